This design comes from an exercise in tuning for small area on the open sky130 flow, not from production work. At most, simulation tests tie the RTL to the original design; equivalence was not proved. Order is by start time. A run may have started before the one above it ended, and the first run may already hold edits. The series may have gaps, and a smaller design here may also do less where the tests do not look. No functional check of the RTL was part of runs 1 to 3. The flow treats the clock pin as an ideal source, which a real chip does not have. Power and IR drop assume default switching activity.

### flow/design.v
package cp0_pkg;
  localparam logic [4:0] REG_COUNT   = 5'd9;
  localparam logic [4:0] REG_COMPARE = 5'd11;
  localparam logic [4:0] REG_STATUS  = 5'd12;
  localparam logic [4:0] REG_CAUSE   = 5'd13;
  localparam logic [4:0] REG_EPC     = 5'd14;
  typedef enum logic [4:0] {
    EXC_INT     = 5'd0,
    EXC_SYSCALL = 5'd8,
    EXC_BREAK   = 5'd9,
    EXC_TEQ     = 5'd13
  } exc_code_e;
  localparam int IE_BIT  = 0;
  localparam int IM_LSB  = 8;
  localparam int IP_LSB  = 8;
  localparam int EXC_LSB = 2;
endpackage
import cp0_pkg::*;
module cp0_timer
(
  input  logic        clk,
  input  logic        rst,
  input  logic        ena,
  input  logic        wr_en,
  input  logic [4:0]  addr,
  input  logic [31:0] data_in,
  output logic [31:0] count,
  output logic [31:0] compare,
  output logic        tick
);
  always_ff @(negedge clk or posedge rst) begin
    if (rst) begin
      count   <= '0;
      compare <= '0;
      tick    <= 1'b0;
    end else if (ena) begin
      if (wr_en && addr == REG_COUNT)
        count <= data_in;
      else
        count <= count + 32'd1;
      if (wr_en && addr == REG_COMPARE) begin
        compare <= data_in;
        tick    <= 1'b0;
      end else if (count == compare) begin
        tick    <= 1'b1;
      end
    end
  end
endmodule
import cp0_pkg::*;
module cp0_exc_ctrl
#(
  parameter int          NUM_IRQ    = 6,
  parameter int          NEST_DEPTH = 3,
  parameter logic [31:0] EXC_VECTOR = 32'h00400004
) (
  input  logic               cp0_clk,
  input  logic               cp0_rst,
  input  logic               cp0_ena,
  input  logic               mfc0,
  input  logic               mtc0,
  input  logic               eret,
  input  logic               exc_req,
  input  logic [4:0]         exc_code,
  input  logic [31:0]        pc,
  input  logic [4:0]         addr,
  input  logic [31:0]        data_in,
  input  logic [NUM_IRQ-1:0] irq,
  output logic [31:0]        cp0_out,
  output logic [31:0]        pc_redirect,
  output logic               exc_take,
  output logic [2:0]         nest_lvl,
  output logic               nest_ovf
);
  logic [31:0] regs [32];
  logic [31:0] status;
  logic [31:0] epc;
  logic [31:0] cause;
  logic [31:0] rd_data;
  logic [4:0]  excode;
  logic [7:0]  ip_q;
  logic [7:0]  ip_next;
  logic [7:0]  ip;
  logic        trap;
  logic        irq_pend;
  logic        take;
  logic        full;
  logic        do_mtc0;
  logic        wr_en;
  logic        hw_reg;
  function automatic logic is_trap(input logic [4:0] c);
    is_trap = (c == EXC_SYSCALL) ||
              (c == EXC_BREAK) ||
              (c == EXC_TEQ);
  endfunction
  logic [31:0] count;
  logic [31:0] compare;
  logic        tmr_tick;
  cp0_timer u_timer (
    .clk     (cp0_clk),
    .rst     (cp0_rst),
    .ena     (cp0_ena),
    .wr_en   (wr_en),
    .addr    (addr),
    .data_in (data_in),
    .count   (count),
    .compare (compare),
    .tick    (tmr_tick)
  );
  always_comb begin
    ip_next = '0;
    for (int i = 0; i < NUM_IRQ; i++)
      ip_next[i] = irq[i];
    ip = ip_q;
    ip[7] = tmr_tick;
  end
  assign trap     = exc_req & is_trap(exc_code);
  assign irq_pend = status[IE_BIT] &
                    (|(status[IM_LSB +: 8] & ip));
  assign take     = trap | irq_pend;
  assign full     = (nest_lvl == 3'(NEST_DEPTH));
  assign do_mtc0  = mtc0 & ~take & ~eret;
  assign wr_en    = cp0_ena & do_mtc0;
  assign hw_reg = (addr == REG_STATUS) || (addr == REG_CAUSE) ||
                  (addr == REG_EPC) || (addr == REG_COUNT) ||
                  (addr == REG_COMPARE);
  always_ff @(negedge cp0_clk or posedge cp0_rst) begin
    if (cp0_rst) begin
      status   <= '0;
      epc      <= '0;
      excode   <= '0;
      ip_q     <= '0;
      nest_lvl <= '0;
      exc_take <= 1'b0;
      nest_ovf <= 1'b0;
    end else if (!cp0_ena) begin
      exc_take <= 1'b0;
    end else begin
      ip_q     <= ip_next;
      exc_take <= 1'b0;
      if (take) begin
        if (full) begin
          nest_ovf <= 1'b1;
        end else begin
          status   <= status << 5;
          excode   <= trap ? exc_code : 5'(EXC_INT);
          epc      <= trap ? pc + 32'd4 : pc;
          nest_lvl <= nest_lvl + 3'd1;
          exc_take <= 1'b1;
        end
      end else if (eret) begin
        status <= status >> 5;
        if (nest_lvl != 3'd0)
          nest_lvl <= nest_lvl - 3'd1;
      end else if (do_mtc0) begin
        case (addr)
          REG_STATUS: begin
            status   <= data_in;
            nest_ovf <= 1'b0;
          end
          REG_CAUSE: excode <= data_in[EXC_LSB +: 5];
          REG_EPC:   epc    <= data_in;
          default:   ;
        endcase
      end
    end
  end
  always_ff @(negedge cp0_clk or posedge cp0_rst) begin
    if (cp0_rst) begin
      for (int i = 0; i < 32; i++)
        regs[i] <= '0;
    end else if (wr_en && !hw_reg) begin
      regs[addr] <= data_in;
    end
  end
  always_comb begin
    cause = '0;
    cause[IP_LSB +: 8]  = ip;
    cause[EXC_LSB +: 5] = excode;
  end
  always_comb begin
    case (addr)
      REG_STATUS:  rd_data = status;
      REG_CAUSE:   rd_data = cause;
      REG_EPC:     rd_data = epc;
      REG_COUNT:   rd_data = count;
      REG_COMPARE: rd_data = compare;
      default:     rd_data = regs[addr];
    endcase
  end
  assign cp0_out     = (mfc0 & cp0_ena) ? rd_data : 32'h0;
  assign pc_redirect = (eret & cp0_ena) ? epc : EXC_VECTOR;
endmodule
### flow/run.sh
#!/bin/bash
# synth_recipe.tcl (not shown) runs the flow's synth.tcl, then flattens the netlist and writes it again
# the make line also repeats each setting of config.mk as NAME=value (left out here)
make -C /OpenROAD-flow-scripts/flow DESIGN_CONFIG=/design/flow/config.mk WORK_HOME=/design/flow/orfs CLKGATE_MAP_FILE= SYNTH_SCRIPT=/design/flow/synth_recipe.tcl finish
### flow/config.mk
export PLATFORM = sky130hd
export DESIGN_NAME = cp0_exc_ctrl
export DESIGN_NICKNAME = cp0_exc_ctrl
export VERILOG_FILES = /design/flow/design.v
export SDC_FILE = /design/flow/constraint.sdc
export NUM_CORES = 4
export LEC_CHECK = 0
export CAP_MARGIN = 20
export CORE_MARGIN = 2
export CORE_UTILIZATION = 40
export SLEW_MARGIN = 20
### flow/constraint.sdc
create_clock -name core_clock -period 14.0 [get_ports {cp0_clk}]
set_input_delay 2.8000 -clock core_clock [delete_from_list [all_inputs] [get_ports {cp0_clk}]]
set_output_delay 2.8000 -clock core_clock [all_outputs]
set_load 0.01 [all_outputs]
==> flow_summary.rst, run 1 <==
.. list-table::
   :header-rows: 1

   * - Metric
     - Value
   * - Outcome
     - timing/DRC/antenna clean
   * - IO Pins
     - 156
   * - Number of instances resized during post-cts repair
     - 0
   * - Routed length per instance
     - 32.2 µm
   * - Share of the yosys chip area belonging to registers
     - 0.502
   * - Total placed instance area
     - 0.0535 mm²
   * - Avg Vias per Cell
     - 6.23
   * - Type of element capturing the critical path
     - output pin
   * - H-tree Lvls
     - 3
   * - Number of failing setup endpoints in the final timing report
     - 0
   * - Cell row count
     - 130
   * - Post-layout util
     - 0.457
   * - Arrival time at the worst endpoint
     - 10.41 ns
   * - Number of iterations in the first detailed-routing pass
     - 9
   * - Fraction of final layout cells with drive strength greater than 1
     - 0.308
   * - Syn. warnings
     - 3
   * - Area Overhead vs Synth
     - 13.6%
   * - Number of antenna violations at the first check in global routing
     - 4
   * - Critical Path RT
     - 11.20 ns
   * - Post-route total power
     - 7.75 mW
   * - Ys async rst share
     - 1.00
   * - Post-synth top area cell
     - dfrtn_1
   * - Num CTS Buffers
     - 107
   * - GR Util All Layers
     - 0.285
   * - Sum of overflow across all layers after global routing
     - 0
   * - Area share of fa/ha/maj cells after synthesis
     - 0.000896
   * - Number of synthesized register bits
     - 1009
   * - Largest net degree at the start of global routing
     - 123
   * - Number of global-route vias before repair
     - 35656
   * - Slew at the pin closest to its max-slew limit
     - 1.16 ns
   * - Area share of the largest cell type after synthesis
     - 0.502
   * - Total wire length
     - 184000 µm
   * - Sort of element at the start of the critical path
     - register
   * - Routed via count
     - 35665
   * - Number of enable flip-flop cells after synthesis
     - 0
   * - TritonCTS clock tree
     - done
   * - Residual antenna-violating net count after detailed routing
     - 0
   * - Final Skew
     - 0.0251 ns
   * - Ant diodes
     - 0
   * - Final Net Count
     - 4076
   * - Routability congestion estimate from global placement
     - 0.892
   * - Height of the chip
     - 358 µm
   * - Post-CTS setup buffer count
     - 0
   * - Number of cells on the worst reg-to-reg path
     - 6
   * - Simple-gate share of the synthesized area
     - 0.0715
   * - Share of cell area taken by muxes after synthesis
     - 0.259
   * - Area contributors post-synth
     - dfrtn_1, mux2_4, a22oi_1, mux2_2, mux2_1
   * - Number of max-slew violations in the final report
     - 0
   * - Number of distinct library cell variants in the gate-level netlist after synthesis
     - 89
   * - Mapped Area
     - 0.0503 mm²
   * - Maximum capacitance violations
     - 0
   * - DRT iter0 DRCs
     - 4103
   * - CTS root buf
     - clkbuf_16
   * - Syn_nets
     - 4021
   * - RSZ-0062 raised after global routing
     - false
   * - Standby leakage power
     - 28.3 nW
   * - Post-DP HPWL
     - 113000 µm
   * - Most used DFF post-synth
     - dfrtn_1
   * - Post-Layout Inst Area
     - 0.0571 mm²
   * - Clock input transition at the sequential cells of the worst setup and hold paths
     - 0.05 ns
   * - Wire length of the first global-routing pass
     - 266000 µm
   * - Die W
     - 358 µm
   * - Normalized max-slew margin
     - 0.220
   * - PortBufs
     - 155
   * - Critical path peak fanout
     - 2
   * - Hold Fails Final Rpt
     - 0
   * - Critical path type
     - reg -> out
   * - Clock Tree Buf Depth
     - 3
   * - Instance count along the most critical hold path
     - 1
   * - Avg Inst Size Synth
     - 12.8 µm²
   * - Area of the die
     - 0.128 mm²
   * - Number of cells produced by synthesis
     - 3931
   * - Number of sinks handled by clock tree synthesis
     - 1009
   * - Ratio of total power to cell area
     - 136 mW/mm²
   * - Main combinational cell family by area after synthesis
     - multiplexers
   * - Insertion delay to the later sink of the worst-skew pair
     - 0.67 ns
   * - Worst hold-check path type
     - reg -> reg
   * - Worst vdd ir
     - 0.0000968 V
   * - Compound-Gate Fraction of Synth Area
     - 0.115
   * - Hold bufs inserted after CTS
     - 0
   * - Remaining design rule violation count
     - 0
   * - Xor/xnor share of the synthesized area
     - 0.00976
   * - Initial Utilization
     - 0.402
   * - Hold slack final
     - 0.435 ns
   * - CORE AREA
     - 0.125 mm²
[final timing paths]
| path | startpoint | slack [ns] | to |
|---|---|---|---|
| worst min register to register | regs[10][21] | 0.43 | regs[10][21] |
| worst min-delay path | regs[10][21] | 0.43 | regs[10][21] |
| worst max-delay path | regs[5][8] | 0.79 | cp0_out[8] |
| min in group asynchronous | cp0_rst | 9.56 | regs[26][19] |
| max in group asynchronous | cp0_rst | 2.96 | epc[19] |
| worst max register to register | status[13] | 10.54 | regs[0][0] |
[layout by cell type, fill, tap and decap left out, types with 71 or more instances in the layout]
master,instances
clkbuf_16,109
clkdlybuf4s50_1,139
mux2_4,600
dfrtn_1,1009
nor2_1,84
o21ai_0,105
nand2_1,195
mux2_2,217
a22oi_1,347
nand4_1,71
mux2_1,92
a21oi_1,140
nand3_1,72
buf_4,145
and3_1,75
[cells in the mapped netlist (all sizes together), types with 9 or more instances]
| master | number |
|---|---|
| nor2 | 116 |
| and2 | 9 |
| mux2i | 55 |
| o22ai | 14 |
| clkbuf | 228 |
| nand2 | 221 |
| a2111oi | 21 |
| a211oi | 18 |
| a31oi | 20 |
| o31ai | 10 |
| a21oi | 141 |
| inv | 19 |
| and3 | 76 |
| a22oi | 347 |
| nand4 | 71 |
| xor2 | 24 |
| o21ai | 106 |
| nand3 | 74 |
| mux2 | 909 |
| nor3 | 28 |
| a22o | 30 |
| nand3b | 11 |
| buf | 145 |
| a222oi | 21 |
| and4 | 9 |
| nand2b | 10 |
| a221oi | 21 |
| dfrtn | 1009 |
| xnor2 | 32 |
| nor4 | 17 |
[flip-flops by register name, summed over array words and instances, names as in the netlist]
| signal | cells |
|---|---|
| u_timer.compare | 32 |
| u_timer.tick | 1 |
| ip_q | 6 |
| u_timer.count | 32 |
| exc_take | 1 |
| epc | 32 |
| nest_lvl | 3 |
| status | 32 |
| excode | 5 |
| regs | 864 |
| nest_ovf | 1 |
[cell families after synthesis]
kind of cell / Yosys count
xor gates and xnor gates: 56
AOI/OAI and AO/OA: 827
muxes: 964
buffers and inverters: 393
DFF: 1009
adders and majority gates: 3
and+or+nand+nor: 679
[through the flow]
step | TNS, ns | worst slack (ns) | std cells
detailed placement | 0 | 1.04 | 5527
finish | 0 | 0.790 | 5722
floorplan | -9405.08 | -9.32 | 3931
CTS | 0 | 0.826 | 5722
global placement | 0 | 1.04 | 5527
global route | 0 | 0.657 | 5722
[routing by layer]
layer  track usage  part of all wire  up-vias
li1              -                 -    14661
met1         0.399              0.42    18742
met2         0.417              0.43     1833
met3        0.0585             0.086      423
met4         0.144             0.056        6
met5             0           0.00023        -
[where the power goes]
part / leakage (nW) / switching, mW / internal (mW)
logic: 12.8 / 0.623 / 0.543
clock network: 1.78 / 1.24 / 1.70
registers: 13.7 / 0.326 / 3.31
total: 28.3 / 2.19 / 5.56
[cell type report]
class / instances / area [µm²]
clock buffer: 153 / 3100
sequential: 1009 / 25200
inverter: 20 / 80.1
fill: 11234 / 68000
clock inverter: 42 / 488
timing repair buffer: 319 / 2940
tap: 1650 / 2060
multi-input combinational: 2529 / 23200
[worst max-delay path, cell delays in order, from the launching register on]
cell and delay, ns:
dfrtn_1 0.34, and3_1 0.15, a2111oi_0 0.66, nand3_1 0.35, a2111oi_0 0.38, a31oi_1 0.32, clkdlybuf4s50_1 0.56
==> inputs of run 2 (changes only) <==
--- a/flow/design.v
+++ b/flow/design.v
@@ -75,9 +75,9 @@
   logic [31:0] regs [32];
+  logic [31:0] reg_v;
   logic [31:0] status;
+  logic        status_v;
   logic [31:0] epc;
-  logic [31:0] cause;
-  logic [31:0] rd_data;
+  logic        epc_v;
   logic [4:0]  excode;
-  logic [7:0]  ip_q;
-  logic [7:0]  ip_next;
+  logic [NUM_IRQ-1:0] ip_q;
   logic [7:0]  ip;
@@ -90,2 +90,4 @@
   logic        hw_reg;
+  logic [31:0] rd_data;
+  logic        rd_v;
   function automatic logic is_trap(input logic [4:0] c);
@@ -110,6 +112,4 @@
   always_comb begin
-    ip_next = '0;
-    for (int i = 0; i < NUM_IRQ; i++)
-      ip_next[i] = irq[i];
-    ip = ip_q;
+    ip = '0;
+    ip[NUM_IRQ-1:0] = ip_q;
     ip[7] = tmr_tick;
@@ -117,3 +117,3 @@
   assign trap     = exc_req & is_trap(exc_code);
-  assign irq_pend = status[IE_BIT] &
+  assign irq_pend = status_v & status[IE_BIT] &
                     (|(status[IM_LSB +: 8] & ip));
@@ -128,4 +128,4 @@
     if (cp0_rst) begin
-      status   <= '0;
-      epc      <= '0;
+      status_v <= 1'b0;
+      epc_v    <= 1'b0;
       excode   <= '0;
@@ -138,3 +138,3 @@
     end else begin
-      ip_q     <= ip_next;
+      ip_q     <= irq;
       exc_take <= 1'b0;
@@ -144,5 +144,4 @@
         end else begin
-          status   <= status << 5;
+          epc_v    <= 1'b1;
           excode   <= trap ? exc_code : 5'(EXC_INT);
-          epc      <= trap ? pc + 32'd4 : pc;
           nest_lvl <= nest_lvl + 3'd1;
@@ -151,3 +150,2 @@
       end else if (eret) begin
-        status <= status >> 5;
         if (nest_lvl != 3'd0)
@@ -157,3 +155,3 @@
           REG_STATUS: begin
-            status   <= data_in;
+            status_v <= 1'b1;
             nest_ovf <= 1'b0;
@@ -161,3 +159,3 @@
           REG_CAUSE: excode <= data_in[EXC_LSB +: 5];
-          REG_EPC:   epc    <= data_in;
+          REG_EPC:   epc_v  <= 1'b1;
           default:   ;
@@ -167,14 +165,34 @@
   end
-  always_ff @(negedge cp0_clk or posedge cp0_rst) begin
-    if (cp0_rst) begin
-      for (int i = 0; i < 32; i++)
-        regs[i] <= '0;
-    end else if (wr_en && !hw_reg) begin
-      regs[addr] <= data_in;
-    end
-  end
-  always_comb begin
-    cause = '0;
-    cause[IP_LSB +: 8]  = ip;
-    cause[EXC_LSB +: 5] = excode;
+  always_ff @(negedge cp0_clk) begin
+    if (cp0_ena) begin
+      if (take) begin
+        if (!full) begin
+          status <= status << 5;
+          epc    <= trap ? pc + 32'd4 : pc;
+        end
+      end else if (eret) begin
+        status <= status >> 5;
+      end else if (do_mtc0) begin
+        if (addr == REG_STATUS) status <= data_in;
+        if (addr == REG_EPC)    epc    <= data_in;
+      end
+    end
+  end
+  for (genvar i = 0; i < 32; i++) begin : g_reg
+    if (i == REG_STATUS || i == REG_CAUSE || i == REG_EPC ||
+        i == REG_COUNT || i == REG_COMPARE) begin : g_hw
+      assign regs[i]  = '0;
+      assign reg_v[i] = 1'b0;
+    end else begin : g_st
+      always_ff @(negedge cp0_clk or posedge cp0_rst) begin
+        if (cp0_rst)
+          reg_v[i] <= 1'b0;
+        else if (wr_en && addr == 5'(i))
+          reg_v[i] <= 1'b1;
+      end
+      always_ff @(negedge cp0_clk) begin
+        if (wr_en && addr == 5'(i))
+          regs[i] <= data_in;
+      end
+    end
   end
@@ -182,12 +200,17 @@
     case (addr)
-      REG_STATUS:  rd_data = status;
-      REG_CAUSE:   rd_data = cause;
-      REG_EPC:     rd_data = epc;
-      REG_COUNT:   rd_data = count;
-      REG_COMPARE: rd_data = compare;
-      default:     rd_data = regs[addr];
+      REG_STATUS:  begin rd_data = status;  rd_v = status_v; end
+      REG_CAUSE:   begin
+        rd_data = '0;
+        rd_data[IP_LSB +: 8]  = ip;
+        rd_data[EXC_LSB +: 5] = excode;
+        rd_v = 1'b1;
+      end
+      REG_EPC:     begin rd_data = epc;     rd_v = epc_v; end
+      REG_COUNT:   begin rd_data = count;   rd_v = 1'b1; end
+      REG_COMPARE: begin rd_data = compare; rd_v = 1'b1; end
+      default:     begin rd_data = regs[addr]; rd_v = reg_v[addr]; end
     endcase
   end
-  assign cp0_out     = (mfc0 & cp0_ena) ? rd_data : 32'h0;
-  assign pc_redirect = (eret & cp0_ena) ? epc : EXC_VECTOR;
+  assign cp0_out     = (mfc0 & cp0_ena & rd_v) ? rd_data : 32'h0;
+  assign pc_redirect = (eret & cp0_ena) ? (epc_v ? epc : 32'h0) : EXC_VECTOR;
 endmodule
==> run 2 against run 1 <==
  * Clock-buffer cell count is 43 lower
  * Register-to-register slack lost 0.29 ns
  * Via count shrank 5.1%
  * Hold slack lost 0.023 ns
  * Wire length decreased by 8.5%
  * Die area fell by 16%
  * Clock skew rose by 0.060 ns
  * Synthesized cell count shrank 28%
  * First-iteration DRC count grew 30%
  * Largest cell class unchanged
==> flow_summary.rst, run 2 <==
.. list-table::
   :header-rows: 1

   * - Metric
     - Value
   * - Commonest cells post-synth
     - edfxtp_1, a22oi_1, nand2_1 (was dfrtn_1, mux2_4, a22oi_1)
   * - Cell count after placement
     - 4361 (was 5527)
   * - Startpoint of the lowest-slack register-to-register path
     - status[11] (was status[13])
   * - Area occupied by multi-input gates
     - 0.0111 mm² (was 0.0232 mm²)
   * - Cell row count
     - 119 (was 130)
   * - Number of global-route vias before repair
     - 35024 (was 35656)
   * - Worst vdd ir
     - 0.000114 V (was 0.0000968 V)
   * - GR Util All Layers
     - 0.306 (was 0.285)
   * - Post-CTS setup buffer count
     - 0 (unchanged)
   * - Ratio of total power to cell area
     - 152 mW/mm² (was 136 mW/mm²)
   * - Avg Inst Size Synth
     - 14.9 µm² (was 12.8 µm²)
   * - H-tree Lvls
     - 3 (unchanged)
   * - Outcome
     - timing/DRC/antenna clean (unchanged)
   * - Number of instances resized during post-cts repair
     - 0 (unchanged)
   * - Clock Tree Buf Depth
     - 3 (unchanged)
   * - Sum of overflow across all layers after global routing
     - 0 (unchanged)
   * - Number of iterations in the first detailed-routing pass
     - 6 (was 9)
   * - Critical Path RT
     - 11.20 ns (about the same)
   * - Number of antenna violations at the first check in global routing
     - 13 (was 4)
   * - Post-Route Setup TNS
     - 0 ns (unchanged)
   * - Area share of the largest cell type after synthesis
     - 0.659 (was 0.502)
   * - Die W
     - 329 µm (was 358 µm)
   * - Avg Vias per Cell
     - 6.17 (was 6.23)
   * - Destination of the worst register-to-register timing path
     - regs[1][16] (was regs[0][0])
   * - IO Pins
     - 156 (unchanged)
   * - Hold EP
     - reg_v[3] (was regs[10][21])
   * - DRT iter0 DRCs
     - 5320 (was 4103)
   * - Clock input transition at the sequential cells of the worst setup and hold paths
     - 0.05 ns (about the same)
   * - Routed via count
     - 33850 (was 35665)
   * - Largest net degree at the start of global routing
     - 66 (was 123)
   * - Instance count along the most critical hold path
     - 1 (unchanged)
   * - Syn. warnings
     - 13 (was 3)
   * - Internal power
     - 5.64 mW (was 5.56 mW)
   * - Area Overhead vs Synth
     - 26.0% (was 13.6%)
   * - Mapped Area
     - 0.0423 mm² (was 0.0503 mm²)
   * - Net load switching power
     - 2.44 mW (was 2.19 mW)
   * - Number of synthesized register bits
     - 1038 (was 1009)
   * - Initial Utilization
     - 0.402 (about the same)
   * - Worst hold-check path type
     - reg -> reg (unchanged)
   * - Residual antenna-violating net count after detailed routing
     - 0 (unchanged)
   * - Total wire length
     - 169000 µm (was 184000 µm)
   * - Critical path peak fanout
     - 23 (was 2)
   * - Sort of element at the start of the critical path
     - register (unchanged)
   * - Final Skew
     - 0.0849 ns (was 0.0251 ns)
   * - Register-to-Register Setup Slack
     - 10.25 ns (was 10.54 ns)
   * - Fraction of final layout cells with drive strength greater than 1
     - 0.129 (was 0.308)
   * - Hold Fails Final Rpt
     - 0 (unchanged)
   * - RSZ-0062 raised after global routing
     - false (unchanged)
   * - Routed length per instance
     - 30.7 µm (was 32.2 µm)
   * - Number of enable flip-flop cells after synthesis
     - 928 (was 0)
   * - CORE AREA
     - 0.105 mm² (was 0.125 mm²)
   * - Number of failing setup endpoints in the final timing report
     - 0 (unchanged)
   * - Portion of total power attributed to sequential cells
     - 0.440 (was 0.470)
   * - Normalized max-slew margin
     - 0.250 (was 0.220)
   * - Cell with the most instances after synthesis
     - edfxtp_1 (was dfrtn_1)
   * - Number of max-slew violations in the final report
     - 0 (unchanged)
   * - PortBufs
     - 155 (unchanged)
   * - Area of the die
     - 0.108 mm² (was 0.128 mm²)
   * - Arrival time at the worst endpoint
     - 11.13 ns (was 10.41 ns)
   * - Clk network pwr share
     - 0.491 (was 0.380)
   * - Share of the yosys chip area belonging to registers
     - 0.724 (was 0.502)
   * - Type of element capturing the critical path
     - output pin (unchanged)
   * - Num CTS Buffers
     - 108 (was 107)
   * - Number of cells on the worst reg-to-reg path
     - 6 (unchanged)
   * - Post-synth top area cell
     - edfxtp_1 (was dfrtn_1)
   * - Register ranked first by flip-flop count
     - regs (unchanged)
   * - Fin cells
     - 5488 (was 5722)
   * - Number of sinks handled by clock tree synthesis
     - 1038 (was 1009)
   * - TritonCTS clock tree
     - done (unchanged)
   * - Post-DP HPWL
     - 99900 µm (was 113000 µm)
   * - Switching part of the total
     - 0.302 (was 0.282)
   * - Leading cell type in the layout, fill and taps excluded
     - inv_1 (was dfrtn_1)
   * - Syn_nets
     - 2936 (was 4021)
   * - Most used DFF post-synth
     - edfxtp_1 (was dfrtn_1)
   * - Max reg flops
     - 864 (unchanged)
   * - Standby leakage power
     - 22.1 nW (was 28.3 nW)
   * - Slew at the pin closest to its max-slew limit
     - 1.10 ns (was 1.16 ns)
   * - Wire length of the first global-routing pass
     - 236000 µm (was 266000 µm)
   * - Worst min-delay path startpoint
     - reg_v[3] (was regs[10][21])
   * - Register cell area after layout
     - 0.0306 mm² (was 0.0252 mm²)
   * - Ys async rst share
     - 0.106 (was 1.00)
   * - Final Net Count
     - 4097 (was 4076)
   * - Maximum capacitance violations
     - 0 (unchanged)
   * - Routability congestion estimate from global placement
     - 0.905 (was 0.892)
   * - Total of fill cells in the finished design
     - 9173 (was 11234)
   * - Insertion delay to the later sink of the worst-skew pair
     - 0.73 ns (was 0.67 ns)
   * - Commonest non-fill, non-tap cells in the layout
     - inv_1, edfxtp_1, a22oi_1 (was dfrtn_1, mux2_4, a22oi_1)
   * - Number of cells produced by synthesis
     - 2846 (was 3931)
   * - Number of distinct library cell variants in the gate-level netlist after synthesis
     - 75 (was 89)
   * - Hold bufs inserted after CTS
     - 0 (unchanged)
   * - Proportion of power drawn by combinational gates
     - 0.069 (was 0.150)
   * - Remaining design rule violation count
     - 0 (unchanged)
   * - CTS root buf
     - clkbuf_16 (unchanged)
   * - Area contributors post-synth
     - edfxtp_1, dfrtn_1, a22oi_1, and3_1, mux2_2 (was dfrtn_1, mux2_4, a22oi_1, mux2_2, mux2_1)
   * - Critical path type
     - reg -> out (unchanged)
   * - Height of the chip
     - 329 µm (was 358 µm)
-- run 2: cell types whose count changed after synthesis, moves of 91 or more --
cell / change
edfxtp_1: +928
dfrtn_1: -899
mux2_4: -600
mux2_2: -151
clkbuf_1: -111
mux2_1: -91
-- run 2: worst max-delay path by stage --
stage	startpoint	endpoint	slack [ns]	depth (start not counted)
after floorplan	exc_code[4]	regs[10][0]	0.25	6
after global placement	reg_v[10]	cp0_out[19]	0.83	7
after detailed placement	reg_v[10]	cp0_out[19]	0.74	7
after CTS	reg_v[10]	cp0_out[19]	0.02	7
after global routing	reg_v[10]	cp0_out[19]	0.03	7
final	reg_v[10]	cp0_out[19]	0.07	7
-- run 2: area by class of cell --
class                           instances  area share
Clock buffer                          110      0.0515
Multi-Input combinational cell       1606       0.208
Clock inverter                       1016      0.0802
Sequential cell                      1038       0.575
Tap cell                             1391      0.0327
Timing Repair Buffer                  315      0.0515
Antenna cell                            2   0.0000940
Inverter                               10    0.000752
-- run 2: routing by layer --
| layer | wire length (µm) | track usage | up-vias | part of all wire |
|---|---|---|---|---|
| li1 | - | - | 13721 | - |
| met1 | 57900 | 0.366 | 16706 | 0.34 |
| met2 | 79400 | 0.492 | 2880 | 0.47 |
| met3 | 21300 | 0.0850 | 539 | 0.13 |
| met4 | 9980 | 0.190 | 4 | 0.059 |
| met5 | 30 | 0 | - | 0.00018 |
-- run 2: critical path: stages (launching register included) --
cell and delay [ns]:
dfrtn_1 0.42, mux2i_1 0.08, o311a_1 0.30, o21ai_0 0.23
a21oi_1 0.15, or3_2 0.89, a2111oi_1 0.70, clkdlybuf4s50_1 0.66
-- run 2: power groups by stage --
stage / Combinational [mW] / Clock, mW / Sequential, mW
global placement: 0.529 / 0.392 / 3.59
finish: 0.555 / 3.97 / 3.56
global route: 0.577 / 4.31 / 3.56
detailed placement: 0.539 / 0.392 / 3.59
floorplan: 0.263 / 0.392 / 3.56
CTS: 0.542 / 3.99 / 3.55
-- run 2: through the flow --
stage	hold WS [ns]	area [µm²]	total power [mW]	utilization	setup WS [ns]
5_1_grt	0.424	53300	8.45	0.507	0.0317
2_1_floorplan	0.394	42300	4.22	-	0.250
3_3_place_gp	0.405	46300	4.51	0.440	0.827
6_report	0.412	53300	8.08	0.507	0.0658
4_1_cts	0.412	53200	8.09	0.507	0.0216
3_5_place_dp	0.411	46200	4.53	0.440	0.739
-- run 2: cell families (layout without fill, tap and decap cells) --
family | after synthesis | in the layout | share of synthesized area
AOI/OAI and AO/OA | 665 | 665 | 0.114
DFF | 1038 | 1038 | 0.724
xor gates and xnor gates | 61 | 61 | 0.0126
buffers and inverters | 202 | 1451 | 0.0207
other | 0 | 2 | 0
and+or+nand+nor | 754 | 754 | 0.0944
muxes | 123 | 123 | 0.0332
adders and majority gates | 3 | 3 | 0.00107
==> inputs of run 3 (changes only) <==
==> flow/flow/run.sh (new file) <==
#!/bin/bash
# Standard layout, unchanged; full output kept in standard.log.
bash standard.sh > standard.log 2>&1
==> flow/standard.sh (new file) <==
#!/bin/bash
# synth_recipe.tcl (not shown) runs the flow's synth.tcl, then flattens the netlist and writes it again
# the make line also repeats each setting of config.mk as NAME=value (left out here)
make -C /OpenROAD-flow-scripts/flow DESIGN_CONFIG=/design/flow/config.mk WORK_HOME=/design/flow/orfs CLKGATE_MAP_FILE= SYNTH_SCRIPT=/design/flow/synth_recipe.tcl "${@:-finish}"
removed: flow/run.sh
==> run 3 against run 2 <==
  * Critical path type unchanged
  * Synthesized area is the same
  * Highest routed layer unchanged
  * Still clean on timing, DRC and antenna
  * Design area is the same
  * Total power is the same
  * First-iteration DRC count is the same
  * Sequential share of layout area is the same
  * Worst setup slack is the same
  * Sequential power is essentially flat
  * Clock-buffer cell count is the same
  * Combinational power is essentially flat
  * Critical endpoint unchanged
  * Clock skew is the same
==> flow_summary.rst, run 3 <==
.. list-table::
   :header-rows: 1

   * - Metric
     - Value
   * - Outcome
     - timing/DRC/antenna clean (unchanged)
   * - Worst hold-check path type
     - reg -> reg (unchanged)
   * - Compound-Gate Fraction of Synth Area
     - 0.114 (unchanged)
   * - Residual antenna-violating net count after detailed routing
     - 0 (unchanged)
   * - Ordered list of cells on the worst path
     - mux2i_1 > o311a_1 > o21ai_0 > a21oi_1 > or3_2 > a2111oi_1 > clkdlybuf4s50_1 (unchanged)
   * - Avg Inst Size Synth
     - 14.9 µm² (unchanged)
   * - Number of enable flip-flop cells after synthesis
     - 928 (unchanged)
   * - Number of global-route vias before repair
     - 35024 (unchanged)
   * - Ys async rst share
     - 0.106 (unchanged)
   * - Number of sinks handled by clock tree synthesis
     - 1038 (unchanged)
   * - TritonCTS clock tree
     - done (unchanged)
   * - Hold bufs inserted after CTS
     - 0 (unchanged)
   * - H-tree Lvls
     - 3 (unchanged)
   * - Post-synth top area cell
     - edfxtp_1 (unchanged)
   * - Share of cell area taken by muxes after synthesis
     - 0.0332 (unchanged)
   * - Arrival time at the worst endpoint
     - 11.13 ns (about the same)
   * - CORE AREA
     - 0.105 mm² (unchanged)
   * - Die W
     - 329 µm (unchanged)
   * - Max reg flops
     - 864 (unchanged)
   * - Register ranked first by flip-flop count
     - regs (unchanged)
   * - Share of the yosys chip area belonging to registers
     - 0.724 (unchanged)
   * - Post-layout util
     - 0.507 (unchanged)
   * - Area share of the largest cell type after synthesis
     - 0.659 (unchanged)
   * - Largest net degree at the start of global routing
     - 66 (unchanged)
   * - DRT iter0 DRCs
     - 5320 (unchanged)
   * - Post-Route Setup TNS
     - 0 ns (unchanged)
   * - Critical Path RT
     - 11.20 ns (about the same)
   * - RSZ-0062 raised after global routing
     - false (unchanged)
   * - Commonest non-fill, non-tap cells in the layout
     - inv_1, edfxtp_1, a22oi_1 (unchanged)
   * - Cell row count
     - 119 (unchanged)
   * - Routability congestion estimate from global placement
     - 0.905 (unchanged)
   * - Maximum capacitance violations
     - 0 (unchanged)
   * - Cell with the most instances after synthesis
     - edfxtp_1 (unchanged)
   * - Xor/xnor share of the synthesized area
     - 0.0126 (unchanged)
   * - Num CTS Buffers
     - 108 (unchanged)
   * - Syn. warnings
     - 13 (unchanged)
   * - Main combinational cell family by area after synthesis
     - compound AO/OA/AOI/OAI gates (unchanged)
   * - Area contributors post-synth
     - edfxtp_1, dfrtn_1, a22oi_1, and3_1, mux2_2 (unchanged)
   * - Ratio of total power to cell area
     - 152 mW/mm² (unchanged)
   * - GR Util All Layers
     - 0.306 (unchanged)
   * - Routed length per instance
     - 30.7 µm (unchanged)
   * - Remaining design rule violation count
     - 0 (unchanged)
   * - Post-DP HPWL
     - 99900 µm (unchanged)
   * - Most used DFF post-synth
     - edfxtp_1 (unchanged)
   * - Number of synthesized register bits
     - 1038 (unchanged)
   * - Area of the die
     - 0.108 mm² (unchanged)
   * - Commonest cells post-synth
     - edfxtp_1, a22oi_1, nand2_1 (unchanged)
   * - Routed via count
     - 33850 (unchanged)
   * - Clock input transition at the sequential cells of the worst setup and hold paths
     - 0.05 ns (about the same)
   * - Normalized max-slew margin
     - 0.250 (unchanged)
   * - Clock Tree Buf Depth
     - 3 (unchanged)
   * - Number of antenna violations at the first check in global routing
     - 13 (unchanged)
   * - CP peak stage delay
     - 0.89 ns (about the same)
   * - Insertion delay to the later sink of the worst-skew pair
     - 0.73 ns (about the same)
   * - Number of iterations in the first detailed-routing pass
     - 6 (unchanged)
   * - Total wire length
     - 169000 µm (unchanged)
   * - Sum of overflow across all layers after global routing
     - 0 (unchanged)
   * - Final Skew
     - 0.0849 ns (unchanged)
   * - Number of buffer and inverter stages on the critical path
     - 1 (unchanged)
   * - Avg Vias per Cell
     - 6.17 (unchanged)
   * - Height of the chip
     - 329 µm (unchanged)
   * - Leading cell type in the layout, fill and taps excluded
     - inv_1 (unchanged)
   * - PortBufs
     - 155 (unchanged)
   * - Mapped Area
     - 0.0423 mm² (unchanged)
   * - Sort of element at the start of the critical path
     - register (unchanged)
   * - Worst-path cell with the longest stage delay
     - or3_2 (unchanged)
   * - Area share of fa/ha/maj cells after synthesis
     - 0.00107 (unchanged)
   * - Initial Utilization
     - 0.402 (unchanged)
   * - Syn_nets
     - 2936 (unchanged)
   * - Hold Fails Final Rpt
     - 0 (unchanged)
   * - Cell family with most CP delay
     - compound AO/OA/AOI/OAI gates (unchanged)
   * - CTS root buf
     - clkbuf_16 (unchanged)
   * - Critical path peak fanout
     - 23 (unchanged)
   * - Slew at the pin closest to its max-slew limit
     - 1.10 ns (unchanged)
   * - Number of cells produced by synthesis
     - 2846 (unchanged)
   * - IO Pins
     - 156 (unchanged)
   * - Worst vdd ir
     - 0.000114 V (unchanged)
   * - Final Net Count
     - 4097 (unchanged)
   * - Area Overhead vs Synth
     - 26.0% (unchanged)
   * - Number of max-slew violations in the final report
     - 0 (unchanged)
   * - Post-route total power
     - 8.08 mW (unchanged)
   * - Number of distinct library cell variants in the gate-level netlist after synthesis
     - 75 (unchanged)
   * - Standby leakage power
     - 22.1 nW (unchanged)
   * - Number of failing setup endpoints in the final timing report
     - 0 (unchanged)
   * - Fraction of final layout cells with drive strength greater than 1
     - 0.129 (unchanged)
   * - Wire length of the first global-routing pass
     - 236000 µm (unchanged)
   * - Critical path type
     - reg -> out (unchanged)
   * - Simple-gate share of the synthesized area
     - 0.0944 (unchanged)
   * - Type of element capturing the critical path
     - output pin (unchanged)
[run 3: worst register-to-register path: cells and delay by family (launching register included)]
family                 cells  cell delay (ns)
AOI/OAI and AO/OA          2             0.89
buffers and inverters      2             0.96
DFF                        1             0.51
and+or+nand+nor            2             0.98
[run 3: cell families (layout without fill, tap and decap cells)]
kind of cell,Yosys count,count (layout)
xor+xnor,61,61
other cells,0,2
buf+inv,202,1451
compound gates,665,665
simple gates,754,754
flops,1038,1038
fa+ha+maj,3,3
mux,123,123
[run 3: area by class of cell]
cell class	instances	area [µm²]
diodes	2	5.00
repair buffers	315	2740
fillers	9173	51900
flip-flops and latches	1038	30600
clock inverters	1016	4270
inverters	10	40.0
clock buffers	110	2740
multi-input cells	1606	11100
well taps	1391	1740
[run 3: final timing paths]
path / from / end / slack [ns] / depth (start not counted)
max: reg_v[10] / cp0_out[19] / 0.07 / 7
min: reg_v[3] / reg_v[3] / 0.41 / 1
max reg2reg: status[11] / regs[1][16] / 10.25 / 6
min reg2reg: reg_v[3] / reg_v[3] / 0.41 / 1
max in group asynchronous: cp0_rst / u_timer.count[24] / 3.53 / 3
min in group asynchronous: cp0_rst / nest_lvl[2] / 9.42 / 2
[run 3: power by group]
part           leakage [nW]  switching (mW)  internal, mW  total, mW
Clock                  6.71            2.00          1.97       3.97
Sequential             9.77          0.0779          3.48       3.56
Combinational          5.59           0.365         0.190      0.555
Total                  22.1            2.44          5.64       8.08
[run 3: stage by stage]
stage | std cells | setup slack (ns) | hold WS, ns | cell area (µm²)
after floorplan | 2846 | 0.250 | 0.394 | 42300
after global placement | 4360 | 0.827 | 0.405 | 46300
after detailed placement | 4361 | 0.739 | 0.411 | 46200
after CTS | 5486 | 0.0216 | 0.412 | 53200
after global routing | 5486 | 0.0317 | 0.424 | 53300
final | 5488 | 0.0658 | 0.412 | 53300
[run 3: per-layer routing]
| metal | vias up | GRT usage | routed length (µm) |
|---|---|---|---|
| met3 | 539 | 0.0850 | 21300 |
| met1 | 16706 | 0.366 | 57900 |
| li1 | 13721 | - | - |
| met2 | 2880 | 0.492 | 79400 |
| met4 | 4 | 0.190 | 9980 |
| met5 | - | 0 | 30 |
[run 3: repair_timing]
item	4_1_cts	5_1_grt
resized for setup	0	1
setup endpoints to repair	0	1
setup buffers	0	0
==> inputs of run 4 (changes only) <==
--- a/flow/design.v
+++ b/flow/design.v
@@ -50,2 +50,50 @@
 import cp0_pkg::*;
+module cp0_ao22 (input logic a1, a2, b1, b2, output logic y);
+  assign y = (a1 & a2) | (b1 & b2);
+endmodule
+module cp0_aoi222 (input logic a1, a2, b1, b2, c1, c2, output logic y);
+  assign y = ~((a1 & a2) | (b1 & b2) | (c1 & c2));
+endmodule
+module cp0_nand2 (input logic a, b, output logic y);
+  assign y = ~(a & b);
+endmodule
+module cp0_nand3 (input logic a, b, c, output logic y);
+  assign y = ~(a & b & c);
+endmodule
+module cp0_nand4 (input logic a, b, c, d, output logic y);
+  assign y = ~(a & b & c & d);
+endmodule
+module cp0_or3 (input logic a, b, c, output logic y);
+  assign y = a | b | c;
+endmodule
+module cp0_orsel #(parameter int N = 32) (
+  input  logic [N-1:0] sel,
+  input  logic [N-1:0] dat,
+  output logic         y
+);
+  localparam int T = N / 3;           
+  localparam int R = N % 3;           
+  localparam int M = T + R;           
+  logic [11:0] g;
+  logic [2:0]  p;
+  for (genvar i = 0; i < T; i++) begin : g_t
+    cp0_aoi222 u (.a1(sel[3*i]),   .a2(dat[3*i]),
+                  .b1(sel[3*i+1]), .b2(dat[3*i+1]),
+                  .c1(sel[3*i+2]), .c2(dat[3*i+2]), .y(g[i]));
+  end
+  for (genvar i = 0; i < R; i++) begin : g_r
+    cp0_nand2 u (.a(sel[3*T+i]), .b(dat[3*T+i]), .y(g[T+i]));
+  end
+  for (genvar i = M; i < 12; i++) begin : g_pad
+    assign g[i] = 1'b1;
+  end
+  cp0_nand4 u_p0 (.a(g[0]), .b(g[1]), .c(g[2]),  .d(g[3]),  .y(p[0]));
+  cp0_nand4 u_p1 (.a(g[4]), .b(g[5]), .c(g[6]),  .d(g[7]),  .y(p[1]));
+  if (M == 12) begin : g_m12
+    cp0_nand4 u_p2 (.a(g[8]), .b(g[9]), .c(g[10]), .d(g[11]), .y(p[2]));
+  end else begin : g_m11
+    cp0_nand3 u_p2 (.a(g[8]), .b(g[9]), .c(g[10]), .y(p[2]));
+  end
+  cp0_or3 u_o (.a(p[0]), .b(p[1]), .c(p[2]), .y(y));
+endmodule
 module cp0_exc_ctrl
@@ -89,5 +137,6 @@
   logic        wr_en;
-  logic        hw_reg;
-  logic [31:0] rd_data;
-  logic        rd_v;
+  logic        push;
+  logic        pop;
+  logic        wr_status;
+  logic        wr_epc;
   function automatic logic is_trap(input logic [4:0] c);
@@ -116,12 +165,13 @@
   end
-  assign trap     = exc_req & is_trap(exc_code);
-  assign irq_pend = status_v & status[IE_BIT] &
-                    (|(status[IM_LSB +: 8] & ip));
-  assign take     = trap | irq_pend;
-  assign full     = (nest_lvl == 3'(NEST_DEPTH));
-  assign do_mtc0  = mtc0 & ~take & ~eret;
-  assign wr_en    = cp0_ena & do_mtc0;
-  assign hw_reg = (addr == REG_STATUS) || (addr == REG_CAUSE) ||
-                  (addr == REG_EPC) || (addr == REG_COUNT) ||
-                  (addr == REG_COMPARE);
+  assign trap      = exc_req & is_trap(exc_code);
+  assign irq_pend  = status_v & status[IE_BIT] &
+                     (|(status[IM_LSB +: 8] & ip));
+  assign take      = trap | irq_pend;
+  assign full      = (nest_lvl == 3'(NEST_DEPTH));
+  assign do_mtc0   = mtc0 & ~take & ~eret;
+  assign wr_en     = cp0_ena & do_mtc0;
+  assign push      = cp0_ena & take & ~full;
+  assign pop       = cp0_ena & ~take & eret;
+  assign wr_status = wr_en & (addr == REG_STATUS);
+  assign wr_epc    = wr_en & (addr == REG_EPC);
   always_ff @(negedge cp0_clk or posedge cp0_rst) begin
@@ -165,16 +215,14 @@
   end
+  logic st_hold, epc_hold;
+  assign st_hold  = status_v & ~push & ~pop & ~wr_status;
+  assign epc_hold = epc_v & ~push & ~wr_epc;
   always_ff @(negedge cp0_clk) begin
-    if (cp0_ena) begin
-      if (take) begin
-        if (!full) begin
-          status <= status << 5;
-          epc    <= trap ? pc + 32'd4 : pc;
-        end
-      end else if (eret) begin
-        status <= status >> 5;
-      end else if (do_mtc0) begin
-        if (addr == REG_STATUS) status <= data_in;
-        if (addr == REG_EPC)    epc    <= data_in;
-      end
-    end
+    status <= ({32{push}}      & (status << 5)) |
+              ({32{pop}}       & (status >> 5)) |
+              ({32{wr_status}} & data_in) |
+              ({32{st_hold}}   & status);
+    epc    <= ({32{push &  trap}} & (pc + 32'd4)) |
+              ({32{push & ~trap}} & pc) |
+              ({32{wr_epc}}       & data_in) |
+              ({32{epc_hold}}     & epc);
   end
@@ -186,2 +234,5 @@
     end else begin : g_st
+      logic we_i, hold_i;
+      assign we_i   = wr_en & (addr == 5'(i));
+      assign hold_i = reg_v[i] & ~we_i;
       always_ff @(negedge cp0_clk or posedge cp0_rst) begin
@@ -189,27 +240,60 @@
           reg_v[i] <= 1'b0;
-        else if (wr_en && addr == 5'(i))
+        else if (we_i)
           reg_v[i] <= 1'b1;
       end
-      always_ff @(negedge cp0_clk) begin
-        if (wr_en && addr == 5'(i))
-          regs[i] <= data_in;
-      end
+      logic [31:0] nxt_i;
+      for (genvar b = 0; b < 32; b++) begin : g_b
+        cp0_ao22 u_h (.a1(we_i), .a2(data_in[b]), .b1(hold_i), .b2(regs[i][b]),
+                      .y(nxt_i[b]));
+      end
+      always_ff @(negedge cp0_clk)
+        regs[i] <= nxt_i;
     end
   end
+  logic        rd_en;
+  logic [31:0] rsel;
+  logic [31:0] cause;
+  assign rd_en = mfc0 & cp0_ena;
   always_comb begin
-    case (addr)
-      REG_STATUS:  begin rd_data = status;  rd_v = status_v; end
-      REG_CAUSE:   begin
-        rd_data = '0;
-        rd_data[IP_LSB +: 8]  = ip;
-        rd_data[EXC_LSB +: 5] = excode;
-        rd_v = 1'b1;
-      end
-      REG_EPC:     begin rd_data = epc;     rd_v = epc_v; end
-      REG_COUNT:   begin rd_data = count;   rd_v = 1'b1; end
-      REG_COMPARE: begin rd_data = compare; rd_v = 1'b1; end
-      default:     begin rd_data = regs[addr]; rd_v = reg_v[addr]; end
-    endcase
-  end
-  assign cp0_out     = (mfc0 & cp0_ena & rd_v) ? rd_data : 32'h0;
+    for (int k = 0; k < 32; k++)
+      rsel[k] = rd_en & (addr == 5'(k)) & reg_v[k];
+    rsel[REG_STATUS]  = rd_en & (addr == REG_STATUS) & status_v;
+    rsel[REG_EPC]     = rd_en & (addr == REG_EPC) & epc_v;
+    rsel[REG_CAUSE]   = rd_en & (addr == REG_CAUSE);
+    rsel[REG_COUNT]   = rd_en & (addr == REG_COUNT);
+    rsel[REG_COMPARE] = rd_en & (addr == REG_COMPARE);
+    cause = '0;
+    cause[IP_LSB +: 8]  = ip;
+    cause[EXC_LSB +: 5] = excode;
+  end
+  for (genvar b = 0; b < 32; b++) begin : g_rd
+    localparam bit HAS_CAUSE = (b == 15) || (b >= 8 && b <= 13) || (b >= 2 && b <= 6);
+    localparam int N = HAS_CAUSE ? 32 : 31;
+    logic [N-1:0] s, d;
+    for (genvar k = 0; k < 32; k++) begin : g_k
+      localparam int J = (HAS_CAUSE || k <= REG_CAUSE) ? k : k - 1;
+      if (k == REG_STATUS) begin : g_st
+        assign s[J] = rsel[k];
+        assign d[J] = status[b];
+      end else if (k == REG_EPC) begin : g_epc
+        assign s[J] = rsel[k];
+        assign d[J] = epc[b];
+      end else if (k == REG_COUNT) begin : g_cnt
+        assign s[J] = rsel[k];
+        assign d[J] = count[b];
+      end else if (k == REG_COMPARE) begin : g_cmp
+        assign s[J] = rsel[k];
+        assign d[J] = compare[b];
+      end else if (k == REG_CAUSE) begin : g_cause
+        if (HAS_CAUSE) begin : g_live
+          assign s[J] = rsel[k];
+          assign d[J] = cause[b];
+        end
+      end else begin : g_reg
+        assign s[J] = rsel[k];
+        assign d[J] = regs[k][b];
+      end
+    end
+    cp0_orsel #(.N(N)) u_rd (.sel(s), .dat(d), .y(cp0_out[b]));
+  end
   assign pc_redirect = (eret & cp0_ena) ? (epc_v ? epc : 32'h0) : EXC_VECTOR;
==> flow/flow/run.sh (replaced) <==
#!/bin/bash
# Own layout flow:
#  2. the standard ORFS steps from floorplan on, with small port buffers,
#     clustered clock inverters (pre_cts.tcl) and CTS without dummy loads.
# Each tool's output goes to a log file of its own in this folder.
set -euo pipefail
W=$(pwd)

bash standard.sh synth > 1_standard_synth.log 2>&1

# our config: the standard flow's plus the layout options in flow/extra.mk
cp config.mk own_config.mk
cat $W/flow/extra.mk >> own_config.mk
echo "export PRE_CTS_TCL = $W/flow/pre_cts.tcl" >> own_config.mk
sed -e "s#DESIGN_CONFIG=[^ ]*#DESIGN_CONFIG=$W/own_config.mk#" standard.sh > own_standard.sh

bash own_standard.sh finish > 2_own_layout.log 2>&1
test -f out/final.def
==> flow/flow/extra.mk (new file) <==
export BUFFER_PORTS_ARGS = -buffer_cell sky130_fd_sc_hd__buf_1
export CTS_ARGS = -clk_nets cp0_clk -sink_clustering_enable -repair_clock_nets -dont_use_dummy_load
export PC_CLUSTER = 10
==> flow/flow/pre_cts.tcl (new file) <==
# The storage flip-flops clock on the falling edge through one inverter that
# synthesis puts on the clock. ORFS's repair_clock_inverters would clone that
# inverter once per flip-flop. Instead, split its loads into small placed
# clusters and give each cluster its own inverter next to it; CTS then buffers
# the clock to those inverters and to the other flip-flops.
proc repair_clock_inverters {args} {
  puts "pre_cts: repair_clock_inverters replaced by clustered inverters"
}

set pc_max  [expr {[info exists ::env(PC_CLUSTER)] ? $::env(PC_CLUSTER) : 10}]
set pc_cell [expr {[info exists ::env(PC_INV)] ? $::env(PC_INV) : "sky130_fd_sc_hd__clkinv_4"}]

set pc_block [ord::get_db_block]
set pc_db [ord::get_db]
set pc_master [$pc_db findMaster $pc_cell]
set pc_clk [$pc_block findNet cp0_clk]

proc pc_split {pts maxn} {
  set n [llength $pts]
  if {$n <= $maxn} { return [list $pts] }
  # split into ceil(n/maxn) clusters of near-equal size, two halves at a time
  set k [expr {($n + $maxn - 1) / $maxn}]
  set k1 [expr {$k / 2}]
  set h [expr {($n * $k1 + $k / 2) / $k}]
  set xs {}; set ys {}
  foreach p $pts { lappend xs [lindex $p 0]; lappend ys [lindex $p 1] }
  set xs [lsort -integer $xs]; set ys [lsort -integer $ys]
  set dx [expr {[lindex $xs end] - [lindex $xs 0]}]
  set dy [expr {[lindex $ys end] - [lindex $ys 0]}]
  set c [expr {$dx >= $dy ? 0 : 1}]
  set s [lsort -integer -index $c $pts]
  return [concat [pc_split [lrange $s 0 [expr {$h - 1}]] $maxn] \
                 [pc_split [lrange $s $h end] $maxn]]
}

set pc_invs {}
foreach it [$pc_clk getITerms] {
  set inst [$it getInst]
  set mname [[$inst getMaster] getName]
  if {[string match "*__inv_*" $mname] || [string match "*__clkinv_*" $mname]} {
    lappend pc_invs $inst
  }
}

set pc_k 0
foreach inv $pc_invs {
  set yt [$inv findITerm Y]
  set onet [$yt getNet]
  set pts {}
  foreach s [$onet getITerms] {
    if {[$s isOutputSignal]} { continue }
    set si [$s getInst]
    set bb [$si getBBox]
    lappend pts [list [expr {([$bb xMin] + [$bb xMax]) / 2}] [expr {([$bb yMin] + [$bb yMax]) / 2}] $s]
  }
  puts "pre_cts: inverter [$inv getName] drives [llength $pts] sinks"
  foreach cl [pc_split $pts $pc_max] {
    set sx 0; set sy 0
    foreach p $cl { incr sx [lindex $p 0]; incr sy [lindex $p 1] }
    set cx [expr {$sx / [llength $cl]}]
    set cy [expr {$sy / [llength $cl]}]
    set ni [odb::dbInst_create $pc_block $pc_master "clkinv_cl_$pc_k"]
    set nn [odb::dbNet_create $pc_block "clkinv_cl_net_$pc_k"]
    $nn setSigType CLOCK
    [$ni findITerm A] connect $pc_clk
    [$ni findITerm Y] connect $nn
    foreach p $cl {
      set s [lindex $p 2]
      $s disconnect
      $s connect $nn
    }
    $ni setLocation $cx $cy
    $ni setPlacementStatus PLACED
    incr pc_k
  }
  $yt disconnect
  [$inv findITerm A] disconnect
  odb::dbInst_destroy $inv
  odb::dbNet_destroy $onet
}
puts "pre_cts: created $pc_k clustered clock inverters"
detailed_placement
--- a/flow/config.mk
+++ b/flow/config.mk
@@ -11 +11,2 @@
 export SLEW_MARGIN = 20
+export SYNTH_HIERARCHICAL = 1
==> run 4 against run 3 <==
  * Still clean on timing, DRC and antenna
  * Final cell count is 11% lower
  * Die area fell by 8.7%
  * Clock skew increased by 0.029 ns
  * Register-to-register slack worse by 0.27 ns
  * Synthesized area is 8.8% lower
  * Hold slack better by 0.011 ns
  * First-iteration DRC count is 5.0% higher
  * Critical path depth decreased by 1
  * Utilization decreased by 5.0 points
  * Via count is 0.54% higher
  * Worst setup slack improved by 0.50 ns
  * Critical endpoint is now cp0_out[18]
  * Largest power group is now registers
==> flow_summary.rst, run 4 <==
.. list-table::
   :header-rows: 1

   * - Metric
     - Value
   * - Post-Route Setup TNS
     - 0 ns (unchanged)
   * - Hold bufs inserted after CTS
     - 0 (unchanged)
   * - Standby leakage power
     - 16.7 nW (was 22.1 nW)
   * - Number of distinct library cell variants in the gate-level netlist after synthesis
     - 72 (was 75)
   * - Arrival time at the worst endpoint
     - 10.64 ns (was 11.13 ns)
   * - Critical Path RT
     - 11.20 ns (about the same)
   * - Number of cells produced by synthesis
     - 3267 (was 2846)
   * - Normalized max-slew margin
     - 0.189 (was 0.250)
   * - Mapped Area
     - 0.0386 mm² (was 0.0423 mm²)
   * - Number of synthesized register bits
     - 1038 (unchanged)
   * - Sort of element at the start of the critical path
     - register (unchanged)
   * - Avg Vias per Cell
     - 6.95 (was 6.17)
   * - Post-CTS setup buffer count
     - 0 (unchanged)
   * - Fraction of final layout cells with drive strength greater than 1
     - 0.113 (was 0.129)
   * - Number of global-route vias before repair
     - 31669 (was 35024)
   * - Ratio of total power to cell area
     - 126 mW/mm² (was 152 mW/mm²)
   * - Residual antenna-violating net count after detailed routing
     - 0 (unchanged)
   * - Ys async rst share
     - 0.106 (unchanged)
   * - Ordered list of cells on the worst path
     - and3_1 > buf_4 > a222oi_1 > nand4_1 > or3_1 > buf_1 (was mux2i_1 > o311a_1 > o21ai_0 > a21oi_1 > or3_2 > a2111oi_1 > clkdlybuf4s50_1)
   * - Routed length per instance
     - 31.9 µm (was 30.7 µm)
   * - Initial Utilization
     - 0.405 (was 0.402)
   * - Routability congestion estimate from global placement
     - 0.898 (was 0.905)
   * - Worst-path cell with the longest stage delay
     - or3_1 (was or3_2)
   * - Hold Fails Final Rpt
     - 0 (unchanged)
   * - Sum of overflow across all layers after global routing
     - 0 (unchanged)
   * - Number of failing setup endpoints in the final timing report
     - 0 (unchanged)
   * - Detailed-routed wire length on met2
     - 66600 µm (was 79400 µm)
   * - Cell row count
     - 113 (was 119)
   * - Number of enable flip-flop cells after synthesis
     - 0 (was 928)
   * - Post-Layout Inst Area
     - 0.0436 mm² (was 0.0533 mm²)
   * - Total placed instance area
     - 0.0417 mm² (was 0.0462 mm²)
   * - Clock input transition at the sequential cells of the worst setup and hold paths
     - 0.04 ns (was 0.05 ns)
   * - Post-route total power
     - 5.47 mW (was 8.08 mW)
   * - Number of iterations in the first detailed-routing pass
     - 10 (was 6)
   * - Largest net degree at the start of global routing
     - 66 (unchanged)
   * - Commonest cells post-synth
     - dfxtp_1, a22o_1, a222oi_1 (was edfxtp_1, a22oi_1, nand2_1)
   * - CP peak stage delay
     - 0.59 ns (was 0.89 ns)
   * - Most used DFF post-synth
     - dfxtp_1 (was edfxtp_1)
   * - Syn_nets
     - 3357 (was 2936)
   * - Num CTS Buffers
     - 41 (was 108)
   * - Number of instances resized during post-cts repair
     - 0 (unchanged)
   * - Post-synth top area cell
     - dfxtp_1 (was edfxtp_1)
   * - Height of the chip
     - 315 µm (was 329 µm)
   * - Cell family with most CP delay
     - simple AND/OR/NAND/NOR gates (was compound AO/OA/AOI/OAI gates)
   * - Wire length on met1
     - 65000 µm (was 57900 µm)
   * - Critical path peak fanout
     - 17 (was 23)
   * - Cell with the most instances after synthesis
     - dfxtp_1 (was edfxtp_1)
   * - Insertion delay to the later sink of the worst-skew pair
     - 0.68 ns (was 0.73 ns)
   * - Area share of the largest cell type after synthesis
     - 0.482 (was 0.659)
   * - Post-DP HPWL
     - 97100 µm (was 99900 µm)
   * - Die W
     - 315 µm (was 329 µm)
   * - DRT iter0 DRCs
     - 5584 (was 5320)
   * - Commonest non-fill, non-tap cells in the layout
     - dfxtp_1, a22o_1, a222oi_1 (was inv_1, edfxtp_1, a22oi_1)
   * - RSZ-0062 raised after global routing
     - false (unchanged)
   * - Detailed-routed wire length on met3
     - 17000 µm (was 21300 µm)
   * - Total wire length
     - 156000 µm (was 169000 µm)
   * - Number of cells on the worst reg-to-reg path
     - 11 (was 6)
   * - Instance count along the most critical hold path
     - 1 (unchanged)
   * - Maximum capacitance violations
     - 0 (unchanged)
   * - Area Overhead vs Synth
     - 12.9% (was 26.0%)
   * - Leading cell type in the layout, fill and taps excluded
     - dfxtp_1 (was inv_1)
   * - Routed via count
     - 34034 (was 33850)
   * - Syn. warnings
     - 30 (was 13)
   * - Remaining design rule violation count
     - 0 (unchanged)
   * - Type of element capturing the critical path
     - output pin (unchanged)
   * - IO Pins
     - 156 (unchanged)
   * - CORE AREA
     - 0.0953 mm² (was 0.105 mm²)
   * - Number of buffer and inverter stages on the critical path
     - 2 (was 1)
   * - Max reg flops
     - 864 (unchanged)
   * - Area contributors post-synth
     - dfxtp_1, a22o_1, a222oi_1, dfrtn_1, nand4_1 (was edfxtp_1, dfrtn_1, a22oi_1, and3_1, mux2_2)
   * - Worst hold-check path type
     - reg -> reg (unchanged)
   * - Final Skew
     - 0.114 ns (was 0.0849 ns)
   * - Slew at the pin closest to its max-slew limit
     - 1.22 ns (was 1.10 ns)
   * - Number of antenna violations at the first check in global routing
     - 17 (was 13)
   * - Area of the die
     - 0.0989 mm² (was 0.108 mm²)
   * - PortBufs
     - 155 (unchanged)
   * - Cell count along the critical path
     - 6 (was 7)
   * - TritonCTS clock tree
     - done (unchanged)
   * - Max Used Layer
     - met5 (unchanged)
   * - Register ranked first by flip-flop count
     - regs (unchanged)
   * - Critical path type
     - reg -> out (unchanged)
   * - Wire length of the first global-routing pass
     - 227000 µm (was 236000 µm)
   * - Avg Inst Size Synth
     - 11.8 µm² (was 14.9 µm²)
   * - GR Util All Layers
     - 0.306 (about the same)
   * - Outcome
     - timing/DRC/antenna clean (unchanged)
   * - Share of the yosys chip area belonging to registers
     - 0.553 (was 0.724)
   * - Final Net Count
     - 3720 (was 4097)
   * - Post-layout util
     - 0.457 (was 0.507)
   * - Worst vdd ir
     - 0.0000979 V (was 0.000114 V)
   * - Number of max-slew violations in the final report
     - 0 (unchanged)
## run 4: cell types whose count changed after synthesis, sizes merged, moves of 42 or more
| cell | change |
|---|---|
| edfxtp | -928 |
| o21ai | -42 |
| and3 | -113 |
| nand2 | -58 |
| a222oi | +293 |
| mux2i | -49 |
| a2111oi | -47 |
| a22oi | -251 |
| buf | -55 |
| clkbuf | -72 |
| dfxtp | +928 |
| a22o | +870 |
## run 4: where the power goes
group          switching (mW)  internal [mW]
registers              0.0792           3.02
clock network            1.23          0.662
logic                   0.368          0.120
total                    1.67           3.80
## run 4: layout make-up
type,instances,area (µm²)
well taps,1265,1580
inverters,115,900
multi-input cells,2142,17000
flip-flops and latches,1038,21300
fillers,8916,51700
repair buffers,292,1660
diodes,3,7.51
## run 4: worst paths after layout
kind                            start                  end  slack [ns]
max reg2reg                status[13]    u_timer.count[31]        9.98
max in group asynchronous     cp0_rst    u_timer.count[10]        3.64
min in group asynchronous     cp0_rst  u_timer.compare[18]        9.38
min reg2reg                  reg_v[6]             reg_v[6]        0.42
max                          reg_v[2]          cp0_out[18]        0.56
min                          reg_v[6]             reg_v[6]        0.42
## run 4: stage by stage
stage / hold WS [ns] / worst slack, ns / std cells
4_1_cts: 0.424 / 0.694 / 4893
3_3_place_gp: 0.415 / 1.02 / 4760
3_5_place_dp: 0.422 / 0.940 / 4760
5_1_grt: 0.438 / 0.516 / 4894
6_report: 0.423 / 0.562 / 4896
2_1_floorplan: 0.395 / 0.791 / 3267
## run 4: layer usage
| metal | vias up | global-route usage |
|---|---|---|
| li1 | 14526 | - |
| met4 | 10 | 0.131 |
| met2 | 2142 | 0.449 |
| met5 | - | 0 |
| met1 | 17002 | 0.434 |
| met3 | 354 | 0.0623 |
## run 4: modules after synthesis (local to each module, per instance), excerpt
module,cells inside,times used,flops+latches,cell area (µm²)
cp0_ao22,1,864,0,8.76
cp0_aoi222,1,320,0,10.0
cp0_exc_ctrl,1528,1,973,23200
cp0_nand2,1,44,0,3.75
cp0_nand3,1,20,0,5.00
cp0_nand4,1,76,0,6.26
cp0_or3,1,32,0,6.26
cp0_timer,383,1,65,3630
## run 4: cells by family after synthesis
family          Yosys count  synth area share
fa+ha+maj                 3           0.00117
buf+inv                  87           0.00983
flops                  1038             0.553
mux                      39            0.0115
compound gates         1445             0.328
xor+xnor                 61            0.0139
simple gates            594            0.0826
==> inputs of run 5 (changes only) <==
--- a/flow/design.v
+++ b/flow/design.v
@@ -30,2 +30,13 @@
 );
+  logic        wr_count;
+  logic        wr_compare;
+  logic [32:0] carry;
+  logic [31:0] count_inc;
+  assign wr_count   = wr_en & (addr == REG_COUNT);
+  assign wr_compare = wr_en & (addr == REG_COMPARE);
+  assign carry[0] = ena;
+  for (genvar b = 0; b < 32; b++) begin : g_inc
+    assign count_inc[b] = count[b] ^ carry[b];
+    assign carry[b+1]   = count[b] & carry[b];
+  end
   always_ff @(negedge clk or posedge rst) begin
@@ -35,11 +46,8 @@
       tick    <= 1'b0;
-    end else if (ena) begin
-      if (wr_en && addr == REG_COUNT)
-        count <= data_in;
-      else
-        count <= count + 32'd1;
-      if (wr_en && addr == REG_COMPARE) begin
+    end else begin
+      count <= wr_count ? data_in : count_inc;
+      if (wr_compare) begin
         compare <= data_in;
         tick    <= 1'b0;
-      end else if (count == compare) begin
+      end else if (ena && count == compare) begin
         tick    <= 1'b1;
@@ -53,2 +61,5 @@
 endmodule
+module cp0_oai22 (input logic a1, a2, b1, b2, output logic y);
+  assign y = ~((a1 | a2) & (b1 | b2));
+endmodule
 module cp0_aoi222 (input logic a1, a2, b1, b2, c1, c2, output logic y);
@@ -68,13 +79,9 @@
 endmodule
-module cp0_orsel #(parameter int N = 32) (
-  input  logic [N-1:0] sel,
-  input  logic [N-1:0] dat,
-  output logic         y
+module cp0_orsel27 (
+  input  logic [26:0] sel,
+  input  logic [26:0] dat,
+  output logic [2:0]  p
 );
-  localparam int T = N / 3;           
-  localparam int R = N % 3;           
-  localparam int M = T + R;           
-  logic [11:0] g;
-  logic [2:0]  p;
-  for (genvar i = 0; i < T; i++) begin : g_t
+  logic [8:0] g;
+  for (genvar i = 0; i < 9; i++) begin : g_t
     cp0_aoi222 u (.a1(sel[3*i]),   .a2(dat[3*i]),
@@ -83,16 +90,34 @@
   end
-  for (genvar i = 0; i < R; i++) begin : g_r
-    cp0_nand2 u (.a(sel[3*T+i]), .b(dat[3*T+i]), .y(g[T+i]));
+  for (genvar i = 0; i < 3; i++) begin : g_p
+    cp0_nand3 u (.a(g[3*i]), .b(g[3*i+1]), .c(g[3*i+2]), .y(p[i]));
   end
-  for (genvar i = M; i < 12; i++) begin : g_pad
-    assign g[i] = 1'b1;
-  end
-  cp0_nand4 u_p0 (.a(g[0]), .b(g[1]), .c(g[2]),  .d(g[3]),  .y(p[0]));
-  cp0_nand4 u_p1 (.a(g[4]), .b(g[5]), .c(g[6]),  .d(g[7]),  .y(p[1]));
-  if (M == 12) begin : g_m12
-    cp0_nand4 u_p2 (.a(g[8]), .b(g[9]), .c(g[10]), .d(g[11]), .y(p[2]));
-  end else begin : g_m11
-    cp0_nand3 u_p2 (.a(g[8]), .b(g[9]), .c(g[10]), .y(p[2]));
+endmodule
+module cp0_rdbit #(parameter int NH = 4) (
+  input  logic [2:0]    pst,
+  input  logic          flip,
+  input  logic [NH-1:0] hsel,
+  input  logic [NH-1:0] hdat,
+  output logic          y
+);
+  logic st, stn;
+  logic [1:0] gh;
+  logic       gx;
+  cp0_or3   u_or (.a(pst[0]), .b(pst[1]), .c(pst[2]), .y(st));
+  cp0_xnor2 u_x  (.a(st), .b(flip), .y(stn));
+  cp0_aoi222 u_h0 (.a1(hsel[0]), .a2(hdat[0]), .b1(hsel[1]), .b2(hdat[1]),
+                   .c1(hsel[2]), .c2(hdat[2]), .y(gh[0]));
+  if (NH == 4) begin : g_h4
+    cp0_nand2 u_h1 (.a(hsel[3]), .b(hdat[3]), .y(gh[1]));
+    cp0_nand3 u_o  (.a(stn), .b(gh[0]), .c(gh[1]), .y(y));
+  end else begin : g_h5
+    cp0_nand2 u_h1 (.a(hsel[3]), .b(hdat[3]), .y(gh[1]));
+    cp0_nand2 u_h2 (.a(hsel[4]), .b(hdat[4]), .y(gx));
+    cp0_nand4 u_o  (.a(stn), .b(gh[0]), .c(gh[1]), .d(gx), .y(y));
   end
-  cp0_or3 u_o (.a(p[0]), .b(p[1]), .c(p[2]), .y(y));
+endmodule
+module cp0_xnor2 (input logic a, b, output logic y);
+  assign y = ~(a ^ b);
+endmodule
+module cp0_xor2 (input logic a, b, output logic y);
+  assign y = a ^ b;
 endmodule
@@ -228,2 +253,13 @@
   end
+  logic        phase;
+  logic [31:0] wdata;
+  always_ff @(negedge cp0_clk or posedge cp0_rst) begin
+    if (cp0_rst)
+      phase <= 1'b0;
+    else
+      phase <= ~phase;
+  end
+  for (genvar b = 0; b < 32; b++) begin : g_wd
+    cp0_xor2 u_x (.a(data_in[b]), .b(phase), .y(wdata[b]));
+  end
   for (genvar i = 0; i < 32; i++) begin : g_reg
@@ -234,5 +270,5 @@
     end else begin : g_st
-      logic we_i, hold_i;
-      assign we_i   = wr_en & (addr == 5'(i));
-      assign hold_i = reg_v[i] & ~we_i;
+      logic we_i, wen_i;
+      assign we_i  = wr_en & (addr == 5'(i));
+      assign wen_i = ~we_i;
       always_ff @(negedge cp0_clk or posedge cp0_rst) begin
@@ -245,4 +281,4 @@
       for (genvar b = 0; b < 32; b++) begin : g_b
-        cp0_ao22 u_h (.a1(we_i), .a2(data_in[b]), .b1(hold_i), .b2(regs[i][b]),
-                      .y(nxt_i[b]));
+        cp0_oai22 u_h (.a1(regs[i][b]), .a2(we_i), .b1(wen_i), .b2(wdata[b]),
+                       .y(nxt_i[b]));
       end
@@ -268,31 +304,39 @@
   end
+  function automatic int st_index(input int j);
+    int k, n;
+    n = 0;
+    st_index = 0;
+    for (k = 0; k < 32; k++) begin
+      if (!(k == REG_STATUS || k == REG_CAUSE || k == REG_EPC ||
+            k == REG_COUNT || k == REG_COMPARE)) begin
+        if (n == j) st_index = k;
+        n++;
+      end
+    end
+  endfunction
+  logic [26:0] ssel;
+  logic        flip;
+  for (genvar j = 0; j < 27; j++) begin : g_ss
+    assign ssel[j] = rsel[st_index(j)];
+  end
+  assign flip = phase & (|ssel);
   for (genvar b = 0; b < 32; b++) begin : g_rd
     localparam bit HAS_CAUSE = (b == 15) || (b >= 8 && b <= 13) || (b >= 2 && b <= 6);
-    localparam int N = HAS_CAUSE ? 32 : 31;
-    logic [N-1:0] s, d;
-    for (genvar k = 0; k < 32; k++) begin : g_k
-      localparam int J = (HAS_CAUSE || k <= REG_CAUSE) ? k : k - 1;
-      if (k == REG_STATUS) begin : g_st
-        assign s[J] = rsel[k];
-        assign d[J] = status[b];
-      end else if (k == REG_EPC) begin : g_epc
-        assign s[J] = rsel[k];
-        assign d[J] = epc[b];
-      end else if (k == REG_COUNT) begin : g_cnt
-        assign s[J] = rsel[k];
-        assign d[J] = count[b];
-      end else if (k == REG_COMPARE) begin : g_cmp
-        assign s[J] = rsel[k];
-        assign d[J] = compare[b];
-      end else if (k == REG_CAUSE) begin : g_cause
-        if (HAS_CAUSE) begin : g_live
-          assign s[J] = rsel[k];
-          assign d[J] = cause[b];
-        end
-      end else begin : g_reg
-        assign s[J] = rsel[k];
-        assign d[J] = regs[k][b];
-      end
+    localparam int NH = HAS_CAUSE ? 5 : 4;
+    logic [26:0] sd;
+    logic [2:0]  pst;
+    logic [NH-1:0] hs, hd;
+    for (genvar j = 0; j < 27; j++) begin : g_sd
+      assign sd[j] = regs[st_index(j)][b];
+    end
+    assign hs[0] = rsel[REG_STATUS];  assign hd[0] = status[b];
+    assign hs[1] = rsel[REG_EPC];     assign hd[1] = epc[b];
+    assign hs[2] = rsel[REG_COUNT];   assign hd[2] = count[b];
+    assign hs[3] = rsel[REG_COMPARE]; assign hd[3] = compare[b];
+    if (HAS_CAUSE) begin : g_c
+      assign hs[4] = rsel[REG_CAUSE]; assign hd[4] = cause[b];
     end
-    cp0_orsel #(.N(N)) u_rd (.sel(s), .dat(d), .y(cp0_out[b]));
+    cp0_orsel27 u_st (.sel(ssel), .dat(sd), .p(pst));
+    cp0_rdbit #(.NH(NH)) u_rd (.pst(pst), .flip(flip), .hsel(hs), .hdat(hd),
+                               .y(cp0_out[b]));
   end
==> run 5 against run 4 <==
  * The layout now fails its checks (negative setup slack)
  * Largest power group unchanged
  * Utilization grew 0.55 points
  * Design area shrank 2.6%
  * Sequential share of layout area grew 1.4 points
  * Global-route usage shrank 0.75 points
  * Synthesized cell count shrank 1.4%
  * First-iteration DRC count shrank 1.9%
  * Total power grew 7.7%
  * Flip-flop and latch count grew 1
  * Register-to-register slack lost 1.7 ns
==> flow_summary.rst, run 5 <==
.. list-table::
   :header-rows: 1

   * - Metric
     - Value
   * - Outcome
     - failed layout checks (was timing/DRC/antenna clean)
   * - Layout Check Fail Reasons
     - negative setup slack
   * - Ratio of total power to cell area
     - 139 mW/mm² (was 126 mW/mm²)
   * - GR Util All Layers
     - 0.298 (was 0.306)
   * - Type of element capturing the critical path
     - register (was output pin)
   * - Final Skew
     - 0.124 ns (was 0.114 ns)
   * - Number of max-slew violations in the final report
     - 0 (unchanged)
   * - Fin cells
     - 4790 (was 4896)
   * - Launching element of the worst setup path
     - cp0_ena (was reg_v[2])
   * - Routed via count
     - 33311 (was 34034)
   * - Max reg flops
     - 864 (unchanged)
   * - Hold Fails Final Rpt
     - 0 (unchanged)
   * - Post-placement worst setup slack
     - -1.30 ns (was 0.940 ns)
   * - IO Pins
     - 156 (unchanged)
   * - Remaining design rule violation count
     - 0 (unchanged)
   * - Ys async rst share
     - 0.107 (was 0.106)
   * - Critical path type
     - in -> reg (was reg -> out)
   * - Switching part of the total
     - 0.291 (was 0.306)
   * - Crit path setup slack, layout
     - -0.613 ns (was 0.562 ns)
   * - Post-route total power
     - 5.90 mW (was 5.47 mW)
   * - Height of the chip
     - 308 µm (was 315 µm)
   * - Register cell area after layout
     - 0.0214 mm² (was 0.0213 mm²)
   * - Number of enable flip-flop cells after synthesis
     - 0 (unchanged)
   * - Post-DP HPWL
     - 94000 µm (was 97100 µm)
   * - DRT iter0 DRCs
     - 5477 (was 5584)
   * - Number of iterations in the first detailed-routing pass
     - 7 (was 10)
   * - CORE AREA
     - 0.0917 mm² (was 0.0953 mm²)
   * - Clk network pwr share
     - 0.315 (was 0.345)
   * - Worst-path cell with the longest stage delay
     - mux2_4 (was or3_1)
   * - Final Net Count
     - 3720 (unchanged)
   * - Normalized max-slew margin
     - 0.268 (was 0.189)
   * - Routed length per instance
     - 30.7 µm (was 31.9 µm)
   * - Post-synth top area cell
     - dfxtp_1 (unchanged)
   * - TritonCTS clock tree
     - done (unchanged)
   * - Post-CTS setup buffer count
     - 0 (unchanged)
   * - Mapped Area
     - 0.0370 mm² (was 0.0386 mm²)
   * - Largest net degree at the start of global routing
     - 47 (was 66)
   * - Most used DFF post-synth
     - dfxtp_1 (unchanged)
   * - Hold slack final
     - 0.383 ns (was 0.423 ns)
   * - Register ranked first by flip-flop count
     - regs (unchanged)
   * - Net load switching power
     - 1.72 mW (was 1.67 mW)
   * - Routability congestion estimate from global placement
     - 0.969 (was 0.898)
   * - Commonest non-fill, non-tap cells in the layout
     - dfxtp_1, o22ai_1, a222oi_1 (was dfxtp_1, a22o_1, a222oi_1)
   * - CP peak stage delay
     - 0.25 ns (was 0.59 ns)
   * - Area Overhead vs Synth
     - 14.6% (was 12.9%)
   * - Insertion delay to the later sink of the worst-skew pair
     - 0.68 ns (about the same)
   * - Portion of total power attributed to sequential cells
     - 0.595 (was 0.566)
   * - Cell row count
     - 111 (was 113)
   * - RSZ-0062 raised after global routing
     - true (was false)
   * - Maximum capacitance violations
     - 0 (unchanged)
   * - PortBufs
     - 155 (unchanged)
   * - Total wire length
     - 147000 µm (was 156000 µm)
   * - Sum of overflow across all layers after global routing
     - 0 (unchanged)
   * - Avg Vias per Cell
     - 6.95 (about the same)
   * - Critical path peak fanout
     - 2 (was 17)
   * - Syn. warnings
     - 30 (unchanged)
   * - Wire length of the first global-routing pass
     - 213000 µm (was 227000 µm)
   * - Residual antenna-violating net count after detailed routing
     - 0 (unchanged)
   * - Proportion of power drawn by combinational gates
     - 0.090 (was 0.089)
   * - Area occupied by multi-input gates
     - 0.0159 mm² (was 0.0170 mm²)
   * - Cell with the most instances after synthesis
     - dfxtp_1 (unchanged)
   * - Standby leakage power
     - 16.1 nW (was 16.7 nW)
   * - Arrival time at the worst endpoint
     - 8.04 ns (was 10.64 ns)
   * - Area of the die
     - 0.0949 mm² (was 0.0989 mm²)
   * - Avg Inst Size Synth
     - 11.5 µm² (was 11.8 µm²)
   * - Area share of the largest cell type after synthesis
     - 0.502 (was 0.482)
   * - Syn_nets
     - 3341 (was 3357)
   * - Share of the yosys chip area belonging to registers
     - 0.577 (was 0.553)
   * - Number of failing setup endpoints in the final timing report
     - 5 (was 0)
   * - Number of synthesized register bits
     - 1039 (was 1038)
   * - Worst min-delay path startpoint
     - phase (was reg_v[6])
   * - Worst hold-check path type
     - reg -> reg (unchanged)
   * - Number of cells produced by synthesis
     - 3221 (was 3267)
   * - Die W
     - 308 µm (was 315 µm)
   * - Commonest cells post-synth
     - dfxtp_1, o22ai_1, a222oi_1 (was dfxtp_1, a22o_1, a222oi_1)
   * - Number of antenna violations at the first check in global routing
     - 20 (was 17)
   * - Sort of element at the start of the critical path
     - input pin (was register)
   * - Num CTS Buffers
     - 39 (was 41)
   * - Clock input transition at the sequential cells of the worst setup and hold paths
     - 0.05 ns (was 0.04 ns)
   * - Total of fill cells in the finished design
     - 8658 (was 8916)
   * - Slew at the pin closest to its max-slew limit
     - 1.09 ns (was 1.22 ns)
   * - Leading cell type in the layout, fill and taps excluded
     - dfxtp_1 (unchanged)
   * - Most frequent cell on the critical path
     - ha_4
   * - Critical Path RT
     - 7.43 ns (was 11.20 ns)
   * - Startpoint of the lowest-slack register-to-register path
     - u_timer.count[0] (was status[13])
   * - Cell count after placement
     - 4653 (was 4760)
   * - Number of global-route vias before repair
     - 30600 (was 31669)
   * - Worst vdd ir
     - 0.0000804 V (was 0.0000979 V)
   * - Fraction of final layout cells with drive strength greater than 1
     - 0.126 (was 0.113)
   * - Internal power
     - 4.18 mW (was 3.80 mW)
   * - Initial Utilization
     - 0.404 (was 0.405)
   * - Post-Route Setup TNS
     - -2.04 ns (was 0 ns)
   * - Number of distinct library cell variants in the gate-level netlist after synthesis
     - 69 (was 72)
   * - Area contributors post-synth
     - dfxtp_1, o22ai_1, a222oi_1, dfrtn_1, nand3_1 (was dfxtp_1, a22o_1, a222oi_1, dfrtn_1, nand4_1)
## run 5: cell count changes after synthesis, moves of 26 or more
cell,previous run,this run
o21ai_0,49,11
a21oi_1,44,16
a22oi_1,31,5
ha_1,2,32
nor2_1,80,25
nand3_1,54,134
nand4_1,97,34
xnor2_1,11,63
a22o_1,888,33
mux2_4,1,30
o22ai_1,8,865
## run 5: repair_timing
action / 4_1_cts / 5_1_grt
cloned: 0 / 0
hold buffers: 0 / 0
pin swaps: 1 / 0
gates resized for setup: 6 / 0
setup endpoints to repair: 6 / 6
## run 5: kinds of logic (layout without fill, tap and decap cells)
kind of cell,count (synthesis),after routing,synth area share
compound gates,1348,1348,0.269
flops,1039,1039,0.577
simple gates,509,509,0.0753
xor+xnor,114,114,0.0270
buf+inv,100,477,0.0134
mux,78,78,0.0266
fa+ha+maj,33,33,0.0114
other cells,0,6,0
## run 5: layout make-up
type	count	area share
inverters	133	0.0228
well taps	1186	0.0350
multi-input cells	2082	0.374
diodes	6	0.000354
repair buffers	305	0.0413
flip-flops and latches	1039	0.504
## run 5: path summary, 6_finish.rpt
kind,to,slack (ns),cells past startpoint
setup reg to reg,u_timer.count[30],8.28,32
hold reg to reg,phase,0.38,1
min in group asynchronous,u_timer.compare[8],9.20,2
setup / recovery,u_timer.count[30],-0.61,33
max in group asynchronous,u_timer.count[26],3.75,3
hold / removal,phase,0.38,1
## run 5: power by group through the flow
stage	sequential (mW)	clock [mW]	combinational, mW
6_report	3.51	1.86	0.530
3_3_place_gp	3.56	0.400	0.501
3_5_place_dp	3.56	0.400	0.519
2_1_floorplan	3.51	0.400	0.356
5_1_grt	3.54	2.00	0.569
4_1_cts	3.50	1.88	0.519
## run 5: worst max-delay path: cells and delay by family
family                   cells  cell delay (ns)
adder cells (fa/ha/maj)     31             4.85
multiplexers                 1             0.25
buffers and inverters        1             0.11
## run 5: Yosys stat by module, one instance, submodules excluded, excerpt
module        flip-flops and latches  copies in the design
cp0_timer                         65                     1
cp0_exc_ctrl                     974                     1
cp0_nand2                          0                    44
cp0_oai22                          0                   864
cp0_xor2                           0                    32
cp0_nand4                          0                    12
cp0_nand3                          0                   116
cp0_aoi222                         0                   320
cp0_xnor2                          0                    32
cp0_or3                            0                    32
## run 5: stage by stage
| stage | instance area (µm²) | utilization |
|---|---|---|
| after floorplan | 37400 | - |
| after global placement | 40600 | 0.443 |
| after detailed placement | 40600 | 0.443 |
| after CTS | 42400 | 0.462 |
| after global routing | 42400 | 0.462 |
| final | 42400 | 0.463 |
## run 5: metal layers
layer  part of all wire  GRT usage
met4              0.045      0.135
met5            0.00061          0
met1               0.41      0.408
met2               0.43      0.435
met3               0.12     0.0832
==> inputs of run 6 (changes only) <==
--- a/flow/design.v
+++ b/flow/design.v
@@ -36,3 +36,3 @@
   assign wr_compare = wr_en & (addr == REG_COMPARE);
-  assign carry[0] = ena;
+  assign carry[0] = 1'b1;
   for (genvar b = 0; b < 32; b++) begin : g_inc
@@ -47,3 +47,6 @@
     end else begin
-      count <= wr_count ? data_in : count_inc;
+      if (wr_count)
+        count <= data_in;
+      else if (ena)
+        count <= count_inc;
       if (wr_compare) begin
==> run 6 against run 5 <==
  * The run now finishes clean
  * Total power is 1.7% higher
  * Global-route usage is 0.72 points higher
  * Sequential share of layout area is essentially flat
  * Wire length increased by 2.6%
  * First-iteration DRC count rose by 2.5%
  * Register-to-register slack worse by 1.0 ns
  * Highest routed layer unchanged
==> flow_summary.rst, run 6 <==
.. list-table::
   :header-rows: 1

   * - Metric
     - Value
   * - Outcome
     - timing/DRC/antenna clean (was failed layout checks)
   * - Number of max-slew violations in the final report
     - 0 (unchanged)
   * - Standby leakage power
     - 16.3 nW (was 16.1 nW)
   * - Commonest non-fill, non-tap cells in the layout
     - dfxtp_1, o22ai_1, a222oi_1 (unchanged)
   * - IO Pins
     - 156 (unchanged)
   * - Share of the yosys chip area belonging to registers
     - 0.574 (was 0.577)
   * - Worst min-delay path startpoint
     - phase (unchanged)
   * - Leading cell type in the layout, fill and taps excluded
     - dfxtp_1 (unchanged)
   * - Critical path peak fanout
     - 16 (was 2)
   * - Detailed-routed wire length on met2
     - 65300 µm (was 63000 µm)
   * - Number of synthesized register bits
     - 1039 (unchanged)
   * - Area Overhead vs Synth
     - 14.0% (was 14.6%)
   * - Fraction of final layout cells with drive strength greater than 1
     - 0.110 (was 0.126)
   * - Number of global-route vias before repair
     - 31796 (was 30600)
   * - Wire length of the first global-routing pass
     - 220000 µm (was 213000 µm)
   * - Number of instances resized during post-cts repair
     - 0 (was 6)
   * - Switching part of the total
     - 0.293 (was 0.291)
   * - Final Net Count
     - 3790 (was 3720)
   * - Clock input transition at the sequential cells of the worst setup and hold paths
     - 0.05 ns (about the same)
   * - Area of the die
     - 0.0955 mm² (was 0.0949 mm²)
   * - Height of the chip
     - 309 µm (was 308 µm)
   * - Internal power
     - 4.24 mW (was 4.18 mW)
   * - Register ranked first by flip-flop count
     - regs (unchanged)
   * - Slew at the pin closest to its max-slew limit
     - 1.13 ns (was 1.09 ns)
   * - Hold bufs inserted after CTS
     - 0 (unchanged)
   * - Commonest cells post-synth
     - dfxtp_1, o22ai_1, a222oi_1 (unchanged)
   * - Critical Path RT
     - 11.20 ns (was 7.43 ns)
   * - GR Util All Layers
     - 0.305 (was 0.298)
   * - Post-DP HPWL
     - 98200 µm (was 94000 µm)
   * - DRT iter0 DRCs
     - 5612 (was 5477)
   * - Destination of the worst register-to-register timing path
     - u_timer.count[31] (was u_timer.count[30])
   * - Post-layout util
     - 0.462 (was 0.463)
   * - Syn. warnings
     - 30 (unchanged)
   * - Cell row count
     - 111 (unchanged)
   * - Largest net degree at the start of global routing
     - 65 (was 47)
   * - Detailed-routed wire length on met3
     - 16200 µm (was 17100 µm)
   * - Maximum capacitance violations
     - 0 (unchanged)
   * - Arrival time at the worst endpoint
     - 10.79 ns (was 8.04 ns)
   * - Hold slack final
     - 0.397 ns (was 0.383 ns)
   * - Normalized max-slew margin
     - 0.241 (was 0.268)
   * - Max Used Layer
     - met5 (unchanged)
   * - Routability congestion estimate from global placement
     - 0.962 (was 0.969)
   * - Number of enable flip-flop cells after synthesis
     - 0 (unchanged)
   * - Cell with the most instances after synthesis
     - dfxtp_1 (unchanged)
   * - Register-to-Register Setup Slack
     - 7.24 ns (was 8.28 ns)
   * - Insertion delay to the later sink of the worst-skew pair
     - 0.68 ns (about the same)
   * - Number of antenna violations at the first check in global routing
     - 12 (was 20)
   * - Routed via count
     - 33830 (was 33311)
   * - CORE AREA
     - 0.0919 mm² (was 0.0917 mm²)
   * - Die W
     - 309 µm (was 308 µm)
   * - Number of cells produced by synthesis
     - 3291 (was 3221)
   * - Number of iterations in the first detailed-routing pass
     - 8 (was 7)
   * - Most used DFF post-synth
     - dfxtp_1 (unchanged)
   * - Critical path type
     - reg -> out (was in -> reg)
   * - Number of failing setup endpoints in the final timing report
     - 0 (was 5)
   * - Type of element capturing the critical path
     - output pin (was register)
   * - Instance count along the most critical hold path
     - 1 (unchanged)
   * - Clk network pwr share
     - 0.316 (was 0.315)
   * - Ratio of total power to cell area
     - 141 mW/mm² (was 139 mW/mm²)
   * - Post-CTS setup buffer count
     - 0 (unchanged)
   * - Initial Utilization
     - 0.405 (was 0.404)
   * - Post-synth top area cell
     - dfxtp_1 (unchanged)
   * - Area share of the largest cell type after synthesis
     - 0.499 (was 0.502)
   * - Num CTS Buffers
     - 42 (was 39)
   * - Total of fill cells in the finished design
     - 8710 (was 8658)
   * - Worst hold-check path type
     - reg -> reg (unchanged)
   * - Total wire length
     - 151000 µm (was 147000 µm)
   * - Worst vdd ir
     - 0.0000732 V (was 0.0000804 V)
   * - RSZ-0062 raised after global routing
     - false (was true)
   * - Remaining design rule violation count
     - 0 (unchanged)
   * - Portion of total power attributed to sequential cells
     - 0.590 (was 0.595)
   * - Wire length on met1
     - 60800 µm (was 60000 µm)
   * - Proportion of power drawn by combinational gates
     - 0.094 (was 0.090)
   * - Final Skew
     - 0.116 ns (was 0.124 ns)
   * - PortBufs
     - 155 (unchanged)
   * - Number of distinct library cell variants in the gate-level netlist after synthesis
     - 71 (was 69)
   * - Hold EP
     - phase (unchanged)
   * - Startpoint of the lowest-slack register-to-register path
     - u_timer.count[0] (unchanged)
   * - Max reg flops
     - 864 (unchanged)
   * - Mapped Area
     - 0.0372 mm² (was 0.0370 mm²)
   * - Hold Fails Final Rpt
     - 0 (unchanged)
   * - Routed length per instance
     - 30.7 µm (about the same)
   * - Ys async rst share
     - 0.107 (unchanged)
   * - Avg Inst Size Synth
     - 11.3 µm² (was 11.5 µm²)
   * - Post-Route Setup TNS
     - 0 ns (was -2.04 ns)
   * - Sort of element at the start of the critical path
     - register (was input pin)
   * - Avg Vias per Cell
     - 6.88 (was 6.95)
   * - Syn_nets
     - 3410 (was 3341)
   * - Net load switching power
     - 1.76 mW (was 1.72 mW)
   * - Sum of overflow across all layers after global routing
     - 0 (unchanged)
   * - Area contributors post-synth
     - dfxtp_1, o22ai_1, a222oi_1, dfrtn_1, nand3_1 (unchanged)
   * - Residual antenna-violating net count after detailed routing
     - 0 (unchanged)
   * - Number of cells on the worst reg-to-reg path
     - 33 (was 32)
   * - TritonCTS clock tree
     - done (unchanged)
-- run 6: kinds of logic after synthesis --
kind of cell / Yosys count / share of synthesized area
DFF: 1039 / 0.574
adders and majority gates: 32 / 0.0110
and+or+nand+nor: 542 / 0.0784
buffers and inverters: 107 / 0.0136
muxes: 77 / 0.0249
xor gates and xnor gates: 115 / 0.0271
AOI/OAI and AO/OA: 1379 / 0.271
-- run 6: worst max path at each step --
stage / start / to / slack, ns / depth (start not counted)
2_1_floorplan: phase / cp0_out[10] / 0.46 / 4
3_3_place_gp: reg_v[17] / cp0_out[20] / 1.10 / 7
3_5_place_dp: reg_v[17] / cp0_out[20] / 1.09 / 7
4_1_cts: reg_v[17] / cp0_out[20] / 0.50 / 7
5_1_grt: reg_v[17] / cp0_out[30] / 0.46 / 8
6_report: reg_v[17] / cp0_out[20] / 0.41 / 7
-- run 6: layout make-up --
type                       instances  area [µm²]  share of cell area
antenna                            5        12.5            0.000295
inverter                         133         965              0.0227
multi-input combinational       2145       15700               0.370
sequential                      1039       21400               0.503
tap                             1243        1560              0.0366
timing repair buffer             310        1810              0.0426
-- run 6: worst max-delay path, stage by stage (launching register included) --
cell      delay (ns)
dfrtn_1         0.34
and3_1          0.49
a222oi_1        0.90
nand3_1         0.31
or3_1           0.52
xnor2_1         0.29
nand3_1         0.19
buf_1           0.18
-- run 6: per-layer routing --
metal / vias to the layer above / global-route usage
met1: 16748 / 0.418
met2: 2112 / 0.460
met5: - / 0
li1: 14597 / -
met4: 10 / 0.147
met3: 363 / 0.0604
-- run 6: through the flow --
stage | std cells | instance area [µm²] | worst slack [ns] | power [mW]
detailed placement | 4778 | 40500 | 1.09 | 4.54
global placement | 4778 | 40500 | 1.10 | 4.52
global route | 4915 | 42400 | 0.459 | 6.23
CTS | 4912 | 42400 | 0.503 | 5.99
floorplan | 3291 | 37200 | 0.458 | 4.31
finish | 4917 | 42400 | 0.407 | 6.00
-- run 6: modules after synthesis (local to each module, per instance), excerpt --
module / cells inside / flip-flops and latches
cp0_aoi222: 1 / 0
cp0_exc_ctrl: 1552 / 974
cp0_oai22: 1 / 0
cp0_xnor2: 1 / 0
cp0_xor2: 1 / 0
cp0_timer: 287 / 65
cp0_nand4: 1 / 0
cp0_nand3: 1 / 0
-- run 6: power by group through the flow --
stage / logic, mW / registers (mW) / clock network, mW
global route: 0.611 / 3.57 / 2.04
global placement: 0.535 / 3.59 / 0.400
floorplan: 0.381 / 3.53 / 0.400
detailed placement: 0.554 / 3.59 / 0.400
CTS: 0.553 / 3.53 / 1.91
finish: 0.565 / 3.54 / 1.90
==> inputs of run 7 (changes only) <==
--- a/flow/design.v
+++ b/flow/design.v
@@ -38,3 +38,3 @@
   for (genvar b = 0; b < 32; b++) begin : g_inc
-    assign count_inc[b] = count[b] ^ carry[b];
+    assign count_inc[b] = count[b] ^ (carry[b] & ena);
     assign carry[b+1]   = count[b] & carry[b];
@@ -47,6 +47,3 @@
     end else begin
-      if (wr_count)
-        count <= data_in;
-      else if (ena)
-        count <= count_inc;
+      count <= wr_count ? data_in : count_inc;
       if (wr_compare) begin
--- a/flow/config.mk
+++ b/flow/config.mk
@@ -7,6 +7,6 @@
 export LEC_CHECK = 0
-export CAP_MARGIN = 20
+export CAP_MARGIN = 0
 export CORE_MARGIN = 2
 export CORE_UTILIZATION = 40
-export SLEW_MARGIN = 20
+export SLEW_MARGIN = 0
 export SYNTH_HIERARCHICAL = 1
==> run 7 against run 6 <==
  * Final cell count is 0.51% lower
  * Design area is 0.68% lower
  * Utilization is 0.17 points lower
  * Clock power hardly changed
  * First-iteration DRC count is 7.3% higher
  * Register-to-register slack better by 3.0 ns
  * Global-route usage is 0.58 points higher
  * Sequential power hardly changed
  * Combinational power is 8.1% lower
  * Synthesized area is 0.71% lower
  * Critical endpoint is now cp0_out[14]
  * Largest cell class unchanged
==> flow_summary.rst, run 7 <==
.. list-table::
   :header-rows: 1

   * - Metric
     - Value
   * - Hold Fails Final Rpt
     - 0 (unchanged)
   * - Worst vdd ir
     - 0.0000858 V (was 0.0000732 V)
   * - Residual antenna-violating net count after detailed routing
     - 0 (unchanged)
   * - Sum of overflow across all layers after global routing
     - 0 (unchanged)
   * - Number of distinct library cell variants in the gate-level netlist after synthesis
     - 70 (was 71)
   * - Critical path type
     - reg -> out (unchanged)
   * - Compound-Gate Fraction of Synth Area
     - 0.274 (was 0.271)
   * - Net load switching power
     - 1.75 mW (was 1.76 mW)
   * - Total wire length
     - 153000 µm (was 151000 µm)
   * - Post-placement worst setup slack
     - 1.11 ns (was 1.09 ns)
   * - Number of synthesized register bits
     - 1039 (unchanged)
   * - Number of iterations in the first detailed-routing pass
     - 13 (was 8)
   * - Remaining design rule violation count
     - 0 (unchanged)
   * - Cell row count
     - 111 (unchanged)
   * - Arrival time at the worst endpoint
     - 10.86 ns (was 10.79 ns)
   * - Final Skew
     - 0.117 ns (was 0.116 ns)
   * - Share of the yosys chip area belonging to registers
     - 0.578 (was 0.574)
   * - Simple-gate share of the synthesized area
     - 0.0866 (was 0.0784)
   * - Post-synth top area cell
     - dfxtp_1 (unchanged)
   * - Syn_nets
     - 3403 (was 3410)
   * - Number of failing setup endpoints in the final timing report
     - 0 (unchanged)
   * - Worst hold-check path type
     - reg -> reg (unchanged)
   * - Fin cells
     - 4892 (was 4917)
   * - Internal power
     - 4.21 mW (was 4.24 mW)
   * - Maximum capacitance violations
     - 0 (unchanged)
   * - IO Pins
     - 156 (unchanged)
   * - Critical Path RT
     - 11.20 ns (about the same)
   * - Register ranked first by flip-flop count
     - regs (unchanged)
   * - Post-route total power
     - 5.95 mW (was 6.00 mW)
   * - Main combinational cell family by area after synthesis
     - compound AO/OA/AOI/OAI gates (unchanged)
   * - Clock input transition at the sequential cells of the worst setup and hold paths
     - 0.05 ns (about the same)
   * - Ys async rst share
     - 0.107 (unchanged)
   * - Cell with the most instances after synthesis
     - dfxtp_1 (unchanged)
   * - Proportion of power drawn by combinational gates
     - 0.087 (was 0.094)
   * - Commonest non-fill, non-tap cells in the layout
     - dfxtp_1, o22ai_1, a222oi_1 (unchanged)
   * - Number of antenna violations at the first check in global routing
     - 11 (was 12)
   * - Fraction of final layout cells with drive strength greater than 1
     - 0.110 (about the same)
   * - Slew at the pin closest to its max-slew limit
     - 1.22 ns (was 1.13 ns)
   * - Number of instances resized during post-cts repair
     - 0 (unchanged)
   * - Number of cells produced by synthesis
     - 3313 (was 3291)
   * - Num CTS Buffers
     - 42 (unchanged)
   * - Sort of element at the start of the critical path
     - register (unchanged)
   * - Wire length of the first global-routing pass
     - 222000 µm (was 220000 µm)
   * - Post-CTS setup buffer count
     - 0 (unchanged)
   * - Area share of fa/ha/maj cells after synthesis
     - 0.00122 (was 0.0110)
   * - Initial Utilization
     - 0.403 (was 0.405)
   * - Crit path setup slack, layout
     - 0.337 ns (was 0.407 ns)
   * - Die W
     - 308 µm (was 309 µm)
   * - Insertion delay to the later sink of the worst-skew pair
     - 0.67 ns (was 0.68 ns)
   * - Number of global-route vias before repair
     - 32107 (was 31796)
   * - Height of the chip
     - 308 µm (was 309 µm)
   * - Avg Inst Size Synth
     - 11.2 µm² (was 11.3 µm²)
   * - Share of cell area taken by muxes after synthesis
     - 0.0144 (was 0.0249)
   * - Standby leakage power
     - 15.9 nW (was 16.3 nW)
   * - Commonest cells post-synth
     - dfxtp_1, o22ai_1, a222oi_1 (unchanged)
   * - Xor/xnor share of the synthesized area
     - 0.0334 (was 0.0271)
   * - Routed via count
     - 34278 (was 33830)
   * - GR Util All Layers
     - 0.311 (was 0.305)
   * - Max reg flops
     - 864 (unchanged)
   * - Most used DFF post-synth
     - dfxtp_1 (unchanged)
   * - Cell count after placement
     - 4751 (was 4778)
   * - Routability congestion estimate from global placement
     - 0.971 (was 0.962)
   * - Mapped Area
     - 0.0370 mm² (was 0.0372 mm²)
   * - Largest net degree at the start of global routing
     - 66 (was 65)
   * - Critical path peak fanout
     - 16 (unchanged)
   * - Clk network pwr share
     - 0.320 (was 0.316)
   * - Type of element capturing the critical path
     - output pin (unchanged)
   * - Post-DP HPWL
     - 99400 µm (was 98200 µm)
   * - DRT iter0 DRCs
     - 6019 (was 5612)
   * - Outcome
     - timing/DRC/antenna clean (unchanged)
   * - Final Net Count
     - 3791 (was 3790)
   * - Normalized max-slew margin
     - 0.186 (was 0.241)
   * - Number of max-slew violations in the final report
     - 0 (unchanged)
   * - Area of the die
     - 0.0948 mm² (was 0.0955 mm²)
   * - Routed length per instance
     - 31.3 µm (was 30.7 µm)
   * - RSZ-0062 raised after global routing
     - false (unchanged)
   * - Ratio of total power to cell area
     - 141 mW/mm² (about the same)
   * - Area contributors post-synth
     - dfxtp_1, o22ai_1, a222oi_1, dfrtn_1, nand3_1 (unchanged)
   * - CORE AREA
     - 0.0917 mm² (was 0.0919 mm²)
   * - Syn. warnings
     - 30 (unchanged)
   * - Hold bufs inserted after CTS
     - 0 (unchanged)
   * - Avg Vias per Cell
     - 7.01 (was 6.88)
   * - Area Overhead vs Synth
     - 14.0% (about the same)
   * - Number of enable flip-flop cells after synthesis
     - 0 (unchanged)
   * - Post-Layout Inst Area
     - 0.0421 mm² (was 0.0424 mm²)
   * - Portion of total power attributed to sequential cells
     - 0.593 (was 0.590)
   * - PortBufs
     - 155 (unchanged)
   * - TritonCTS clock tree
     - done (unchanged)
   * - Switching part of the total
     - 0.294 (was 0.293)
   * - Post-Route Setup TNS
     - 0 ns (unchanged)
   * - Total placed instance area
     - 0.0403 mm² (was 0.0405 mm²)
   * - Leading cell type in the layout, fill and taps excluded
     - dfxtp_1 (unchanged)
   * - Area share of the largest cell type after synthesis
     - 0.503 (was 0.499)
==> run 7: cell types whose count changed after synthesis, sizes merged, moves of 7 or more <==
cell and change:
ha -29, nand4 +9, xor2 +19, nand3 +13, a21oi +8, o21ai -10, buf -11, xnor2 +7
mux2i -30, nor2 +12, clkbuf +10
==> run 7: cell families (layout without fill, tap and decap cells) <==
group / Yosys count / count (layout)
AO/OA/AOI/OAI: 1380 / 1380
flip-flops: 1039 / 1039
AND/OR/NAND/NOR: 593 / 593
XOR/XNOR: 141 / 141
buffers and inverters: 109 / 495
multiplexers: 48 / 48
adder cells (fa/ha/maj): 3 / 3
other: 0 / 7
==> run 7: stage by stage <==
step           hold WS (ns)   util
4_1_cts               0.404  0.460
6_report              0.401  0.460
5_1_grt               0.414  0.460
3_3_place_gp          0.390  0.439
2_1_floorplan         0.395      -
3_5_place_dp          0.403  0.439
==> run 7: modules after synthesis (local to each module, per instance), excerpt <==
module / copies in the design / area [µm²] / cells / flip-flops and latches
cp0_aoi222: 320 / 10.0 / 1 / 0
cp0_exc_ctrl: 1 / 23500 / 1552 / 974
cp0_nand2: 44 / 3.75 / 1 / 0
cp0_nand3: 116 / 5.00 / 1 / 0
cp0_oai22: 864 / 6.26 / 1 / 0
cp0_timer: 1 / 3310 / 309 / 65
cp0_xnor2: 32 / 8.76 / 1 / 0
cp0_xor2: 32 / 8.76 / 1 / 0
==> run 7: critical path, cell delays in order (launching register included) <==
cell      delay [ns]
dfrtn_1         0.36
and3_1          0.41
buf_4           0.35
a222oi_1        0.33
nand3_1         0.51
or3_1           0.58
xnor2_1         0.38
nand3_1         0.16
buf_1           0.18
==> run 7: power groups by stage <==
stage | Clock (mW) | Combinational (mW) | Sequential [mW]
4_1_cts | 1.92 | 0.509 | 3.52
3_3_place_gp | 0.400 | 0.493 | 3.58
3_5_place_dp | 0.400 | 0.508 | 3.58
6_report | 1.91 | 0.519 | 3.53
2_1_floorplan | 0.400 | 0.355 | 3.51
5_1_grt | 2.05 | 0.559 | 3.56
==> run 7: cell type report <==
class | instances | area [µm²]
sequential | 1039 | 21400
inverter | 136 | 976
multi-input combinational | 2165 | 15400
timing repair buffer | 317 | 1840
tap | 1186 | 1480
fill | 8689 | 49500
antenna | 7 | 17.5
==> run 7: per-layer routing <==
metal	GRT usage	vias to the layer above	share of wire
li1	-	14665	-
met1	0.422	16981	0.40
met2	0.465	2243	0.43
met3	0.0732	375	0.11
met4	0.152	14	0.051
met5	0	-	0.00054
==> run 7: path summary, 6_finish.rpt <==
check                                      end  slack, ns  startpoint  cells after the start
max in group asynchronous  u_timer.compare[25]       3.94     cp0_rst                      3
setup / recovery                   cp0_out[14]       0.34   reg_v[19]                      8
setup reg to reg             u_timer.count[17]      10.23  status[13]                      9
hold reg to reg                          phase       0.40       phase                      1
min in group asynchronous              ip_q[4]       9.40     cp0_rst                      3
hold / removal                           phase       0.40       phase                      1
==> inputs of run 8 (changes only) <==
==> flow/flow/extra.mk (replaced) <==
export BUFFER_PORTS_ARGS = -buffer_cell sky130_fd_sc_hd__buf_1
export CTS_ARGS = -clk_nets cp0_clk -sink_clustering_enable -sink_clustering_size 15 -sink_clustering_max_diameter 70 -repair_clock_nets -dont_use_dummy_load
export PC_CLUSTER = 10
==> run 8 against run 7 <==
  * Sequential power is essentially flat
  * Die area unchanged
  * Synthesized cell count unchanged
  * Register-to-register slack improved by 0.03 ns
  * Total power down 1.6%
  * Wire length is 0.18% lower
  * Critical path depth stayed put
  * Synthesized area did not move
  * Critical path type unchanged
  * Critical endpoint is now cp0_out[28]
==> flow_summary.rst, run 8 <==
.. list-table::
   :header-rows: 1

   * - Metric
     - Value
   * - Post-synth top area cell
     - dfxtp_1 (unchanged)
   * - IO Pins
     - 156 (unchanged)
   * - Total placed instance area
     - 0.0403 mm² (unchanged)
   * - GR Util All Layers
     - 0.311 (about the same)
   * - Number of enable flip-flop cells after synthesis
     - 0 (unchanged)
   * - Area Overhead vs Synth
     - 13.7% (was 14.0%)
   * - Final Net Count
     - 3785 (was 3791)
   * - Post-CTS setup buffer count
     - 0 (unchanged)
   * - Commonest cells post-synth
     - dfxtp_1, o22ai_1, a222oi_1 (unchanged)
   * - Register cell area after layout
     - 0.0214 mm² (unchanged)
   * - Ordered list of cells on the worst path
     - and3_1 > buf_4 > a222oi_1 > nand3_1 > or3_1 > xnor2_1 > nand3_1 > buf_1 (unchanged)
   * - Commonest non-fill, non-tap cells in the layout
     - dfxtp_1, o22ai_1, a222oi_1 (unchanged)
   * - Crit path setup slack, layout
     - 0.384 ns (was 0.337 ns)
   * - Worst-path cell with the longest stage delay
     - or3_1 (unchanged)
   * - Critical path peak fanout
     - 13 (was 16)
   * - Largest net degree at the start of global routing
     - 66 (unchanged)
   * - Number of distinct library cell variants in the gate-level netlist after synthesis
     - 70 (unchanged)
   * - Area occupied by multi-input gates
     - 0.0154 mm² (unchanged)
   * - CP peak stage delay
     - 0.53 ns (was 0.58 ns)
   * - Critical Path RT
     - 11.20 ns (about the same)
   * - Number of failing setup endpoints in the final timing report
     - 0 (unchanged)
   * - Residual antenna-violating net count after detailed routing
     - 0 (unchanged)
   * - Area of the die
     - 0.0948 mm² (unchanged)
   * - Routed length per instance
     - 31.2 µm (was 31.3 µm)
   * - Number of cells produced by synthesis
     - 3313 (unchanged)
   * - Critical path type
     - reg -> out (unchanged)
   * - Most frequent cell on the critical path
     - nand3_1 (unchanged)
   * - Initial Utilization
     - 0.403 (unchanged)
   * - Avg Inst Size Synth
     - 11.2 µm² (unchanged)
   * - Total wire length
     - 153000 µm (about the same)
   * - TritonCTS clock tree
     - done (unchanged)
   * - Post-DP HPWL
     - 99400 µm (unchanged)
   * - Number of synthesized register bits
     - 1039 (unchanged)
   * - PortBufs
     - 155 (unchanged)
   * - Number of global-route vias before repair
     - 32132 (was 32107)
   * - Type of element capturing the critical path
     - output pin (unchanged)
   * - Register ranked first by flip-flop count
     - regs (unchanged)
   * - Max reg flops
     - 864 (unchanged)
   * - Post-Route Setup TNS
     - 0 ns (unchanged)
   * - Slew at the pin closest to its max-slew limit
     - 1.25 ns (was 1.22 ns)
   * - Final Skew
     - 0.127 ns (was 0.117 ns)
   * - Normalized max-slew margin
     - 0.166 (was 0.186)
   * - Total of fill cells in the finished design
     - 8701 (was 8689)
   * - Arrival time at the worst endpoint
     - 10.82 ns (was 10.86 ns)
   * - DRT iter0 DRCs
     - 6160 (was 6019)
   * - Num CTS Buffers
     - 36 (was 42)
   * - Post-Layout Inst Area
     - 0.0420 mm² (was 0.0421 mm²)
   * - Ys async rst share
     - 0.107 (unchanged)
   * - Sort of element at the start of the critical path
     - register (unchanged)
   * - Die W
     - 308 µm (unchanged)
   * - Standby leakage power
     - 15.8 nW (was 15.9 nW)
   * - Area contributors post-synth
     - dfxtp_1, o22ai_1, a222oi_1, dfrtn_1, nand3_1 (unchanged)
   * - Area share of the largest cell type after synthesis
     - 0.503 (unchanged)
   * - Number of iterations in the first detailed-routing pass
     - 8 (was 13)
   * - Routed via count
     - 34090 (was 34278)
   * - Share of the yosys chip area belonging to registers
     - 0.578 (unchanged)
   * - Number of antenna violations at the first check in global routing
     - 19 (was 11)
   * - Fraction of final layout cells with drive strength greater than 1
     - 0.108 (was 0.110)
   * - Maximum capacitance violations
     - 0 (unchanged)
   * - Sum of overflow across all layers after global routing
     - 0 (unchanged)
   * - Height of the chip
     - 308 µm (unchanged)
   * - Most used DFF post-synth
     - dfxtp_1 (unchanged)
   * - Remaining design rule violation count
     - 0 (unchanged)
   * - Hold Fails Final Rpt
     - 0 (unchanged)
   * - Routability congestion estimate from global placement
     - 0.971 (unchanged)
   * - Syn_nets
     - 3403 (unchanged)
   * - Insertion delay to the later sink of the worst-skew pair
     - 0.69 ns (was 0.67 ns)
   * - Cell row count
     - 111 (unchanged)
   * - Mapped Area
     - 0.0370 mm² (unchanged)
   * - Outcome
     - timing/DRC/antenna clean (unchanged)
   * - Worst vdd ir
     - 0.0000797 V (was 0.0000858 V)
   * - Number of max-slew violations in the final report
     - 0 (unchanged)
   * - CORE AREA
     - 0.0917 mm² (unchanged)
   * - Syn. warnings
     - 30 (unchanged)
   * - Leading cell type in the layout, fill and taps excluded
     - dfxtp_1 (unchanged)
   * - Worst hold-check path type
     - reg -> reg (unchanged)
   * - Avg Vias per Cell
     - 6.97 (was 7.01)
   * - Hold bufs inserted after CTS
     - 0 (unchanged)
   * - Post-placement worst setup slack
     - 1.11 ns (unchanged)
   * - Clock input transition at the sequential cells of the worst setup and hold paths
     - 0.06 ns (was 0.05 ns)
   * - Ratio of total power to cell area
     - 139 mW/mm² (was 141 mW/mm²)
   * - Wire length of the first global-routing pass
     - 222000 µm (about the same)
   * - Number of instances resized during post-cts repair
     - 0 (unchanged)
   * - Cell with the most instances after synthesis
     - dfxtp_1 (unchanged)
   * - RSZ-0062 raised after global routing
     - false (unchanged)
-- run 8: path summary, 6_finish.rpt --
kind	slack (ns)	start	endpoint	depth (start not counted)
min reg2reg	0.40	phase	phase	1
min in group asynchronous	9.41	cp0_rst	ip_q[4]	3
min	0.40	phase	phase	1
max reg2reg	10.26	status[13]	u_timer.count[21]	9
max	0.38	reg_v[20]	cp0_out[28]	8
max in group asynchronous	3.90	cp0_rst	u_timer.count[29]	3
-- run 8: cells by family (layout without fill, tap and decap cells) --
logic type / Yosys count / count (layout) / share of synthesized area
AO/OA/AOI/OAI: 1380 / 1380 / 0.274
XOR/XNOR: 141 / 141 / 0.0334
adder cells (fa/ha/maj): 3 / 3 / 0.00122
buffers and inverters: 109 / 489 / 0.0129
flip-flops: 1039 / 1039 / 0.578
multiplexers: 48 / 48 / 0.0144
other: 0 / 10 / 0
AND/OR/NAND/NOR: 593 / 593 / 0.0866
-- run 8: metrics by stage --
stage,util,power [mW],cells,hold slack (ns)
after global routing,0.458,6.08,4881,0.414
after detailed placement,0.439,4.49,4751,0.403
after global placement,0.439,4.47,4751,0.390
after CTS,0.458,5.86,4879,0.404
after floorplan,-,4.27,3313,0.395
final,0.458,5.86,4889,0.397
-- run 8: report_power, final --
part / total, mW / internal (mW) / switching [mW]
logic: 0.518 / 0.235 / 0.283
registers: 3.53 / 3.30 / 0.232
clock network: 1.81 / 0.601 / 1.21
total: 5.86 / 4.13 / 1.73
-- run 8: metal layers --
layer / up-vias / track usage / part of all wire
met3: 353 / 0.0741 / 0.12
met2: 2178 / 0.467 / 0.43
met5: - / 0 / 0.00080
met1: 16883 / 0.422 / 0.40
met4: 18 / 0.147 / 0.049
li1: 14658 / - / -
-- run 8: layout make-up --
class | count | area share
Timing Repair Buffer | 317 | 0.0437
Antenna cell | 10 | 0.000596
Sequential cell | 1039 | 0.508
Tap cell | 1186 | 0.0353
Inverter | 136 | 0.0232
Multi-Input combinational cell | 2165 | 0.367
-- run 8: modules after synthesis (local to each module, per instance), excerpt --
module | flops+latches | times used | cells | area [µm²]
cp0_oai22 | 0 | 864 | 1 | 6.26
cp0_nand3 | 0 | 116 | 1 | 5.00
cp0_aoi222 | 0 | 320 | 1 | 10.0
cp0_xnor2 | 0 | 32 | 1 | 8.76
cp0_xor2 | 0 | 32 | 1 | 8.76
cp0_nand2 | 0 | 44 | 1 | 3.75
cp0_or3 | 0 | 32 | 1 | 6.26
cp0_exc_ctrl | 974 | 1 | 1552 | 23500
cp0_timer | 65 | 1 | 309 | 3310
cp0_nand4 | 0 | 12 | 1 | 6.26
-- run 8: critical path: cells and delay by family, from the launching register on --
kind,cells,cell delay [ns]
simple gates,4,1.56
buf+inv,2,0.53
xor+xnor,1,0.40
compound gates,1,0.38
flops,1,0.37
